This design comes from an exercise in tuning for a short achievable clock period and few clock cycles per item on the open sky130 flow, not from production work.
At most, simulation tests tie the RTL to the original design; equivalence was not proved.
The runs stand in the order in which they began. Some may have run side by side, so a run need not build on the results above it, and the first need not be the original design.
Some runs may be left out. An edit can pass the tests and still lose a function that they never use.
Function not checked in run 2: the RTL went through the layout flow alone.
Power and IR drop assume default switching activity.

### flow/config.mk
export PLATFORM = sky130hd
export DESIGN_NAME = swap_slot_page_fault_engine_top
export DESIGN_NICKNAME = swap_slot_page_fault_engine_top
export VERILOG_FILES = /design/flow/design.v
export SDC_FILE = /design/flow/constraint.sdc
export NUM_CORES = 4
export LEC_CHECK = 0
export CAP_MARGIN = 20
export CELL_PAD_IN_SITES_DETAIL_PLACEMENT = 1
export CELL_PAD_IN_SITES_GLOBAL_PLACEMENT = 2
export CORE_MARGIN = 2
export CORE_UTILIZATION = 30
export SLEW_MARGIN = 20
export SYNTH_MEMORY_MAX_BITS = 16384
### flow/constraint.sdc
create_clock -name core_clock -period 8.0 [get_ports {clock}]
set_input_delay 1.6000 -clock core_clock [delete_from_list [all_inputs] [get_ports {clock}]]
set_output_delay 1.6000 -clock core_clock [all_outputs]
set_load 0.01 [all_outputs]
### flow/design.v
`timescale 1ns / 1ps
`default_nettype none
module sspf_ram #(
   parameter int WIDTH = 32,
   parameter int DEPTH = 16,
   parameter int ADDR_W = (DEPTH > 1) ? $clog2(DEPTH) : 1
) (
   input  wire logic              clock,
   input  wire logic              wr_en,
   input  wire logic [ADDR_W-1:0] wr_addr,
   input  wire logic [WIDTH-1:0]  wr_data,
   input  wire logic              rd_en,
   input  wire logic [ADDR_W-1:0] rd_addr,
   output      logic [WIDTH-1:0]  rd_data
);
   logic [WIDTH-1:0] mem_ff [DEPTH];
   logic [WIDTH-1:0] rd_data_ff;
   always_ff @(posedge clock) begin
      if (wr_en) begin
         mem_ff[wr_addr] <= wr_data;
      end
      if (rd_en) begin
         rd_data_ff <= mem_ff[rd_addr];
      end
   end
   assign rd_data = rd_data_ff;
endmodule
`default_nettype wire
`timescale 1ns / 1ps
`default_nettype none
module sspf_divider #(
   parameter int BLOCKS_PER_PAGE = 8
) (
   input  wire logic                          clock,
   input  wire logic                          reset,
   input  wire logic                          start,
   input  wire logic [19:0]  dividend,
   output      logic         done,
   output      logic [19:0]  quotient
);
   localparam int BLOCK_W = 20;
   localparam int                 SHIFT_W = BLOCK_W + $clog2(BLOCKS_PER_PAGE);
   localparam int                 RECIP_W = BLOCK_W + 2;
   localparam int                 PROD_W  = BLOCK_W + RECIP_W;
   localparam logic [RECIP_W-1:0] RECIP   =
      RECIP_W'((64'd1 << SHIFT_W) / 64'(BLOCKS_PER_PAGE) + 64'd1);
   logic               done_ff, done_in;
   logic [BLOCK_W-1:0] quot_ff, quot_in;
   logic [PROD_W-1:0]  product;
   always_comb begin
      product = PROD_W'(dividend) * PROD_W'(RECIP);
      done_in = start;
      quot_in = quot_ff;
      if (start) begin
         quot_in = BLOCK_W'(product >> SHIFT_W);
      end
   end
   always_ff @(posedge clock) begin
      if (reset) begin
         done_ff <= 1'b0;
      end else begin
         done_ff <= done_in;
      end
   end
   always_ff @(posedge clock) begin
      quot_ff <= quot_in;
   end
   assign done     = done_ff;
   assign quotient = quot_ff;
endmodule
`default_nettype wire
`timescale 1ns / 1ps
`default_nettype none
module swap_slot_page_fault_engine_top #(
   parameter int SLOT_COUNT      = 512,
   parameter int BLOCKS_PER_PAGE = 8
) (
   input  wire logic                            clock,
   input  wire logic                            reset,
   input  wire logic                            req_valid,
   output      logic                            req_ready,
   input  wire logic [1:0]                      req_cmd,
   input  wire logic [31:0]                     req_entry,
   input  wire logic [31:0]                     req_new_frame,
   output      logic                            rsp_valid,
   input  wire logic                            rsp_ready,
   output      logic [31:0]                     rsp_new_entry,
   output      logic [19:0]                     rsp_block_no,
   output      logic [1:0]                      rsp_action,
   output      logic [1:0]                      rsp_status,
   input  wire logic                            csr_valid,
   output      logic                            csr_ready,
   input  wire logic [0:0]            csr_index,
   input  wire logic [15:0]           csr_wdata
);
   localparam int ENTRY_W         = 32;
   localparam int FLAG_W          = 12;
   localparam int PAGE_SHIFT      = 12;
   localparam int BLOCK_W         = ENTRY_W - PAGE_SHIFT;
   localparam int BASE_W          = 16;
   localparam int FREE_WORD_W     = 32;
   localparam int FREE_BIT_W      = 5;
   localparam int SLOT_COUNT_DEF      = 512;
   localparam int BLOCKS_PER_PAGE_DEF = 8;
   localparam int                 CSR_IDX_W        = 1;
   localparam logic [CSR_IDX_W-1:0] CSR_SWAP_BASE    = 1'b0;
   localparam logic [CSR_IDX_W-1:0] CSR_SWAPPED_MARK = 1'b1;
   localparam logic [BASE_W-1:0] SWAP_BASE_RST    = 16'd2;
   localparam logic [FLAG_W-1:0] SWAPPED_MARK_RST = 12'd512;
   localparam logic [FLAG_W-1:0] PTE_PRESENT  = 12'h001;
   localparam logic [FLAG_W-1:0] PTE_WRITABLE = 12'h002;
   typedef enum logic [1:0] {
      CMD_SWAP_OUT = 2'd0,
      CMD_FAULT    = 2'd1,
      CMD_RELEASE  = 2'd2,
      CMD_UNUSED   = 2'd3
   } cmd_type;
   typedef enum logic [1:0] {
      ACT_NONE  = 2'd0,
      ACT_WRITE = 2'd1,
      ACT_READ  = 2'd2,
      ACT_COPY  = 2'd3
   } action_type;
   typedef enum logic [1:0] {
      ST_OK    = 2'd0,
      ST_FULL  = 2'd1,
      ST_RANGE = 2'd2
   } status_type;
   typedef struct packed {
      cmd_type            cmd;
      logic [ENTRY_W-1:0] entry;
      logic [ENTRY_W-1:0] new_frame;
   } req_type;
   typedef struct packed {
      logic [ENTRY_W-1:0] new_entry;
      logic [BLOCK_W-1:0] block_no;
      action_type         action;
      status_type         status;
   } rsp_type;
   typedef struct packed {
      logic               done;
      logic [BLOCK_W-1:0] quotient;
   } div_result_type;
   localparam int SLOT_W   = $clog2(SLOT_COUNT);
   localparam int WORD_CNT = (SLOT_COUNT + FREE_WORD_W - 1) / FREE_WORD_W;
   localparam int WADDR_W  = (WORD_CNT > 1) ? $clog2(WORD_CNT) : 1;
   localparam int TAIL     = SLOT_COUNT % FREE_WORD_W;
   localparam logic [FREE_WORD_W-1:0] LAST_MASK = (TAIL == 0) ? {FREE_WORD_W{1'b1}} :
                                                  FREE_WORD_W'((64'd1 << TAIL) - 64'd1);
   localparam logic [WADDR_W-1:0] LAST_WORD = WADDR_W'(WORD_CNT - 1);
   localparam logic [SLOT_W-1:0]  LAST_SLOT = SLOT_W'(SLOT_COUNT - 1);
   localparam logic [BLOCK_W-1:0] SLOT_LIMIT = BLOCK_W'(SLOT_COUNT);
   typedef enum logic [6:0] {
      S_CLEAR = 7'b0000001,
      S_IDLE  = 7'b0000010,
      S_SCAN  = 7'b0000100,
      S_BUILD = 7'b0001000,
      S_DIV   = 7'b0010000,
      S_FREE  = 7'b0100000,
      S_OUT   = 7'b1000000
   } state_type;
   state_type          state_ff, state_in;
   logic [SLOT_W-1:0]  ctr_ff, ctr_in;
   logic [WADDR_W-1:0] ptr_ff, ptr_in;
   logic [BASE_W-1:0]  base_ff, base_in;
   logic [FLAG_W-1:0]  mark_ff, mark_in;
   cmd_type            cmd_ff, cmd_in;
   logic [FLAG_W-1:0]  flags_ff, flags_in;
   logic [BLOCK_W-1:0] frame_ff, frame_in;
   logic [BLOCK_W-1:0] block_ff, block_in;
   logic [SLOT_W-1:0]  idx_ff, idx_in;
   rsp_type            rsp_ff, rsp_in;
   logic                   bm_wr_en, bm_rd_en;
   logic [WADDR_W-1:0]     bm_wr_addr, bm_rd_addr;
   logic [FREE_WORD_W-1:0] bm_wr_data, bm_rd_data;
   logic                   fl_wr_en, fl_rd_en;
   logic [SLOT_W-1:0]      fl_wr_addr, fl_rd_addr;
   logic [FLAG_W-1:0]      fl_wr_data, fl_rd_data;
   logic                   div_start;
   logic [BLOCK_W-1:0]     div_dividend;
   div_result_type         div_res;
   logic [BLOCK_W-1:0]     req_block;
   logic [FREE_WORD_W-1:0] scan_word;
   logic [FREE_BIT_W-1:0]  scan_bit;
   logic [SLOT_W-1:0]      scan_idx;
   logic [BLOCK_W-1:0]     slot_block;
   req_type                req_data;
   function automatic logic [FREE_BIT_W-1:0] first_set(input logic [FREE_WORD_W-1:0] w);
      logic [FREE_BIT_W-1:0] pos;
      pos = '0;
      for (int i = FREE_WORD_W - 1; i >= 0; i--) begin
         if (w[i]) begin
            pos = FREE_BIT_W'(i);
         end
      end
      first_set = pos;
   endfunction
   sspf_ram #(
      .WIDTH (FREE_WORD_W),
      .DEPTH (WORD_CNT),
      .ADDR_W(WADDR_W)
   ) u_free_ram (
      .clock  (clock),
      .wr_en  (bm_wr_en),
      .wr_addr(bm_wr_addr),
      .wr_data(bm_wr_data),
      .rd_en  (bm_rd_en),
      .rd_addr(bm_rd_addr),
      .rd_data(bm_rd_data)
   );
   sspf_ram #(
      .WIDTH (FLAG_W),
      .DEPTH (SLOT_COUNT),
      .ADDR_W(SLOT_W)
   ) u_flags_ram (
      .clock  (clock),
      .wr_en  (fl_wr_en),
      .wr_addr(fl_wr_addr),
      .wr_data(fl_wr_data),
      .rd_en  (fl_rd_en),
      .rd_addr(fl_rd_addr),
      .rd_data(fl_rd_data)
   );
   sspf_divider #(
      .BLOCKS_PER_PAGE(BLOCKS_PER_PAGE)
   ) u_divider (
      .clock   (clock),
      .reset   (reset),
      .start   (div_start),
      .dividend(div_dividend),
      .done    (div_res.done),
      .quotient(div_res.quotient)
   );
   assign req_ready = (state_ff == S_IDLE);
   assign rsp_valid = (state_ff == S_OUT);
   assign rsp_new_entry = rsp_ff.new_entry;
   assign rsp_block_no  = rsp_ff.block_no;
   assign rsp_action    = rsp_ff.action;
   assign rsp_status    = rsp_ff.status;
   assign csr_ready = 1'b1;
   assign req_data.cmd       = cmd_type'(req_cmd);
   assign req_data.entry     = req_entry;
   assign req_data.new_frame = req_new_frame;
   assign req_block    = req_data.entry[ENTRY_W-1:PAGE_SHIFT];
   assign div_dividend = req_block - BLOCK_W'(base_ff);
   assign scan_word    = bm_rd_data & ((ptr_ff == LAST_WORD) ? LAST_MASK : '1);
   assign scan_bit     = first_set(scan_word);
   assign scan_idx     = SLOT_W'({ptr_ff, scan_bit});
   assign slot_block   = BLOCK_W'(32'(base_ff) + 32'(idx_ff) * 32'(BLOCKS_PER_PAGE));
   always_comb begin
      state_in   = state_ff;
      ctr_in     = ctr_ff;
      ptr_in     = ptr_ff;
      base_in    = base_ff;
      mark_in    = mark_ff;
      cmd_in     = cmd_ff;
      flags_in   = flags_ff;
      frame_in   = frame_ff;
      block_in   = block_ff;
      idx_in     = idx_ff;
      rsp_in     = rsp_ff;
      bm_wr_en   = 1'b0;
      bm_wr_addr = '0;
      bm_wr_data = '0;
      bm_rd_en   = 1'b0;
      bm_rd_addr = '0;
      fl_wr_en   = 1'b0;
      fl_wr_addr = '0;
      fl_wr_data = '0;
      fl_rd_en   = 1'b0;
      fl_rd_addr = '0;
      div_start  = 1'b0;
      if (csr_valid) begin
         case (csr_index)
            CSR_SWAP_BASE:    base_in = csr_wdata;
            CSR_SWAPPED_MARK: mark_in = csr_wdata[FLAG_W-1:0];
            default:          ;
         endcase
      end
      case (state_ff)
         S_CLEAR: begin
            bm_wr_en   = 1'b1;
            bm_wr_addr = WADDR_W'(ctr_ff >> FREE_BIT_W);
            bm_wr_data = '1;
            fl_wr_en   = 1'b1;
            fl_wr_addr = ctr_ff;
            fl_wr_data = '0;
            ctr_in     = ctr_ff + 1'b1;
            if (ctr_ff == LAST_SLOT) begin
               state_in = S_IDLE;
            end
         end
         S_IDLE: begin
            if (req_valid) begin
               cmd_in   = req_data.cmd;
               flags_in = req_data.entry[FLAG_W-1:0];
               frame_in = req_data.new_frame[ENTRY_W-1:PAGE_SHIFT];
               block_in = req_block;
               rsp_in           = '0;
               rsp_in.status    = ST_OK;
               state_in = S_OUT;
               case (req_data.cmd)
                  CMD_SWAP_OUT: begin
                     bm_rd_en = 1'b1;
                     ptr_in   = '0;
                     state_in = S_SCAN;
                  end
                  CMD_FAULT, CMD_RELEASE: begin
                     if (req_data.cmd == CMD_FAULT && req_data.entry[0]) begin
                        rsp_in.new_entry = {req_data.new_frame[ENTRY_W-1:PAGE_SHIFT],
                                            PTE_PRESENT | PTE_WRITABLE};
                        rsp_in.action    = ACT_COPY;
                     end else if (req_block < BLOCK_W'(base_ff)) begin
                        rsp_in.block_no = req_block;
                        rsp_in.status   = ST_RANGE;
                     end else begin
                        div_start = 1'b1;
                        state_in  = S_DIV;
                     end
                  end
                  default: ;
               endcase
            end
         end
         S_SCAN: begin
            if (|scan_word) begin
               bm_wr_en   = 1'b1;
               bm_wr_addr = ptr_ff;
               bm_wr_data = bm_rd_data & ~(FREE_WORD_W'(1) << scan_bit);
               fl_wr_en   = 1'b1;
               fl_wr_addr = scan_idx;
               fl_wr_data = flags_ff;
               idx_in     = scan_idx;
               state_in   = S_BUILD;
            end else if (ptr_ff == LAST_WORD) begin
               rsp_in           = '0;
               rsp_in.status    = ST_FULL;
               state_in = S_OUT;
            end else begin
               ptr_in     = ptr_ff + 1'b1;
               bm_rd_en   = 1'b1;
               bm_rd_addr = ptr_ff + 1'b1;
            end
         end
         S_BUILD: begin
            rsp_in.new_entry = {slot_block, mark_ff[FLAG_W-1:1], 1'b0};
            rsp_in.block_no  = slot_block;
            rsp_in.action    = ACT_WRITE;
            rsp_in.status    = ST_OK;
            state_in         = S_OUT;
         end
         S_DIV: begin
            if (div_res.done) begin
               if (div_res.quotient >= SLOT_LIMIT) begin
                  rsp_in.block_no = block_ff;
                  rsp_in.status   = ST_RANGE;
                  state_in        = S_OUT;
               end else begin
                  idx_in     = SLOT_W'(div_res.quotient);
                  bm_rd_en   = 1'b1;
                  bm_rd_addr = WADDR_W'(div_res.quotient >> FREE_BIT_W);
                  fl_rd_en   = 1'b1;
                  fl_rd_addr = SLOT_W'(div_res.quotient);
                  state_in   = S_FREE;
               end
            end
         end
         S_FREE: begin
            bm_wr_en        = 1'b1;
            bm_wr_addr      = WADDR_W'(idx_ff >> FREE_BIT_W);
            bm_wr_data      = bm_rd_data | (FREE_WORD_W'(1) << FREE_BIT_W'(idx_ff));
            rsp_in.block_no = block_ff;
            rsp_in.status   = ST_OK;
            if (cmd_ff == CMD_FAULT) begin
               rsp_in.new_entry = {frame_ff, fl_rd_data | PTE_PRESENT};
               rsp_in.action    = ACT_READ;
            end
            state_in = S_OUT;
         end
         S_OUT: begin
            if (rsp_ready) begin
               state_in = S_IDLE;
            end
         end
         default: begin
            state_in = S_IDLE;
         end
      endcase
   end
   always_ff @(posedge clock) begin
      if (reset) begin
         state_ff <= S_CLEAR;
         ctr_ff   <= '0;
         ptr_ff   <= '0;
         base_ff  <= SWAP_BASE_RST;
         mark_ff  <= SWAPPED_MARK_RST;
      end else begin
         state_ff <= state_in;
         ctr_ff   <= ctr_in;
         ptr_ff   <= ptr_in;
         base_ff  <= base_in;
         mark_ff  <= mark_in;
      end
   end
   always_ff @(posedge clock) begin
      cmd_ff   <= cmd_in;
      flags_ff <= flags_in;
      frame_ff <= frame_in;
      block_ff <= block_in;
      idx_ff   <= idx_in;
      rsp_ff   <= rsp_in;
   end
endmodule
`default_nettype wire
### flow/run.sh
#!/bin/bash
# synth_recipe.tcl (not shown) runs the flow's synth.tcl, then flattens the netlist and writes it again
# the make line also repeats each setting of config.mk as NAME=value (left out here)
make -C /OpenROAD-flow-scripts/flow DESIGN_CONFIG=/design/flow/config.mk WORK_HOME=/design/flow/orfs CLKGATE_MAP_FILE= SYNTH_SCRIPT=/design/flow/synth_recipe.tcl finish
==> results_dict.tcl, run 1 <==
set metrics [dict create \
    drc 0 \
    layout_commonest_cell "edfxtp_1" \
    fin_area_mm2 0.2954 \
    synth.avg_cell_area_um2 15.97 \
    synth_ff_type "edfxtp_1" \
    skew_ps 74.54 \
    post_drt_via_cell_ratio 5.626 \
    synth_compound_area_share_pct 8.550 \
    post-place-ws_ps 1128 \
    path_cells "or4_1 > or4_4 > nor2_4 > buf_12 > buf_12 > mux4_2 > nand2_1 > a21oi_1 > a311oi_1 > a2111oi_2 > buf_4 > buf_4 > a211oi_1 > a32o_1 > nor3_1" \
    fillers 84481 \
    die_x_um 919.6 \
    die-area_mm2 0.8456 \
    grt_pass1_wl_um 1387000 \
    required_ps 8880 \
    synth-simple-area-share_pct 6.455 \
    finalMaxSlewViolations 0 \
    cts_inserted_buffers 675 \
    h-tree-depth 6 \
    wl_um 1030000 \
    clock-root-buffer "clkbuf_16" \
    ys_types 99 \
    max-clock-path-buffers 4 \
    post_cts_resized 0 \
    yosys.area_share.adder_pct 0.1572 \
    peakVddDrop_v 0.0002552 \
    synthXorXnorAreaFrac_pct 0.1045 \
    max_freq_mhz 139.6 \
    path_clk_slew_ps 70 \
    synth-warning-count 4 \
    synth_comb_area_leader "compound AO/OA/AOI/OAI gates" \
    async_flop_share_pct 0 \
    port_buffers 133 \
    period_share_pct 89.53 \
    hp-class "reg -> reg" \
    p_leak_nw 94.15 \
    p_int_mw 53.80 \
    setup_viol 0 \
    synth_area_mm2 0.2515 \
    p_clk_share_pct 44.3 \
    rsz0062_at_grt "false" \
    dp_cells 26958 \
    core_area_mm2 0.8362 \
    relSlewSlack_pct 11.19 \
    hold_slack_ps 457.0 \
    syn_to_final_growth_pct 17.45 \
    fin_total_pwr_mw 68.91 \
    crit_arrival_ps 8050 \
    num_rows 336 \
    grt_max_degree 179 \
    antenna_found_initial 117 \
    vias 158961 \
    crit_path_start_kind "flop" \
    ant_nets 0 \
    post_dp_cell_area_mm2 0.2738 \
    grt_util_all_layers_pct 23.48 \
    place_congestion 0.8585 \
    pwr-share-comb_pct 2.8 \
    start_util_pct 30.08 \
    status "finished clean" \
    end_kind "flop" \
    drive_gt1_share_pct 16.96 \
    num_io_pins 147 \
    drt-pass1-iter-count 6 \
    synth-seq-cells 6369 \
    cp_max_fo 65 \
    wl_per_cell_um 36.43 \
    netSwitchingFraction_pct 21.93 \
    syn_nets 15867 \
    postCtsHoldBufs 0 \
    p_switching_mw 15.11 \
    synth-edff-count 6321 \
    cts.sinks 6369 \
    final_util_pct 35.32 \
    power.density_mw_per_mm2 233.3 \
    yosysSeqAreaShare_pct 75.86 \
    cts_setup_buffers 0 \
    setup_tns_ps 0 \
    fin_nets 16612 \
    grt-ovfl-total 0 \
    final_cell_mix "6321 x edfxtp_1, 1139 x nand2_1, 913 x buf_4, 864 x mux2i_1, 845 x nor2_1" \
    p_seq_share_pct 52.9 \
    die_h_um 919.6 \
    cts_tree "done" \
    critical-path-max-stage-delay_ps 870 \
    drt_iter0_drc 19849 \
    final_cells 28257 \
    synth.area.mux_share_pct 6.860 \
    insertion_delay_ps 1180 \
    cp_slowest_cell "nor2_4" \
    grt_pass1_vias 157216 \
    synthCells 15748 \
    hpwlAfterDp_um 638200 \
    post-route-worst-setup-slack_ps 837.6 \
    drv_cap 0 \
    worstSetupPathType "reg -> reg" \
    tightest_slew_ps 1323 \
    layout_min_cycle_time_ps 7162 \
    finalHoldViolCount 0 \
]
[power groups by stage]
stage / clock, mW / sequential (mW) / combinational (mW)
global route: 32.1 / 36.5 / 1.94
detailed placement: 0 / 37.2 / 1.85
finish: 30.5 / 36.5 / 1.91
floorplan: 0 / 37.2 / 0.689
CTS: 30.9 / 36.5 / 1.86
global placement: 0 / 37.2 / 1.82
[path summary, 6_finish.rpt]
| path | start | end | slack, ps | cells past startpoint |
|---|---|---|---|---|
| setup / recovery | u_divider.quot_ff[15] | u_flags_ram.rd_data_ff[7] | 840 | 15 |
| setup reg to reg | u_divider.quot_ff[15] | u_flags_ram.rd_data_ff[7] | 840 | 15 |
| hold / removal | base_ff[2] | base_ff[2] | 460 | 2 |
| hold reg to reg | base_ff[2] | base_ff[2] | 460 | 2 |
[cell type report]
class / count / area, um^2 / area share [%]
repair buffers: 1192 / 11100 / 3.758
multi-input cells: 8201 / 58190 / 19.70
inverters: 54 / 222.7 / 0.07540
well taps: 11154 / 13960 / 4.725
clock inverters: 364 / 3079 / 1.042
diodes: 64 / 160.2 / 0.05422
clock buffers: 859 / 17900 / 6.060
flip-flops and latches: 6369 / 190800 / 64.59
[kinds of logic after synthesis]
logic type,count (synthesis)
adder cells (fa/ha/maj),31
flip-flops,6369
AND/OR/NAND/NOR,3613
XOR/XNOR,30
other,1
buffers and inverters,1178
AO/OA/AOI/OAI,3193
multiplexers,1333
[metal layers]
metal	share of wire (%)	vias to the layer above	GRT usage, %
li1	-	64370	-
met1	41	85812	31.40
met2	47	7154	37.71
met3	7.9	1595	4.124
met4	4.8	30	10.06
met5	0.020	-	0
[flip-flops by register name, summed over array words and instances, names as in the netlist, 9 cells and up]
name	count
frame_ff	20
u_free_ram.rd_data_ff	32
mark_ff	11
u_divider.quot_ff	17
block_ff	20
base_ff	16
flags_ff	11
u_flags_ram.rd_data_ff	11
ctr_ff	9
u_free_ram.mem_ff	512
idx_ff	9
u_flags_ram.mem_ff	5632
rsp_ff	55
[Yosys cell counts (25+ instances only)]
master     instances  area share, %
a2111oi_0         89           0.31
a211oi_1         293           0.87
a21oi_1          839            1.7
a221o_1           32           0.13
a221oi_1          49           0.17
a22oi_1           25          0.075
a311oi_1          79           0.28
a31oi_1          233           0.58
and2_1           147           0.37
and3_1            66           0.16
buf_1            158           0.24
buf_2            175           0.35
buf_4             47           0.14
clkbuf_1         714            1.1
dfxtp_1           48           0.38
edfxtp_1        6321             75
ha_1              30           0.15
inv_1             52          0.078
mux2_2           174           0.78
mux2i_1          864            3.4
mux4_2           295            2.6
nand2_1         1180            1.8
nand3_1          214           0.43
nand4_1           45           0.11
nor2_1           945            1.4
nor2b_1           31          0.077
nor3_1           729            1.5
nor4_1            65           0.16
o2111ai_1         31           0.11
o211ai_1         147           0.44
o21ai_0          430           0.86
o221ai_1         437            1.5
o22ai_1          216           0.54
o311ai_0          30           0.10
o31ai_1           42           0.13
or3_1             94           0.23
[critical path, delay by kind of cell (launching register included)]
| family | cells | cell delay, ps |
|---|---|---|
| simple gates | 5 | 2540 |
| mux | 1 | 460 |
| compound gates | 5 | 2150 |
| flops | 1 | 390 |
| buf+inv | 4 | 1040 |
Testbench counts, summed over its fixed seeds: cycles 41,969, items 9,600.
==> run 2: changes to the inputs <==
==> flow/design.v (replaced) <==
`timescale 1ns / 1ps
`default_nettype none
module sspf_ram #(
   parameter int WIDTH = 32,
   parameter int DEPTH = 16,
   parameter int ADDR_W = (DEPTH > 1) ? $clog2(DEPTH) : 1
) (
   input  wire logic              clock,
   input  wire logic              wr_en,
   input  wire logic [ADDR_W-1:0] wr_addr,
   input  wire logic [WIDTH-1:0]  wr_data,
   input  wire logic              rd_en,
   input  wire logic [ADDR_W-1:0] rd_addr,
   output      logic [WIDTH-1:0]  rd_data
);
   logic [WIDTH-1:0] mem_ff [DEPTH];
   logic [WIDTH-1:0] rd_data_ff;
   always_ff @(posedge clock) begin
      if (wr_en) begin
         mem_ff[wr_addr] <= wr_data;
      end
      if (rd_en) begin
         rd_data_ff <= mem_ff[rd_addr];
      end
   end
   assign rd_data = rd_data_ff;
endmodule
`default_nettype wire
`timescale 1ns / 1ps
`default_nettype none
module sspf_divider #(
   parameter int BLOCKS_PER_PAGE = 8
) (
   input  wire logic                          clock,
   input  wire logic                          reset,
   input  wire logic                          start,
   input  wire logic [19:0]  dividend,
   output      logic         done,
   output      logic [19:0]  quotient
);
   localparam int BLOCK_W = 20;
   localparam int                 SHIFT_W = BLOCK_W + $clog2(BLOCKS_PER_PAGE);
   localparam int                 RECIP_W = BLOCK_W + 2;
   localparam int                 PROD_W  = BLOCK_W + RECIP_W;
   localparam logic [RECIP_W-1:0] RECIP   =
      RECIP_W'((64'd1 << SHIFT_W) / 64'(BLOCKS_PER_PAGE) + 64'd1);
   logic               done_ff, done_in;
   logic [BLOCK_W-1:0] quot_ff, quot_in;
   logic [PROD_W-1:0]  product;
   always_comb begin
      product = PROD_W'(dividend) * PROD_W'(RECIP);
      done_in = start;
      quot_in = quot_ff;
      if (start) begin
         quot_in = BLOCK_W'(product >> SHIFT_W);
      end
   end
   always_ff @(posedge clock) begin
      if (reset) begin
         done_ff <= 1'b0;
      end else begin
         done_ff <= done_in;
      end
   end
   always_ff @(posedge clock) begin
      quot_ff <= quot_in;
   end
   assign done     = done_ff;
   assign quotient = quot_ff;
endmodule
`default_nettype wire
`timescale 1ns / 1ps
`default_nettype none
module swap_slot_page_fault_engine_top #(
   parameter int SLOT_COUNT      = 512,
   parameter int BLOCKS_PER_PAGE = 8
) (
   input  wire logic                            clock,
   input  wire logic                            reset,
   input  wire logic                            req_valid,
   output      logic                            req_ready,
   input  wire logic [1:0]                      req_cmd,
   input  wire logic [31:0]                     req_entry,
   input  wire logic [31:0]                     req_new_frame,
   output      logic                            rsp_valid,
   input  wire logic                            rsp_ready,
   output      logic [31:0]                     rsp_new_entry,
   output      logic [19:0]                     rsp_block_no,
   output      logic [1:0]                      rsp_action,
   output      logic [1:0]                      rsp_status,
   input  wire logic                            csr_valid,
   output      logic                            csr_ready,
   input  wire logic [0:0]            csr_index,
   input  wire logic [15:0]           csr_wdata
);
   localparam int N      = 512;
   localparam int LG     = 9;
   localparam int GW     = 16;         
   localparam int NG     = N / GW;     
   localparam int FIFO_N = 12;
   localparam int CAP    = 12;
   localparam logic [2:0] K_UNUSED  = 3'd0;
   localparam logic [2:0] K_ALLOC   = 3'd1;
   localparam logic [2:0] K_PRESENT = 3'd2;
   localparam logic [2:0] K_FAULT   = 3'd3;
   localparam logic [2:0] K_REL     = 3'd4;
   localparam logic [2:0] K_RANGE   = 3'd5;
   logic        rst_q;
   logic        csr_v_q, csr_idx_q;
   logic [15:0] csr_data_q;
   logic [15:0] base_q;
   logic [11:0] mark_q;
   always_ff @(posedge clock) begin
      rst_q      <= reset;
      csr_v_q    <= csr_valid & ~reset;
      csr_idx_q  <= csr_index[0];
      csr_data_q <= csr_wdata;
      if (rst_q) begin
         base_q <= 16'd2;
         mark_q <= 12'h200;
      end else if (csr_v_q) begin
         if (csr_idx_q) mark_q <= csr_data_q[11:0];
         else           base_q <= csr_data_q;
      end
   end
   assign csr_ready = 1'b1;
   logic        ready_q;
   logic        v0;
   logic [1:0]  cmd0;
   logic [31:0] entry0;
   logic [19:0] frame0;
   always_ff @(posedge clock) begin
      v0     <= req_valid & ready_q & ~reset;
      cmd0   <= req_cmd;
      entry0 <= req_entry;
      frame0 <= req_new_frame[31:12];
   end
   assign req_ready = ready_q;
   logic [19:0] blk0;
   logic [20:0] diff0;
   logic        oor0;
   logic [2:0]  kind0;
   logic        free0;
   assign blk0  = entry0[31:12];
   assign diff0 = {1'b0, blk0} - {5'd0, base_q};
   assign oor0  = diff0[20] | (|diff0[19:12]);
   always_comb begin
      case (cmd0)
         2'd0:    kind0 = K_ALLOC;
         2'd1:    kind0 = entry0[0] ? K_PRESENT : (oor0 ? K_RANGE : K_FAULT);
         2'd2:    kind0 = oor0 ? K_RANGE : K_REL;
         default: kind0 = K_UNUSED;
      endcase
   end
   assign free0 = v0 & ~rst_q & ((kind0 == K_FAULT) | (kind0 == K_REL));
   logic          v1, alloc1;
   logic [2:0]    kind1;
   logic [LG-1:0] idx1;
   logic [GW-1:0] setl1;           
   logic [NG-1:0] setg1;           
   logic [11:0]   flg1;
   logic [19:0]   frame1, blk1;
   always_ff @(posedge clock) begin
      v1     <= v0 & ~rst_q;
      alloc1 <= v0 & ~rst_q & (cmd0 == 2'd0);
      kind1  <= kind0;
      idx1   <= diff0[LG+2:3];
      setl1  <= GW'(1) << diff0[6:3];
      setg1  <= {NG{free0}} & (NG'(1) << diff0[11:7]);
      flg1   <= entry0[11:0];
      frame1 <= frame0;
      blk1   <= blk0;
   end
   logic [N-1:0]  free_q;          
   logic [NG-1:0] grp_q;           
   logic [NG-1:0] gpre [0:5];      
   logic [NG-1:0] gbelow;          
   logic [NG-1:0] first;           
   logic [NG-1:0] two;             
   logic [N-1:0]  lbelow;          
   logic [N-1:0]  free_d;
   logic [NG-1:0] grp_d;
   logic [NG-1:0][3:0] lidx;       
   assign gpre[0] = grp_q;
   for (genvar l = 1; l <= 5; l++) begin : g_gks
      assign gpre[l] = gpre[l-1] | (gpre[l-1] << (1 << (l - 1)));
   end
   assign gbelow = gpre[5] << 1;
   assign first  = grp_q & ~gbelow;
   for (genvar g = 0; g < NG; g++) begin : g_grp
      logic [GW-1:0] w;
      logic [GW-1:0] p [0:4];
      logic [GW-1:0] bl;
      logic [GW-1:0] a1, t1;
      logic [7:0]    a2, t2;
      logic [3:0]    a3, t3;
      logic [1:0]    a4, t4;
      assign w    = free_q[g*GW +: GW];
      assign p[0] = w;
      for (genvar l = 1; l <= 4; l++) begin : g_lks
         assign p[l] = p[l-1] | (p[l-1] << (1 << (l - 1)));
      end
      assign bl = p[4] << 1;
      assign lbelow[g*GW +: GW] = bl;
      for (genvar i = 0; i < 8; i++) begin : g_t2
         assign a2[i] = w[2*i] | w[2*i+1];
         assign t2[i] = w[2*i] & w[2*i+1];
      end
      for (genvar i = 0; i < 4; i++) begin : g_t3
         assign a3[i] = a2[2*i] | a2[2*i+1];
         assign t3[i] = t2[2*i] | t2[2*i+1] | (a2[2*i] & a2[2*i+1]);
      end
      for (genvar i = 0; i < 2; i++) begin : g_t4
         assign a4[i] = a3[2*i] | a3[2*i+1];
         assign t4[i] = t3[2*i] | t3[2*i+1] | (a3[2*i] & a3[2*i+1]);
      end
      assign two[g] = t4[0] | t4[1] | (a4[0] & a4[1]);
      always_comb begin
         lidx[g] = '0;
         for (int k = GW - 1; k >= 0; k--) begin
            if (w[k]) lidx[g] = 4'(k);
         end
      end
      assign free_d[g*GW +: GW] = ({GW{setg1[g]}} & setl1) |
                                  (w & (bl | {GW{~alloc1 | gbelow[g]}}));
      assign grp_d[g] = setg1[g] | (grp_q[g] & (~alloc1 | gbelow[g] | two[g]));
   end
   logic          v2, full2;
   logic [NG-1:0] first2;
   logic [NG-1:0][3:0] lidx2;
   logic [2:0]    kind2;
   logic [LG-1:0] idx2;
   logic [11:0]   flg2;
   logic [19:0]   frame2, blk2;
   always_ff @(posedge clock) begin
      if (rst_q) begin
         free_q <= '1;
         grp_q  <= '1;
      end else begin
         free_q <= free_d;
         grp_q  <= grp_d;
      end
      first2 <= first;
      lidx2  <= lidx;
      full2  <= ~gpre[5][NG-1];
      v2     <= v1 & ~rst_q;
      kind2  <= kind1;
      idx2   <= idx1;
      flg2   <= flg1;
      frame2 <= frame1;
      blk2   <= blk1;
   end
   logic [4:0]    gidx2;
   logic [3:0]    lsel2;
   logic [LG-1:0] aidx2;
   always_comb begin
      gidx2 = '0;
      lsel2 = '0;
      for (int g = 0; g < NG; g++) begin
         if (first2[g]) begin
            gidx2 = gidx2 | 5'(g);
            lsel2 = lsel2 | lidx2[g];
         end
      end
   end
   assign aidx2 = {gidx2, lsel2};
   logic          v3, wr3, full3;
   logic [2:0]    kind3;
   logic [LG-1:0] slot3;
   logic [11:0]   flg3;
   logic [19:0]   frame3, blk3;
   always_ff @(posedge clock) begin
      v3     <= v2 & ~rst_q;
      wr3    <= v2 & ~rst_q & (kind2 == K_ALLOC) & ~full2;
      full3  <= full2;
      kind3  <= kind2;
      slot3  <= (kind2 == K_ALLOC) ? aidx2 : idx2;
      flg3   <= flg2;
      frame3 <= frame2;
      blk3   <= blk2;
   end
   logic [11:0] flags_q [N];
   logic [11:0] rd4 [N/16];
   logic [19:0] slot_blk3;
   assign slot_blk3 = {4'd0, base_q} + {8'd0, slot3, 3'd0};
   always_ff @(posedge clock) begin
      if (rst_q) begin
         for (int k = 0; k < N; k++) flags_q[k] <= '0;
      end else if (wr3) begin
         flags_q[slot3] <= flg3;
      end
   end
   logic          v4, full4;
   logic [2:0]    kind4;
   logic [4:0]    sel4;
   logic [19:0]   hi4, bno4;
   always_ff @(posedge clock) begin
      for (int g = 0; g < N / 16; g++) begin
         rd4[g] <= flags_q[{g[4:0], slot3[3:0]}];
      end
      v4    <= v3 & ~rst_q;
      full4 <= full3;
      kind4 <= kind3;
      sel4  <= slot3[8:4];
      hi4   <= (kind3 == K_ALLOC) ? slot_blk3 : frame3;
      bno4  <= (kind3 == K_ALLOC) ? slot_blk3 : blk3;
   end
   logic [11:0] flags4;
   logic [55:0] rsp4;              
   assign flags4 = rd4[sel4];
   always_comb begin
      rsp4 = '0;
      case (kind4)
         K_ALLOC: begin
            if (full4) rsp4[1:0] = 2'd1;
            else       rsp4 = {hi4, mark_q[11:1], 1'b0, bno4, 2'd1, 2'd0};
         end
         K_PRESENT: rsp4 = {hi4, 12'h003, 20'd0, 2'd3, 2'd0};
         K_FAULT:   rsp4 = {hi4, flags4 | 12'h001, bno4, 2'd2, 2'd0};
         K_REL:     rsp4 = {32'd0, bno4, 2'd0, 2'd0};
         K_RANGE:   rsp4 = {32'd0, bno4, 2'd0, 2'd2};
         default:   ;
      endcase
   end
   logic [55:0] fifo_q [FIFO_N];
   logic [3:0]  wptr_q, rptr_q;
   always_ff @(posedge clock) begin
      if (v4) fifo_q[wptr_q] <= rsp4;
      if (rst_q)                          wptr_q <= '0;
      else if (v4 && wptr_q == FIFO_N - 1) wptr_q <= '0;
      else if (v4)                        wptr_q <= wptr_q + 1'b1;
   end
   logic        ov_q, pop_q;
   logic [55:0] o_q, head, o_hold;
   logic        nonempty;
   logic [3:0]  rptr_inc, rptr_ld, rptr_st;
   logic [7:0]  cnt_q;
   assign nonempty = (wptr_q != rptr_q);
   assign head     = fifo_q[rptr_q];
   assign rptr_inc = (rptr_q == FIFO_N - 1) ? 4'd0 : rptr_q + 1'b1;
   assign rptr_ld  = nonempty ? rptr_inc : rptr_q;
   assign rptr_st  = ov_q ? rptr_q : rptr_ld;
   assign o_hold   = ov_q ? o_q : head;
   always_ff @(posedge clock) begin
      ov_q  <= ~reset & ~rst_q & (nonempty | (ov_q & ~rsp_ready));
      o_q   <= rsp_ready ? head : o_hold;
      if (rst_q) rptr_q <= '0;
      else       rptr_q <= rsp_ready ? rptr_ld : rptr_st;
      pop_q <= ov_q & rsp_ready;
      if (rst_q) cnt_q <= '0;
      else       cnt_q <= cnt_q + 8'(v0) - 8'(pop_q);
      ready_q <= ~reset & ~rst_q & ((cnt_q + 8'(v0) + 8'(ready_q) + 8'd1) <= 8'(CAP));
   end
   assign rsp_valid     = ov_q;
   assign rsp_new_entry = o_q[55:24];
   assign rsp_block_no  = o_q[23:4];
   assign rsp_action    = o_q[3:2];
   assign rsp_status    = o_q[1:0];
endmodule
`default_nettype wire
--- a/flow/config.mk
+++ b/flow/config.mk
@@ -5,10 +5,12 @@
 export SDC_FILE = /design/flow/constraint.sdc
 export NUM_CORES = 4
 export LEC_CHECK = 0
+export ABC_CLOCK_PERIOD_IN_PS = 1000
 export CAP_MARGIN = 20
 export CELL_PAD_IN_SITES_DETAIL_PLACEMENT = 1
 export CELL_PAD_IN_SITES_GLOBAL_PLACEMENT = 2
 export CORE_MARGIN = 2
-export CORE_UTILIZATION = 30
+export CORE_UTILIZATION = 50
+export SETUP_SLACK_MARGIN = 5
 export SLEW_MARGIN = 20
 export SYNTH_MEMORY_MAX_BITS = 16384
==> results_dict.tcl, run 2 <==
set metrics [dict create \
    required_ps 6400 \
    ys_types 76 \
    num_rows 301 \
    num_io_pins 147 \
    grt_pass1_wl_um 1579000 \
    fin_total_pwr_mw 97.61 \
    yosysSeqAreaShare_pct 65.43 \
    post_drt_via_cell_ratio 6.576 \
    max-clock-path-buffers 4 \
    synthCells 22625 \
    antenna_found_initial 79 \
    worstSetupPathType "reg -> out" \
    reg2reg_to "fifo_q[11][28]" \
    power.density_mw_per_mm2 257.5 \
    vias 206100 \
    status "finished clean" \
    setup_tns_ps 0 \
    synth_top_cells_by_count "6347 x edfxtp_1, 5662 x and3_1, 2528 x clkbuf_1" \
    cp_num_buf_inv 1 \
    cp.depth 1 \
    layout_min_cycle_time_ps 3401 \
    die_x_um 824.2 \
    critical-path-max-stage-delay_ps 470 \
    postCtsHoldBufs 0 \
    path_cells "buf_2" \
    synth_area_mm2 0.3364 \
    path_clk_slew_ps 60 \
    period_share_pct 42.51 \
    wl_um 1118000 \
    setup.worst_path.start "o_q[0]" \
    drt_iter0_drc 22991 \
    cts.sinks 7821 \
    drt-pass1-iter-count 6 \
    h-tree-depth 6 \
    regMostFlops "flags_q" \
    end_kind "output pin" \
    yosys.cell_count.top_type "edfxtp_1" \
    cts_inserted_buffers 824 \
    grt-ovfl-total 0 \
    layout_commonest_cell "edfxtp_1" \
    synth-warning-count 35 \
    grt_max_degree 193 \
    tightest_slew_ps 1417 \
    synth_ff_type "edfxtp_1" \
    crit_arrival_ps 1800 \
    clock-root-buffer "clkbuf_16" \
    syn_to_final_growth_pct 12.71 \
    post-place-ws_ps 3427 \
    post-route-worst-setup-slack_ps 4599 \
    die_h_um 824.2 \
    p_leak_nw 151.8 \
    die-area_mm2 0.6793 \
    largestRegisters "flags_q: 5632 flops, fifo_q: 660 flops, free_q: 512 flops" \
    cts_tree "done" \
    final_cell_mix "6347 x edfxtp_1, 5657 x and3_1, 1925 x mux4_2, 1429 x dfxtp_1, 853 x clkbuf_16" \
    largest_register_ffs 5632 \
    hp-class "reg -> reg" \
    synth.avg_cell_area_um2 14.87 \
    insertion_delay_ps 1170 \
    drc 0 \
    relSlewSlack_pct 5.509 \
    reg2reg_setup_slack_ps 4810 \
    critPathTopFamily "flip-flops" \
    place_congestion 0.9256 \
    start_util_pct 50.12 \
    rr_worst_depth 10 \
    synth-edff-count 6347 \
    ant_nets 0 \
    final_util_pct 56.49 \
    netlist.area_leader.share_pct 56.66 \
    max_freq_mhz 294.0 \
    synthTopCellsByArea "edfxtp_1 57%, mux4_2 13%, and3_1 11%" \
    crit_path_start_kind "flop" \
    async_flop_share_pct 0 \
    route.met2.wl_um 534200 \
    fin_area_mm2 0.3791 \
    yosys.area.top_type "edfxtp_1" \
    setup_viol 0 \
    synth-seq-cells 7821 \
    grt_util_all_layers_pct 31.99 \
    core_area_mm2 0.6711 \
    timing.rr.start "sel4[3]" \
    dr_wl_met3_um 79740 \
    skew_ps 63.50 \
    grt_pass1_vias 207207 \
    syn_nets 22750 \
    wl_per_cell_um 35.66 \
    drive_gt1_share_pct 21.49 \
    wl_met1_um 454400 \
    cp-endpoint "rsp_status[0]" \
    drv_cap 0 \
    top_layer_used "met5" \
    cp_max_fo 1 \
    finalHoldViolCount 0 \
    hpwlAfterDp_um 635600 \
    fin_nets 21737 \
    rsz0062_at_grt "true" \
    port_buffers 133 \
    cp_slowest_cell "edfxtp_1" \
    peakVddDrop_v 0.0002484 \
    post_dp_cell_area_mm2 0.3443 \
    finalMaxSlewViolations 0 \
]
[run 2: changes by cell type in the layout (fill, tap and decap cells not counted), moves of 609 or more]
cell	delta
nand2_1	-609
mux2i_1	-803
a21oi_1	-652
and3_1	+5596
mux4_2	+1630
dfxtp_1	+1381
[run 2: per-layer routing]
metal,track usage (%),vias to the layer above
met4,11.84,16
met2,51.57,7452
met1,44.54,110185
met3,4.745,1605
li1,-,86842
met5,0,-
[run 2: logic make-up (layout without fill, tap and decap cells)]
kind of cell / after synthesis / count (layout) / synth area share (%)
other cells: 1 / 75 / 0.001115
simple gates: 7522 / 7532 / 13.14
buf+inv: 2844 / 2540 / 3.180
mux: 1986 / 1986 / 13.07
xor+xnor: 33 / 33 / 0.08592
fa+ha+maj: 60 / 60 / 0.2083
compound gates: 2358 / 2358 / 4.887
flops: 7821 / 7821 / 65.43
[run 2: worst min-delay path by stage]
stage	start	cells past startpoint	slack, ps	to
global route	kind1[2]	0	320	kind2[2]
CTS	kind1[2]	0	320	kind2[2]
global placement	flg1[9]	0	310	flg2[9]
floorplan	blk1[0]	0	310	blk2[0]
detailed placement	blk1[1]	0	310	blk2[1]
finish	frame0[18]	0	320	frame1[18]
[run 2: repair_timing]
action	4_1_cts	5_1_grt
endpoints found under the setup margin	11406	4325
cloned	59	18
gates resized for setup	1201	328
pin swaps	80	75
setup buffers	147	60
endpoints found under the hold margin	0	0
[run 2: per-stage QoR]
stage | cells | hold slack, ps
2_1_floorplan | 22625 | 309.6
3_3_place_gp | 29436 | 310.1
3_5_place_dp | 29439 | 313.2
4_1_cts | 31190 | 321.5
5_1_grt | 31312 | 324.7
6_report | 31343 | 318.1
[run 2: final cells by class]
type	count	area [um^2]
Inverter	145	548.0
Antenna cell	74	185.2
Clock inverter	291	2569
Sequential cell	7821	220200
Multi-Input combinational cell	11970	109400
Clock buffer	1254	23890
Tap cell	8938	11180
Fill cell	60865	292000
Timing Repair Buffer	850	11090
[run 2: power by group]
part	internal, mW	switching (mW)	total, mW
combinational	4.81	7.03	11.8
sequential	45.7	2.04	47.8
clock	21.5	16.5	38.0
==> run 3: changes to the inputs <==
--- a/flow/design.v
+++ b/flow/design.v
@@ -97,8 +97,8 @@
    localparam int LG     = 9;
    localparam int GW     = 16;         
    localparam int NG     = N / GW;     
-   localparam int FIFO_N = 12;
-   localparam int CAP    = 12;
+   localparam int FIFO_N = 10;
+   localparam int CAP    = 10;
    localparam logic [2:0] K_UNUSED  = 3'd0;
    localparam logic [2:0] K_ALLOC   = 3'd1;
    localparam logic [2:0] K_PRESENT = 3'd2;
@@ -106,21 +106,16 @@
    localparam logic [2:0] K_REL     = 3'd4;
    localparam logic [2:0] K_RANGE   = 3'd5;
    logic        rst_q;
-   logic        csr_v_q, csr_idx_q;
-   logic [15:0] csr_data_q;
    logic [15:0] base_q;
    logic [11:0] mark_q;
    always_ff @(posedge clock) begin
-      rst_q      <= reset;
-      csr_v_q    <= csr_valid & ~reset;
-      csr_idx_q  <= csr_index[0];
-      csr_data_q <= csr_wdata;
-      if (rst_q) begin
+      rst_q <= reset;
+      if (reset) begin
          base_q <= 16'd2;
          mark_q <= 12'h200;
-      end else if (csr_v_q) begin
-         if (csr_idx_q) mark_q <= csr_data_q[11:0];
-         else           base_q <= csr_data_q;
+      end else if (csr_valid) begin
+         if (csr_index[0]) mark_q <= csr_wdata[11:0];
+         else              base_q <= csr_wdata;
       end
    end
    assign csr_ready = 1'b1;
@@ -129,12 +124,10 @@
    logic [1:0]  cmd0;
    logic [31:0] entry0;
    logic [19:0] frame0;
-   always_ff @(posedge clock) begin
-      v0     <= req_valid & ready_q & ~reset;
-      cmd0   <= req_cmd;
-      entry0 <= req_entry;
-      frame0 <= req_new_frame[31:12];
-   end
+   assign v0     = req_valid & ready_q & ~reset;
+   assign cmd0   = req_cmd;
+   assign entry0 = req_entry;
+   assign frame0 = req_new_frame[31:12];
    assign req_ready = ready_q;
    logic [19:0] blk0;
    logic [20:0] diff0;
@@ -279,15 +272,24 @@
       frame3 <= frame2;
       blk3   <= blk2;
    end
-   logic [11:0] flags_q [N];
-   logic [11:0] rd4 [N/16];
+   logic [N-1:0]         fwe;
+   logic [11:0]          fwd;
+   logic [N/16-1:0][11:0] rd4;
    logic [19:0] slot_blk3;
    assign slot_blk3 = {4'd0, base_q} + {8'd0, slot3, 3'd0};
-   always_ff @(posedge clock) begin
-      if (rst_q) begin
-         for (int k = 0; k < N; k++) flags_q[k] <= '0;
-      end else if (wr3) begin
-         flags_q[slot3] <= flg3;
+   assign fwd = flg3 & {12{~rst_q}};
+   for (genvar g = 0; g < N / 16; g++) begin : g_fgrp
+      logic [16*12-1:0] gv;
+      for (genvar j = 0; j < 16; j++) begin : g_fs
+         logic [11:0] flags_q;
+         assign fwe[g*16+j] = rst_q | (wr3 & (slot3 == LG'(g*16+j)));
+         always_ff @(posedge clock) begin
+            if (fwe[g*16+j]) flags_q <= fwd;
+         end
+         assign gv[j*12 +: 12] = flags_q;
+      end
+      always_ff @(posedge clock) begin
+         rd4[g] <= gv[slot3[3:0]*12 +: 12];
       end
    end
    logic          v4, full4;
@@ -295,9 +297,6 @@
    logic [4:0]    sel4;
    logic [19:0]   hi4, bno4;
    always_ff @(posedge clock) begin
-      for (int g = 0; g < N / 16; g++) begin
-         rd4[g] <= flags_q[{g[4:0], slot3[3:0]}];
-      end
       v4    <= v3 & ~rst_q;
       full4 <= full3;
       kind4 <= kind3;
@@ -305,51 +304,63 @@
       hi4   <= (kind3 == K_ALLOC) ? slot_blk3 : frame3;
       bno4  <= (kind3 == K_ALLOC) ? slot_blk3 : blk3;
    end
-   logic [11:0] flags4;
-   logic [55:0] rsp4;              
-   assign flags4 = rd4[sel4];
+   logic [11:0] flags5;
+   logic        v5, full5;
+   logic [2:0]  kind5;
+   logic [19:0] hi5, bno5;
+   always_ff @(posedge clock) begin
+      flags5 <= rd4[sel4];
+      v5     <= v4 & ~rst_q;
+      full5  <= full4;
+      kind5  <= kind4;
+      hi5    <= hi4;
+      bno5   <= bno4;
+   end
+   logic [55:0] rsp5;              
    always_comb begin
-      rsp4 = '0;
-      case (kind4)
+      rsp5 = '0;
+      case (kind5)
          K_ALLOC: begin
-            if (full4) rsp4[1:0] = 2'd1;
-            else       rsp4 = {hi4, mark_q[11:1], 1'b0, bno4, 2'd1, 2'd0};
+            if (full5) rsp5[1:0] = 2'd1;
+            else       rsp5 = {hi5, mark_q[11:1], 1'b0, bno5, 2'd1, 2'd0};
          end
-         K_PRESENT: rsp4 = {hi4, 12'h003, 20'd0, 2'd3, 2'd0};
-         K_FAULT:   rsp4 = {hi4, flags4 | 12'h001, bno4, 2'd2, 2'd0};
-         K_REL:     rsp4 = {32'd0, bno4, 2'd0, 2'd0};
-         K_RANGE:   rsp4 = {32'd0, bno4, 2'd0, 2'd2};
+         K_PRESENT: rsp5 = {hi5, 12'h003, 20'd0, 2'd3, 2'd0};
+         K_FAULT:   rsp5 = {hi5, flags5 | 12'h001, bno5, 2'd2, 2'd0};
+         K_REL:     rsp5 = {32'd0, bno5, 2'd0, 2'd0};
+         K_RANGE:   rsp5 = {32'd0, bno5, 2'd0, 2'd2};
          default:   ;
       endcase
    end
    logic [55:0] fifo_q [FIFO_N];
    logic [3:0]  wptr_q, rptr_q;
    always_ff @(posedge clock) begin
-      if (v4) fifo_q[wptr_q] <= rsp4;
+      if (v5) fifo_q[wptr_q] <= rsp5;
       if (rst_q)                          wptr_q <= '0;
-      else if (v4 && wptr_q == FIFO_N - 1) wptr_q <= '0;
-      else if (v4)                        wptr_q <= wptr_q + 1'b1;
+      else if (v5 && wptr_q == FIFO_N - 1) wptr_q <= '0;
+      else if (v5)                        wptr_q <= wptr_q + 1'b1;
    end
    logic        ov_q, pop_q;
-   logic [55:0] o_q, head, o_hold;
-   logic        nonempty;
+   logic [55:0] o_q, o_cpy_q, head, o_hold;
+   logic        nonempty, avail;
    logic [3:0]  rptr_inc, rptr_ld, rptr_st;
    logic [7:0]  cnt_q;
    assign nonempty = (wptr_q != rptr_q);
-   assign head     = fifo_q[rptr_q];
+   assign avail    = nonempty | v5;
+   assign head     = nonempty ? fifo_q[rptr_q] : rsp5;
    assign rptr_inc = (rptr_q == FIFO_N - 1) ? 4'd0 : rptr_q + 1'b1;
-   assign rptr_ld  = nonempty ? rptr_inc : rptr_q;
+   assign rptr_ld  = avail ? rptr_inc : rptr_q;
    assign rptr_st  = ov_q ? rptr_q : rptr_ld;
-   assign o_hold   = ov_q ? o_q : head;
+   assign o_hold   = ov_q ? o_cpy_q : head;
    always_ff @(posedge clock) begin
-      ov_q  <= ~reset & ~rst_q & (nonempty | (ov_q & ~rsp_ready));
+      ov_q  <= ~reset & ~rst_q & (avail | (ov_q & ~rsp_ready));
       o_q   <= rsp_ready ? head : o_hold;
+      if (rsp_ready || !ov_q) o_cpy_q <= head;
       if (rst_q) rptr_q <= '0;
       else       rptr_q <= rsp_ready ? rptr_ld : rptr_st;
       pop_q <= ov_q & rsp_ready;
       if (rst_q) cnt_q <= '0;
-      else       cnt_q <= cnt_q + 8'(v0) - 8'(pop_q);
-      ready_q <= ~reset & ~rst_q & ((cnt_q + 8'(v0) + 8'(ready_q) + 8'd1) <= 8'(CAP));
+      else       cnt_q <= cnt_q + 8'(v1) - 8'(pop_q);
+      ready_q <= ~reset & ~rst_q & ((cnt_q + 8'(v1) + 8'(ready_q) + 8'd1) <= 8'(CAP));
    end
    assign rsp_valid     = ov_q;
    assign rsp_new_entry = o_q[55:24];
--- a/flow/config.mk
+++ b/flow/config.mk
@@ -10,7 +10,7 @@
 export CELL_PAD_IN_SITES_DETAIL_PLACEMENT = 1
 export CELL_PAD_IN_SITES_GLOBAL_PLACEMENT = 2
 export CORE_MARGIN = 2
-export CORE_UTILIZATION = 50
+export CORE_UTILIZATION = 60
 export SETUP_SLACK_MARGIN = 5
 export SLEW_MARGIN = 20
 export SYNTH_MEMORY_MAX_BITS = 16384
==> results_dict.tcl, run 3 <==
set metrics [dict create \
    grt_util_all_layers_pct 33.72 \
    hold_slack_ps 286.0 \
    crit_path_start_kind "input port" \
    cts.sinks 7749 \
    synth-warning-count 34 \
    grt-ovfl-total 0 \
    required_ps 8990 \
    antenna_found_initial 61 \
    grt_pass1_vias 160176 \
    ant_nets 0 \
    num_rows 256 \
    die_x_um 702.6 \
    drt_iter0_drc 18833 \
    finalHoldViolCount 0 \
    port_buffers 133 \
    fin_nets 15703 \
    core_area_mm2 0.4862 \
    yosys.cell_count.top_type "edfxtp_1" \
    post_drt_via_cell_ratio 6.841 \
    ys_types 75 \
    syn_to_final_growth_pct 14.01 \
    setup_viol 0 \
    largestRegisters "g_fgrp.g_fs.flags_q: 5632 flops, fifo_q: 550 flops, free_q: 512 flops" \
    max_freq_mhz 301.2 \
    wl_per_cell_um 36.90 \
    clock-root-buffer "clkbuf_16" \
    place_congestion 0.8983 \
    setup_tns_ps 0 \
    p_leak_nw 116.3 \
    cts_inserted_buffers 754 \
    syn_nets 15141 \
    layout_commonest_cell "edfxtp_1" \
    relSlewSlack_pct 14.91 \
    insertion_delay_ps 1140 \
    worstSetupPathType "in -> reg" \
    post-route-worst-setup-slack_ps 4680 \
    cp_max_fo 5 \
    synthCells 15017 \
    synth-edff-count 6237 \
    cts_tree "done" \
    drive_gt1_share_pct 26.93 \
    period_share_pct 41.50 \
    die-area_mm2 0.4936 \
    largest_register_ffs 5632 \
    synth_area_mm2 0.2928 \
    path_clk_slew_ps 70 \
    vias 155504 \
    regMostFlops "g_fgrp.g_fs.flags_q" \
    layout_min_cycle_time_ps 3320 \
    die_h_um 702.6 \
    end_kind "flop" \
    post-place-ws_ps 2313 \
    hp-class "reg -> reg" \
    yosys.area.top_type "edfxtp_1" \
    crit_arrival_ps 4310 \
    async_flop_share_pct 0 \
    final_util_pct 68.66 \
    synth_ff_type "edfxtp_1" \
    h-tree-depth 6 \
    synth_top_cells_by_count "6237 x edfxtp_1, 1980 x mux4_2, 1512 x dfxtp_1" \
    fillers 38196 \
    num_io_pins 147 \
    start_util_pct 60.22 \
    wl_um 838800 \
    grt_max_degree 232 \
    status "finished clean" \
    grt_pass1_wl_um 1190000 \
    yosysSeqAreaShare_pct 74.30 \
    drv_cap 0 \
    power.density_mw_per_mm2 293.0 \
    rsz0062_at_grt "true" \
    hpwlAfterDp_um 472600 \
    drt-pass1-iter-count 8 \
    final_cell_mix "6237 x edfxtp_1, 1980 x mux4_2, 1432 x dfxtp_1, 776 x clkbuf_16, 479 x nand2_1" \
    netlist.area_leader.share_pct 63.96 \
    max-clock-path-buffers 4 \
    tightest_slew_ps 1276 \
    peakVddDrop_v 0.0002508 \
    skew_ps 92.44 \
    drc 0 \
    reg2reg_setup_slack_ps 4720 \
    finalMaxSlewViolations 0 \
    postCtsHoldBufs 0 \
    synth.avg_cell_area_um2 19.50 \
    synthTopCellsByArea "edfxtp_1 64%, mux4_2 15%, dfxtp_1 10%" \
    synth-seq-cells 7749 \
]
==> run 3: cell count changes after synthesis, sizes merged, moves of 122 or more <==
cell	change
clkbuf	-1852
and3	-5626
mux2	+122
a22oi	-159
a21oi	+146
==> run 3: worst max-delay path, stage by stage <==
cell and delay [ps]:
clkdlybuf4s15_2 310, ha_4 260, a21oi_4 230, a2bb2oi_4 190
o31ai_4 120, a311o_1 400, xor2_1 170, nand4_1 150
buf_6 190, buf_12 130, buf_16 140, nor4_2 400
==> run 3: layer usage <==
layer  global-route usage, %  routed length [um]  part of all wire, %  vias to the layer above
li1                        -                   -                    -                    62897
met1                   46.28              316500                   38                    83053
met2                   54.68              413900                   49                     7964
met3                   6.070               72280                  8.6                     1548
met4                   13.12               35830                  4.3                       42
met5                       0                 257                0.031                        -
==> run 3: cell type report <==
| class | count | area [um^2] | share of cell area [%] |
|---|---|---|---|
| timing repair buffer | 606 | 7565 | 2.266 |
| inverter | 174 | 664.4 | 0.1990 |
| sequential | 7749 | 217700 | 65.22 |
| antenna | 41 | 102.6 | 0.03073 |
| tap | 6450 | 8070 | 2.417 |
| multi-input combinational | 6294 | 74190 | 22.22 |
| clock inverter | 357 | 4193 | 1.256 |
| clock buffer | 1060 | 21330 | 6.389 |
==> run 3: timing repair <==
item | in CTS | in global routing
gates cloned | 28 | 10
setup buffers | 119 | 57
gates resized for setup | 853 | 337
setup endpoints to repair | 7755 | 2958
pin swaps | 60 | 71
==> run 3: kinds of logic (layout without fill, tap and decap cells) <==
| kind of cell | Yosys count | after routing | synth area share, % |
|---|---|---|---|
| AOI/OAI and AO/OA | 2214 | 2214 | 5.202 |
| adders and majority gates | 61 | 61 | 0.2419 |
| and+or+nand+nor | 1814 | 1816 | 2.977 |
| xor gates and xnor gates | 39 | 39 | 0.1167 |
| other | 1 | 42 | 0.001281 |
| muxes | 2163 | 2163 | 15.91 |
| buffers and inverters | 976 | 2197 | 1.255 |
| DFF | 7749 | 7749 | 74.30 |
==> run 3: path summary, 6_finish.rpt <==
| check | start | to | cells after the start |
|---|---|---|---|
| worst max-delay path | req_entry[20] | setg1[16] | 12 |
| worst min-delay path | flg2[1] | flg3[1] | 0 |
| worst max register to register | grp_q[7] | free_q[367] | 11 |
| worst min register to register | flg2[1] | flg3[1] | 0 |
==> run 3: where the power goes <==
group | leakage [nW] | switching [mW] | internal (mW) | total (mW)
Sequential | 76.2 | 1.52 | 46.5 | 48.1
Clock | 12.4 | 15.7 | 20.8 | 36.5
Combinational | 27.6 | 7.58 | 5.66 | 13.2
Total | 116 | 24.8 | 73.0 | 97.8
==> run 3: stage by stage <==
| stage | instance area, um^2 | cells | power (mW) |
|---|---|---|---|
| after global placement | 302000 | 21050 | 60.48 |
| after floorplan | 292900 | 15017 | 55.60 |
| after detailed placement | 302100 | 21052 | 61.05 |
| after CTS | 331400 | 22616 | 97.74 |
| final | 333800 | 22731 | 97.80 |
| after global routing | 333700 | 22697 | 100.1 |
Testbench counts for the RTL of run 3, summed over its fixed seeds: cycles 9,672, items 9,600.
==> run 4: changes to the inputs <==
--- a/flow/design.v
+++ b/flow/design.v
@@ -257,39 +257,45 @@
       end
    end
    assign aidx2 = {gidx2, lsel2};
-   logic          v3, wr3, full3;
+   logic          v3, full3;
    logic [2:0]    kind3;
-   logic [LG-1:0] slot3;
+   logic [LG-1:0] slot2, slot3;
+   logic          wr2;
+   logic [31:0]   wdg3;            
+   logic [15:0]   wdl3;            
    logic [11:0]   flg3;
    logic [19:0]   frame3, blk3;
+   assign slot2 = (kind2 == K_ALLOC) ? aidx2 : idx2;
+   assign wr2   = v2 & ~rst_q & (kind2 == K_ALLOC) & ~full2;
    always_ff @(posedge clock) begin
       v3     <= v2 & ~rst_q;
-      wr3    <= v2 & ~rst_q & (kind2 == K_ALLOC) & ~full2;
+      wdg3   <= {32{wr2}} & (32'(1) << slot2[8:4]);
+      wdl3   <= 16'(1) << slot2[3:0];
       full3  <= full2;
       kind3  <= kind2;
-      slot3  <= (kind2 == K_ALLOC) ? aidx2 : idx2;
+      slot3  <= slot2;
       flg3   <= flg2;
       frame3 <= frame2;
       blk3   <= blk2;
    end
-   logic [N-1:0]         fwe;
-   logic [11:0]          fwd;
-   logic [N/16-1:0][11:0] rd4;
+   logic [N-1:0]          fwe;
+   logic [11:1]           fwd;
+   logic [N/16-1:0][11:1] rd4;
    logic [19:0] slot_blk3;
    assign slot_blk3 = {4'd0, base_q} + {8'd0, slot3, 3'd0};
-   assign fwd = flg3 & {12{~rst_q}};
+   assign fwd = flg3[11:1] & {11{~rst_q}};
    for (genvar g = 0; g < N / 16; g++) begin : g_fgrp
-      logic [16*12-1:0] gv;
+      logic [16*11-1:0] gv;
       for (genvar j = 0; j < 16; j++) begin : g_fs
-         logic [11:0] flags_q;
-         assign fwe[g*16+j] = rst_q | (wr3 & (slot3 == LG'(g*16+j)));
+         logic [11:1] flags_q;
+         assign fwe[g*16+j] = rst_q | (wdg3[g] & wdl3[j]);
          always_ff @(posedge clock) begin
             if (fwe[g*16+j]) flags_q <= fwd;
          end
-         assign gv[j*12 +: 12] = flags_q;
+         assign gv[j*11 +: 11] = flags_q;
       end
       always_ff @(posedge clock) begin
-         rd4[g] <= gv[slot3[3:0]*12 +: 12];
+         rd4[g] <= gv[slot3[3:0]*11 +: 11];
       end
    end
    logic          v4, full4;
@@ -304,7 +310,7 @@
       hi4   <= (kind3 == K_ALLOC) ? slot_blk3 : frame3;
       bno4  <= (kind3 == K_ALLOC) ? slot_blk3 : blk3;
    end
-   logic [11:0] flags5;
+   logic [11:1] flags5;
    logic        v5, full5;
    logic [2:0]  kind5;
    logic [19:0] hi5, bno5;
@@ -325,7 +331,7 @@
             else       rsp5 = {hi5, mark_q[11:1], 1'b0, bno5, 2'd1, 2'd0};
          end
          K_PRESENT: rsp5 = {hi5, 12'h003, 20'd0, 2'd3, 2'd0};
-         K_FAULT:   rsp5 = {hi5, flags5 | 12'h001, bno5, 2'd2, 2'd0};
+         K_FAULT:   rsp5 = {hi5, flags5, 1'b1, bno5, 2'd2, 2'd0};
          K_REL:     rsp5 = {32'd0, bno5, 2'd0, 2'd0};
          K_RANGE:   rsp5 = {32'd0, bno5, 2'd0, 2'd2};
          default:   ;
--- a/flow/config.mk
+++ b/flow/config.mk
@@ -11,6 +11,8 @@
 export CELL_PAD_IN_SITES_GLOBAL_PLACEMENT = 2
 export CORE_MARGIN = 2
 export CORE_UTILIZATION = 60
+export CTS_CLUSTER_DIAMETER = 60
+export CTS_CLUSTER_SIZE = 30
 export SETUP_SLACK_MARGIN = 5
 export SLEW_MARGIN = 20
 export SYNTH_MEMORY_MAX_BITS = 16384
==> results_dict.tcl, run 4 <==
set metrics [dict create \
    status "finished clean" \
    post_dp_cell_area_mm2 0.3028 \
    regMostFlops "g_fgrp.g_fs.flags_q" \
    final_cell_mix "6237 x edfxtp_1, 1921 x mux4_2, 1466 x dfxtp_1, 606 x clkbuf_16, 559 x nor2_1" \
    power.density_mw_per_mm2 281.3 \
    antenna_found_initial 52 \
    grt-ovfl-total 0 \
    reg2reg_setup_slack_ps 4800 \
    min_from "idx1[2]" \
    largestRegisters "g_fgrp.g_fs.flags_q: 5632 flops, fifo_q: 550 flops, free_q: 512 flops" \
    num_io_pins 147 \
    critical-path-max-stage-delay_ps 430 \
    grt_util_all_layers_pct 32.52 \
    ant_nets 0 \
    synth.avg_cell_area_um2 19.26 \
    met1_usage_pct 46.04 \
    cts_tree "done" \
    port_buffers 133 \
    cp.depth 1 \
    p_leak_nw 113.0 \
    ys_types 73 \
    final_cells 22444 \
    die-area_mm2 0.4957 \
    cp-endpoint "rsp_new_entry[0]" \
    grt_pass1_vias 158321 \
    die_x_um 704.0 \
    path_clk_slew_ps 90 \
    h-tree-depth 6 \
    rsz0062_at_grt "true" \
    end_kind "output pin" \
    use_met3_pct 4.432 \
    cp_max_fo 2 \
    post_drt_via_cell_ratio 6.831 \
    wl_um 810100 \
    num_rows 257 \
    yosys.cell_count.top_type "edfxtp_1" \
    synth_area_mm2 0.2940 \
    cp_slowest_cell "dfxtp_4" \
    drive_gt1_share_pct 24.13 \
    synth-warning-count 34 \
    drv_cap 0 \
    yosysSeqAreaShare_pct 74.31 \
    async_flop_share_pct 0 \
    place_congestion 0.9329 \
    postCtsHoldBufs 0 \
    finalHoldViolCount 0 \
    die_h_um 704.0 \
    synth-seq-cells 7796 \
    yosys.area.top_type "edfxtp_1" \
    layout_commonest_cell "edfxtp_1" \
    fin_area_mm2 0.3267 \
    largest_register_ffs 5632 \
    synth_ff_type "edfxtp_1" \
    synthTopCellsByArea "edfxtp_1 64%, mux4_2 15%, dfxtp_1 11%" \
    syn_nets 15389 \
    start_util_pct 60.12 \
    required_ps 6400 \
    max-clock-path-buffers 4 \
    grt_use_met2_pct 53.14 \
    setup_viol 0 \
    clock-root-buffer "clkbuf_16" \
    worstSetupPathType "reg -> out" \
    hp-class "reg -> reg" \
    fin_nets 15595 \
    rr_worst_depth 9 \
    relSlewSlack_pct 11.56 \
    grt_pass1_wl_um 1165000 \
    busiest_layer "met2" \
    path_cells "buf_6" \
    hold_slack_ps 323.4 \
    crit_arrival_ps 1630 \
    timing.rr.start "grp_q[3]" \
    tightest_slew_ps 1327 \
    critPathTopFamily "flip-flops" \
    synth_top_cells_by_count "6237 x edfxtp_1, 1921 x mux4_2, 1559 x dfxtp_1" \
    max_freq_mhz 309.4 \
    reg2reg_to "free_q[254]" \
    wl_per_cell_um 36.10 \
    netlist.area_leader.share_pct 63.70 \
    layout_min_cycle_time_ps 3233 \
    synthCells 15265 \
    vias 153304 \
    cts_inserted_buffers 560 \
    drt_iter0_drc 18019 \
    hpwlAfterDp_um 471400 \
    period_share_pct 40.41 \
    drt-pass1-iter-count 6 \
    skew_ps 61.32 \
    finalMaxSlewViolations 0 \
    cp_num_buf_inv 1 \
    peakVddDrop_v 0.0002738 \
    synth-edff-count 6237 \
    core_area_mm2 0.4891 \
    dp_cells 21224 \
    crit_path_start_kind "flop" \
    setup.worst_path.start "o_q[24]" \
    drc 0 \
    setup_tns_ps 0 \
    grt_max_degree 200 \
    insertion_delay_ps 1110 \
    cts.sinks 7796 \
    syn_to_final_growth_pct 11.12 \
    fin_total_pwr_mw 91.92 \
]
run 4: cell count changes in the layout (fill, tap and decap cells not counted), moves of 84 or more:
cell       previous run  this run
a21o_1              278       459
a21o_2              180        57
clkbuf_1            185        45
clkbuf_16           776       606
clkinv_1             99        15
nor2_1              468       559
run 4: worst min path at each step:
| stage | cells past startpoint | endpoint | slack [ps] |
|---|---|---|---|
| 6_report | 0 | idx2[2] | 320 |
| 5_1_grt | 0 | blk2[10] | 320 |
| 3_5_place_dp | 0 | frame3[15] | 310 |
| 2_1_floorplan | 0 | blk2[0] | 310 |
| 3_3_place_gp | 0 | flg3[7] | 310 |
| 4_1_cts | 0 | hi5[9] | 320 |
run 4: area by class of cell:
| class | instances | area (um^2) |
|---|---|---|
| diodes | 20 | 50.05 |
| clock buffers | 664 | 15430 |
| clock inverters | 376 | 4609 |
| fillers | 38999 | 162400 |
| inverters | 144 | 545.5 |
| multi-input cells | 6464 | 73190 |
| flip-flops and latches | 7796 | 218700 |
| well taps | 6475 | 8102 |
| repair buffers | 505 | 6067 |
run 4: power by group:
group	internal, mW	switching (mW)	leakage [nW]
sequential	46.7	1.61	76.6
clock	16.1	14.9	9.69
combinational	5.47	7.10	26.7
total	68.3	23.6	113
run 4: kinds of logic (layout without fill, tap and decap cells):
group                    Yosys count  count (layout)  synth area share [%]
other                              1              21              0.001275
XOR/XNOR                          43              43                0.1281
adder cells (fa/ha/maj)           64              64                0.2511
AND/OR/NAND/NOR                 1925            1929                 3.135
multiplexers                    2131            2131                 15.48
flip-flops                      7796            7796                 74.31
buffers and inverters           1009            1689                 1.294
AO/OA/AOI/OAI                   2296            2296                 5.392
run 4: metal layers:
layer / part of all wire, % / up-vias
li1: - / 62821
met1: 39 / 82074
met2: 49 / 7133
met3: 8.0 / 1268
met4: 3.8 / 8
met5: 0.0054 / -
run 4: per-stage QoR:
stage	utilization (%)	setup WS [ps]
floorplan	-	2102
global placement	61.91	2526
detailed placement	61.91	2418
CTS	66.52	4685
global route	66.79	4740
finish	66.80	4767
run 4: repair_timing:
action,CTS,global route
cloned,17,7
gates resized for setup,632,202
endpoints found under the setup margin,6884,858
pin swaps,43,60
setup buffers,87,48
Testbench counts for the RTL of run 4, summed over its fixed seeds: cycles 9,672, items 9,600.
==> run 5: changes to the inputs <==
--- a/flow/design.v
+++ b/flow/design.v
@@ -1,29 +1,84 @@
 `timescale 1ns / 1ps
 `default_nettype none
-module sspf_ram #(
-   parameter int WIDTH = 32,
-   parameter int DEPTH = 16,
-   parameter int ADDR_W = (DEPTH > 1) ? $clog2(DEPTH) : 1
-) (
-   input  wire logic              clock,
-   input  wire logic              wr_en,
-   input  wire logic [ADDR_W-1:0] wr_addr,
-   input  wire logic [WIDTH-1:0]  wr_data,
-   input  wire logic              rd_en,
-   input  wire logic [ADDR_W-1:0] rd_addr,
-   output      logic [WIDTH-1:0]  rd_data
+module sspf_bitmap (
+   input  wire logic             clock,
+   input  wire logic             rst,
+   input  wire logic             alloc,
+   input  wire logic [31:0]      setg,
+   input  wire logic [15:0]      setl,
+   output      logic [31:0]      first2,
+   output      logic [31:0][3:0] lidx2,
+   output      logic             full2
 );
-   logic [WIDTH-1:0] mem_ff [DEPTH];
-   logic [WIDTH-1:0] rd_data_ff;
-   always_ff @(posedge clock) begin
-      if (wr_en) begin
-         mem_ff[wr_addr] <= wr_data;
+   localparam int N  = 512;
+   localparam int GW = 16;
+   localparam int NG = N / GW;
+   logic [N-1:0]  free_q;          
+   logic [NG-1:0] grp_q;           
+   logic [NG-1:0] gpre [0:5];      
+   logic [NG-1:0] gbelow;          
+   logic [NG-1:0] first;           
+   logic [NG-1:0] two;             
+   logic [N-1:0]  lbelow;          
+   logic [N-1:0]  free_d;
+   logic [NG-1:0] grp_d;
+   logic [NG-1:0][3:0] lidx;       
+   assign gpre[0] = grp_q;
+   for (genvar l = 1; l <= 5; l++) begin : g_gks
+      assign gpre[l] = gpre[l-1] | (gpre[l-1] << (1 << (l - 1)));
+   end
+   assign gbelow = gpre[5] << 1;
+   assign first  = grp_q & ~gbelow;
+   for (genvar g = 0; g < NG; g++) begin : g_grp
+      logic [GW-1:0] w;
+      logic [GW-1:0] p [0:4];
+      logic [GW-1:0] bl;
+      logic [GW-1:0] a1, t1;
+      logic [7:0]    a2, t2;
+      logic [3:0]    a3, t3;
+      logic [1:0]    a4, t4;
+      assign w    = free_q[g*GW +: GW];
+      assign p[0] = w;
+      for (genvar l = 1; l <= 4; l++) begin : g_lks
+         assign p[l] = p[l-1] | (p[l-1] << (1 << (l - 1)));
       end
-      if (rd_en) begin
-         rd_data_ff <= mem_ff[rd_addr];
+      assign bl = p[4] << 1;
+      assign lbelow[g*GW +: GW] = bl;
+      for (genvar i = 0; i < 8; i++) begin : g_t2
+         assign a2[i] = w[2*i] | w[2*i+1];
+         assign t2[i] = w[2*i] & w[2*i+1];
+      end
+      for (genvar i = 0; i < 4; i++) begin : g_t3
+         assign a3[i] = a2[2*i] | a2[2*i+1];
+         assign t3[i] = t2[2*i] | t2[2*i+1] | (a2[2*i] & a2[2*i+1]);
+      end
+      for (genvar i = 0; i < 2; i++) begin : g_t4
+         assign a4[i] = a3[2*i] | a3[2*i+1];
+         assign t4[i] = t3[2*i] | t3[2*i+1] | (a3[2*i] & a3[2*i+1]);
+      end
+      assign two[g] = t4[0] | t4[1] | (a4[0] & a4[1]);
+      always_comb begin
+         lidx[g] = '0;
+         for (int k = GW - 1; k >= 0; k--) begin
+            if (w[k]) lidx[g] = 4'(k);
+         end
       end
+      assign free_d[g*GW +: GW] = ({GW{setg[g]}} & setl) |
+                                  (w & (bl | {GW{~alloc | gbelow[g]}}));
+      assign grp_d[g] = setg[g] | (grp_q[g] & (~alloc | gbelow[g] | two[g]));
+   end
+   always_ff @(posedge clock) begin
+      if (rst) begin
+         free_q <= '1;
+         grp_q  <= '1;
+      end else begin
+         free_q <= free_d;
+         grp_q  <= grp_d;
+      end
+      first2 <= first;
+      lidx2  <= lidx;
+      full2  <= ~gpre[5][NG-1];
    end
-   assign rd_data = rd_data_ff;
 endmodule
 `default_nettype wire
 `timescale 1ns / 1ps
@@ -164,78 +219,25 @@
       frame1 <= frame0;
       blk1   <= blk0;
    end
-   logic [N-1:0]  free_q;          
-   logic [NG-1:0] grp_q;           
-   logic [NG-1:0] gpre [0:5];      
-   logic [NG-1:0] gbelow;          
-   logic [NG-1:0] first;           
-   logic [NG-1:0] two;             
-   logic [N-1:0]  lbelow;          
-   logic [N-1:0]  free_d;
-   logic [NG-1:0] grp_d;
-   logic [NG-1:0][3:0] lidx;       
-   assign gpre[0] = grp_q;
-   for (genvar l = 1; l <= 5; l++) begin : g_gks
-      assign gpre[l] = gpre[l-1] | (gpre[l-1] << (1 << (l - 1)));
-   end
-   assign gbelow = gpre[5] << 1;
-   assign first  = grp_q & ~gbelow;
-   for (genvar g = 0; g < NG; g++) begin : g_grp
-      logic [GW-1:0] w;
-      logic [GW-1:0] p [0:4];
-      logic [GW-1:0] bl;
-      logic [GW-1:0] a1, t1;
-      logic [7:0]    a2, t2;
-      logic [3:0]    a3, t3;
-      logic [1:0]    a4, t4;
-      assign w    = free_q[g*GW +: GW];
-      assign p[0] = w;
-      for (genvar l = 1; l <= 4; l++) begin : g_lks
-         assign p[l] = p[l-1] | (p[l-1] << (1 << (l - 1)));
-      end
-      assign bl = p[4] << 1;
-      assign lbelow[g*GW +: GW] = bl;
-      for (genvar i = 0; i < 8; i++) begin : g_t2
-         assign a2[i] = w[2*i] | w[2*i+1];
-         assign t2[i] = w[2*i] & w[2*i+1];
-      end
-      for (genvar i = 0; i < 4; i++) begin : g_t3
-         assign a3[i] = a2[2*i] | a2[2*i+1];
-         assign t3[i] = t2[2*i] | t2[2*i+1] | (a2[2*i] & a2[2*i+1]);
-      end
-      for (genvar i = 0; i < 2; i++) begin : g_t4
-         assign a4[i] = a3[2*i] | a3[2*i+1];
-         assign t4[i] = t3[2*i] | t3[2*i+1] | (a3[2*i] & a3[2*i+1]);
-      end
-      assign two[g] = t4[0] | t4[1] | (a4[0] & a4[1]);
-      always_comb begin
-         lidx[g] = '0;
-         for (int k = GW - 1; k >= 0; k--) begin
-            if (w[k]) lidx[g] = 4'(k);
-         end
-      end
-      assign free_d[g*GW +: GW] = ({GW{setg1[g]}} & setl1) |
-                                  (w & (bl | {GW{~alloc1 | gbelow[g]}}));
-      assign grp_d[g] = setg1[g] | (grp_q[g] & (~alloc1 | gbelow[g] | two[g]));
-   end
-   logic          v2, full2;
-   logic [NG-1:0] first2;
+   logic [NG-1:0]      first2;
    logic [NG-1:0][3:0] lidx2;
+   logic               full2;
+   sspf_bitmap u_bm (
+      .clock (clock),
+      .rst   (rst_q),
+      .alloc (alloc1),
+      .setg  (setg1),
+      .setl  (setl1),
+      .first2(first2),
+      .lidx2 (lidx2),
+      .full2 (full2)
+   );
+   logic          v2;
    logic [2:0]    kind2;
    logic [LG-1:0] idx2;
    logic [11:0]   flg2;
    logic [19:0]   frame2, blk2;
    always_ff @(posedge clock) begin
-      if (rst_q) begin
-         free_q <= '1;
-         grp_q  <= '1;
-      end else begin
-         free_q <= free_d;
-         grp_q  <= grp_d;
-      end
-      first2 <= first;
-      lidx2  <= lidx;
-      full2  <= ~gpre[5][NG-1];
       v2     <= v1 & ~rst_q;
       kind2  <= kind1;
       idx2   <= idx1;
--- a/flow/config.mk
+++ b/flow/config.mk
@@ -15,4 +15,5 @@
 export CTS_CLUSTER_SIZE = 30
 export SETUP_SLACK_MARGIN = 5
 export SLEW_MARGIN = 20
+export SYNTH_HIERARCHICAL = 1
 export SYNTH_MEMORY_MAX_BITS = 16384
==> results_dict.tcl, run 5 <==
set metrics [dict create \
    hp-class "reg -> reg" \
    synth-seq-cells 7796 \
    grt_pass1_wl_um 1185000 \
    vias 155850 \
    drive_gt1_share_pct 23.58 \
    ys_types 94 \
    peakVddDrop_v 0.0002950 \
    critical-path-max-stage-delay_ps 390 \
    synth_ff_type "edfxtp_1" \
    dp_cells 21328 \
    hpwlAfterDp_um 477100 \
    relSlewSlack_pct 12.02 \
    grt_pass1_vias 159793 \
    fin_nets 15679 \
    synthXorXnorAreaFrac_pct 0.1353 \
    drv_cap 0 \
    worstSetupPathType "reg -> out" \
    core_area_mm2 0.4907 \
    cts_tree "done" \
    drt_iter0_drc 19119 \
    yosysSeqAreaShare_pct 73.83 \
    yosys.area.top_type "edfxtp_1" \
    layout_commonest_cell "edfxtp_1" \
    p_clk_share_pct 33.1 \
    yosys.area_share.adder_pct 0.2866 \
    insertion_delay_ps 1110 \
    crit_path_start_kind "flop" \
    setup_tns_ps 0 \
    rsz0062_at_grt "true" \
    synth-warning-count 41 \
    synthCells 15426 \
    start_util_pct 60.31 \
    num_io_pins 147 \
    synth_compound_area_share_pct 5.407 \
    final_cell_mix "6237 x edfxtp_1, 1941 x mux4_2, 1479 x dfxtp_1, 587 x clkbuf_16, 531 x a21o_1" \
    postCtsHoldBufs 0 \
    max_freq_mhz 312.1 \
    required_ps 6400 \
    regMostFlops "g_fgrp.g_fs.flags_q" \
    p_leak_nw 113.2 \
    power.density_mw_per_mm2 280.6 \
    netSwitchingFraction_pct 26.28 \
    num_rows 257 \
    drt-pass1-iter-count 8 \
    final_cells 22511 \
    finalMaxSlewViolations 0 \
    final_util_pct 66.73 \
    pwr-share-comb_pct 14.3 \
    port_buffers 133 \
    syn_to_final_growth_pct 10.64 \
    netlist.area_leader.share_pct 63.29 \
    antenna_found_initial 44 \
    path_clk_slew_ps 90 \
    synthTopCellsByArea "edfxtp_1 63%, mux4_2 15%, dfxtp_1 11%" \
    critPathTopFamily "flip-flops" \
    largest_register_ffs 5632 \
    h-tree-depth 6 \
    finalHoldViolCount 0 \
    setup_viol 0 \
    wl_um 825500 \
    async_flop_share_pct 0 \
    synth-simple-area-share_pct 3.417 \
    synth.avg_cell_area_um2 19.18 \
    cts.sinks 7796 \
    synth-edff-count 6237 \
    status "finished clean" \
    synth.area.mux_share_pct 15.52 \
    synth_area_mm2 0.2959 \
    tightest_slew_ps 1320 \
    syn_nets 15550 \
    die_x_um 706.3 \
    drc 0 \
    grt_max_degree 205 \
    die-area_mm2 0.4989 \
    place_congestion 0.9269 \
    die_h_um 706.3 \
    post_drt_via_cell_ratio 6.923 \
    grt-ovfl-total 0 \
    cp_slowest_cell "dfxtp_4" \
    p_switching_mw 24.15 \
    ant_nets 0 \
    skew_ps 58.21 \
    end_kind "output pin" \
    cts_inserted_buffers 553 \
    synth_comb_area_leader "multiplexers" \
    p_int_mw 67.74 \
    layout_min_cycle_time_ps 3204 \
    cp_num_buf_inv 1 \
    yosys.cell_count.top_type "edfxtp_1" \
    period_share_pct 40.05 \
    path_cells "buf_6" \
    p_seq_share_pct 52.7 \
    grt_util_all_layers_pct 32.98 \
    crit_arrival_ps 1600 \
    max-clock-path-buffers 4 \
    synth_top_cells_by_count "6237 x edfxtp_1, 1941 x mux4_2, 1559 x dfxtp_1" \
    clock-root-buffer "clkbuf_16" \
    wl_per_cell_um 36.67 \
    largestRegisters "g_fgrp.g_fs.flags_q: 5632 flops, fifo_q: 550 flops, u_bm.free_q: 512 flops" \
    cp_max_fo 2 \
]
run 5: final timing paths:
| kind | start | end | slack (ps) | depth (start not counted) |
|---|---|---|---|---|
| max | o_q[24] | rsp_new_entry[0] | 4800 | 1 |
| min | flg1[3] | flg2[3] | 320 | 0 |
| max reg2reg | rst_q | g_fgrp[3].g_fs[5].flags_q[5] | 4870 | 4 |
| min reg2reg | flg1[3] | flg2[3] | 320 | 0 |
run 5: cell families after synthesis:
kind of cell / after synthesis
mux: 2146
fa+ha+maj: 75
flops: 7796
simple gates: 1989
compound gates: 2297
xor+xnor: 41
buf+inv: 1081
other cells: 1
run 5: power groups by stage:
stage / combinational (mW) / clock, mW / sequential [mW]
6_report: 13.1 / 30.4 / 48.4
3_5_place_dp: 12.3 / 0 / 49.3
3_3_place_gp: 12.0 / 0 / 49.0
4_1_cts: 13.0 / 30.7 / 48.4
5_1_grt: 13.6 / 32.0 / 48.5
2_1_floorplan: 8.05 / 0 / 48.1
run 5: what timing repair did:
| action | in CTS | in global routing |
|---|---|---|
| setup buffers | 72 | 36 |
| endpoints found under the setup margin | 5835 | 1365 |
| pin swaps | 41 | 43 |
| gates resized for setup | 567 | 134 |
| cloned | 28 | 8 |
run 5: per-layer routing:
metal / routed length [um] / track usage [%]
met3: 67840 / 5.111
met5: 102 / 0
met2: 405200 / 53.40
met1: 321800 / 46.60
met4: 30640 / 11.28
run 5: modules after synthesis (local to each module, per instance):
module | times used | flip-flops and latches
swap_slot_page_fault_engine_top | 1 | 7091
sspf_bitmap | 1 | 705
run 5: layout make-up:
type / count / area (um^2)
sequential: 7796 / 218700
multi-input combinational: 6555 / 74430
inverter: 168 / 639.4
antenna: 20 / 50.05
timing repair buffer: 481 / 6040
fill: 39213 / 163300
clock inverter: 389 / 4674
tap: 6475 / 8102
clock buffer: 627 / 14800
run 5: stage by stage:
step	power, mW	cell area [um^2]	worst slack, ps	hold slack [ps]
final	91.88	327400	4796	324.5
after global routing	94.20	327400	4765	323.5
after CTS	92.07	326500	4588	312.8
after detailed placement	61.56	304400	2828	313.5
after global placement	61.00	304400	2832	309.9
after floorplan	56.16	296100	2267	309.6
Testbench counts for the RTL of run 5, summed over its fixed seeds: cycles 9,672, items 9,600.
==> run 6: changes to the inputs <==
--- a/flow/config.mk
+++ b/flow/config.mk
@@ -10,7 +10,7 @@
 export CELL_PAD_IN_SITES_DETAIL_PLACEMENT = 1
 export CELL_PAD_IN_SITES_GLOBAL_PLACEMENT = 2
 export CORE_MARGIN = 2
-export CORE_UTILIZATION = 60
+export CORE_UTILIZATION = 70
 export CTS_CLUSTER_DIAMETER = 60
 export CTS_CLUSTER_SIZE = 30
 export SETUP_SLACK_MARGIN = 5
==> results_dict.tcl, run 6 <==
set metrics [dict create \
    synth-edff-count 6237 \
    yosysSeqAreaShare_pct 73.83 \
    synthTopCellsByArea "edfxtp_1 63%, mux4_2 15%, dfxtp_1 11%" \
    synth-warning-count 41 \
    synth_ff_type "edfxtp_1" \
    ys_types 94 \
    place_congestion 0.9161 \
    die_h_um 654.2 \
    die_x_um 654.2 \
    num_io_pins 147 \
    netlist.area_leader.share_pct 63.29 \
    synth-seq-cells 7796 \
    syn_nets 15550 \
    port_buffers 133 \
    synthCells 15426 \
    synth_area_mm2 0.2959 \
    yosys.cell_count.top_type "edfxtp_1" \
    yosys.area.top_type "edfxtp_1" \
    num_rows 238 \
    start_util_pct 70.38 \
    async_flop_share_pct 0 \
    failing_step "detailed placement (3_5_place_dp)" \
    status "did not finish" \
    synth_top_cells_by_count "6237 x edfxtp_1, 1941 x mux4_2, 1559 x dfxtp_1" \
    hpwlAfterDp_um 547900 \
    firstError "[ERROR DPL-0033] detailed placement checks failed during check placement." \
    synth.avg_cell_area_um2 19.18 \
]
[run 6: cell counts after synthesis]
No cell type changed its count.
[run 6: power groups by stage]
stage          registers (mW)  clock network (mW)  logic (mW)
2_1_floorplan            48.1                   0        8.05
3_3_place_gp             49.1                   0        11.5
[run 6: per-module statistics from Yosys, one instance, submodules excluded]
module	flip-flops and latches	times used	area, um^2	cells inside
swap_slot_page_fault_engine_top	7091	1	264000	11648
sspf_bitmap	705	1	31940	3778
[run 6: cells by family after synthesis]
logic type | synth area share [%]
xor gates and xnor gates | 0.1353
AOI/OAI and AO/OA | 5.407
other | 0.001267
and+or+nand+nor | 3.417
buffers and inverters | 1.404
adders and majority gates | 0.2866
muxes | 15.52
DFF | 73.83
[run 6: worst max path at each step]
stage / start / to / slack (ps)
global placement: req_entry[20] / setg1[25] / 2890
floorplan: rst_q / g_fgrp[0].g_fs[0].flags_q[10] / 2270
[run 6: per-stage QoR]
stage / hold slack [ps] / std cells / setup WS [ps]
3_3_place_gp: 310.7 / 20479 / 2891
2_1_floorplan: 309.6 / 15426 / 2267
==> run 7: changes to the inputs <==
--- a/flow/design.v
+++ b/flow/design.v
@@ -204,6 +204,7 @@
    logic          v1, alloc1;
    logic [2:0]    kind1;
    logic [LG-1:0] idx1;
+   logic          free1;           
    logic [GW-1:0] setl1;           
    logic [NG-1:0] setg1;           
    logic [11:0]   flg1;
@@ -213,12 +214,13 @@
       alloc1 <= v0 & ~rst_q & (cmd0 == 2'd0);
       kind1  <= kind0;
       idx1   <= diff0[LG+2:3];
-      setl1  <= GW'(1) << diff0[6:3];
-      setg1  <= {NG{free0}} & (NG'(1) << diff0[11:7]);
+      free1  <= free0;
       flg1   <= entry0[11:0];
       frame1 <= frame0;
       blk1   <= blk0;
    end
+   assign setl1 = GW'(1) << idx1[3:0];
+   assign setg1 = {NG{free1}} & (NG'(1) << idx1[8:4]);
    logic [NG-1:0]      first2;
    logic [NG-1:0][3:0] lidx2;
    logic               full2;
@@ -265,7 +267,6 @@
    logic          wr2;
    logic [31:0]   wdg3;            
    logic [15:0]   wdl3;            
-   logic [11:0]   flg3;
    logic [19:0]   frame3, blk3;
    assign slot2 = (kind2 == K_ALLOC) ? aidx2 : idx2;
    assign wr2   = v2 & ~rst_q & (kind2 == K_ALLOC) & ~full2;
@@ -276,7 +277,6 @@
       full3  <= full2;
       kind3  <= kind2;
       slot3  <= slot2;
-      flg3   <= flg2;
       frame3 <= frame2;
       blk3   <= blk2;
    end
@@ -285,7 +285,9 @@
    logic [N/16-1:0][11:1] rd4;
    logic [19:0] slot_blk3;
    assign slot_blk3 = {4'd0, base_q} + {8'd0, slot3, 3'd0};
-   assign fwd = flg3[11:1] & {11{~rst_q}};
+   always_ff @(posedge clock) begin
+      fwd <= flg2[11:1] & {11{~reset}};
+   end
    for (genvar g = 0; g < N / 16; g++) begin : g_fgrp
       logic [16*11-1:0] gv;
       for (genvar j = 0; j < 16; j++) begin : g_fs
--- a/flow/config.mk
+++ b/flow/config.mk
@@ -10,7 +10,7 @@
 export CELL_PAD_IN_SITES_DETAIL_PLACEMENT = 1
 export CELL_PAD_IN_SITES_GLOBAL_PLACEMENT = 2
 export CORE_MARGIN = 2
-export CORE_UTILIZATION = 70
+export CORE_UTILIZATION = 65
 export CTS_CLUSTER_DIAMETER = 60
 export CTS_CLUSTER_SIZE = 30
 export SETUP_SLACK_MARGIN = 5
==> results_dict.tcl, run 7 <==
set metrics [dict create \
    synth-warning-count 41 \
    syn_nets 15487 \
    post_cts_resized 489 \
    dp_cells 20785 \
    synthCells 15363 \
    max-clock-path-buffers 4 \
    ys_types 87 \
    place_congestion 0.8959 \
    post_dp_cell_area_mm2 0.3026 \
    synthTopCellsByArea "edfxtp_1 63%, mux4_2 15%, dfxtp_1 10%" \
    cts_setup_buffers 48 \
    firstError "[ERROR DPL-0033] detailed placement checks failed during check placement." \
    synth-edff-count 6237 \
    yosys.cell_count.top_type "edfxtp_1" \
    synth_area_mm2 0.2950 \
    num_rows 247 \
    start_util_pct 65.24 \
    synth-seq-cells 7749 \
    hpwlAfterDp_um 476900 \
    netlist.area_leader.share_pct 63.49 \
    clock-root-buffer "clkbuf_16" \
    port_buffers 133 \
    status "did not finish" \
    yosysSeqAreaShare_pct 73.75 \
    synth_top_cells_by_count "6237 x edfxtp_1, 1931 x mux4_2, 1512 x dfxtp_1" \
    h-tree-depth 6 \
    postCtsHoldBufs 0 \
    yosys.area.top_type "edfxtp_1" \
    die_h_um 677.7 \
    synth.avg_cell_area_um2 19.20 \
    synth_ff_type "edfxtp_1" \
    die_x_um 677.7 \
    cts_inserted_buffers 548 \
    num_io_pins 147 \
    async_flop_share_pct 0 \
    failing_step "clock tree synthesis (4_1_cts)" \
    cts.sinks 7749 \
]
-- run 7: Yosys stat by module, one instance, submodules excluded --
module,flip-flops and latches,copies in the design,cells inside
swap_slot_page_fault_engine_top,7044,1,11585
sspf_bitmap,705,1,3778
-- run 7: power by group through the flow --
stage | logic (mW) | clock network (mW) | registers [mW]
detailed placement | 12.0 | 0 | 49.2
floorplan | 7.80 | 0 | 48.1
global placement | 11.6 | 0 | 48.9
-- run 7: worst min-delay path by stage --
stage	slack [ps]	start	cells past startpoint	endpoint
3_5_place_dp	310	blk1[1]	0	blk2[1]
3_3_place_gp	310	flg1[3]	0	flg2[3]
2_1_floorplan	310	blk1[0]	0	blk2[0]
-- run 7: cell families after synthesis --
logic type | share of synthesized area [%]
DFF | 73.75
AOI/OAI and AO/OA | 5.457
muxes | 15.51
and+or+nand+nor | 3.415
buffers and inverters | 1.454
adders and majority gates | 0.2876
xor gates and xnor gates | 0.1188
other | 0.001271
-- run 7: stage by stage --
| stage | setup WS, ps | utilization (%) |
|---|---|---|
| 2_1_floorplan | 3817 | - |
| 3_3_place_gp | 3530 | 66.93 |
| 3_5_place_dp | 3567 | 66.93 |
Testbench counts for the RTL of run 7, summed over its fixed seeds: cycles 9,672, items 9,600.

## afterwards: timing with drivers on the ports
The results above use ideal ports. As a check the final layouts listed here were re-extracted and re-timed, cells and wires unchanged.
Step 1: set_driving_cell puts a clkbuf_16 on clock and a buf_2 on each other input, an assumption about the parent block.
Step 2 times the ports against the registers' clock, not the clock port: input delays grow and output delays shrink by t, the midpoint of the rising clock arrivals with the driver on.
Slacks: no drivers / after step 1 / after step 2; pairs: no drivers / after step 1.
run | t, ns | setup slack, ns | worst hold slack (ns) | clock arrival spread, ns | cell pins on the clock port's net
run 1 | 1.292 | 0.838 / 0.838 / 0.838 | 0.457 / 0.457 / 0.457 | 0.076 / 0.077 | 1
run 2 | 1.296 | 4.599 / 4.444 / 4.521 | 0.318 / 0.318 / 0.318 | 0.085 / 0.085 | 1
run 3 | 1.232 | 4.680 / 4.663 / 3.538 | 0.286 / 0.286 / 0.286 | 0.094 / 0.094 | 1
run 4 | 1.212 | 4.767 / 4.636 / 3.786 | 0.323 / 0.323 / 0.323 | 0.069 / 0.069 | 1
run 5 | 1.217 | 4.796 / 4.664 / 3.843 | 0.324 / 0.324 / 0.324 | 0.066 / 0.066 | 1
After both steps setup and hold are still met in every run listed. For run 3, which loses most, drivers alone change the setup slack by -0.017 ns; drivers and shift together by -1.142 ns.
